This is an optimization exercise on Yosys and OpenROAD, whose aim is small area, not a production implementation. Only simulation tests tie the RTL to the original design; equivalence was not proved. Runs are listed by start time; runs that overlapped did not see each other's results, and the first one shown may already differ from the original design. Some runs may be left out. An edit can pass the tests and still lose a function that they never use. Power figures rest on the tool's default switching activity, not on a simulated workload.

### flow/config.mk
export PLATFORM = sky130hd
export DESIGN_NAME = lcdCalcTop
export DESIGN_NICKNAME = lcdCalcTop
export VERILOG_FILES = /design/flow/design.v
export SDC_FILE = /design/flow/constraint.sdc
export NUM_CORES = 4
export LEC_CHECK = 0
export CAP_MARGIN = 20
export CORE_MARGIN = 2
export CORE_UTILIZATION = 40
export PLACE_DENSITY = 0.6
export SLEW_MARGIN = 20
### flow/constraint.sdc
create_clock -name core_clock -period 25.0 [get_ports {clk}]
set_input_delay 5.0000 -clock core_clock [delete_from_list [all_inputs] [get_ports {clk}]]
set_output_delay 5.0000 -clock core_clock [all_outputs]
set_load 0.01 [all_outputs]
### flow/design.v
`default_nettype none
package calcPkg;
	localparam int OperandWidth = 8;
	localparam int ResultWidth = 16;  
	localparam int OperandDigits = 3;
	localparam int ProductDigits = 5;
	localparam int SumDigits = 3;  
	typedef logic [OperandWidth-1:0] operand_t;
	typedef logic [ResultWidth-1:0] result_t;
	typedef logic [3:0] digit_t;
	typedef enum logic [1:0] {
		opAdd,
		opSub,
		opMul
	} opCode_t;
endpackage
`default_nettype wire
`default_nettype none
package lcdPkg;
	typedef logic [7:0] lcdByte_t;
	localparam lcdByte_t CmdFunctionSet = 8'h38;  
	localparam lcdByte_t CmdDisplayOn = 8'h0C;
	localparam lcdByte_t CmdClear = 8'h01;
	localparam lcdByte_t CmdEntryMode = 8'h06;  
	localparam lcdByte_t CmdLine2 = 8'hC0;
	localparam lcdByte_t CharZero = 8'd48;
	localparam lcdByte_t CharMinus = 8'd45;
	localparam lcdByte_t CharPlus = 8'd43;
	localparam lcdByte_t CharTimes = 8'd42;
	localparam lcdByte_t CharSpace = 8'd32;
endpackage
`default_nettype wire
`default_nettype none
module keyEdge (
	input logic clk,
	input logic flag_rst,
	input logic keyAdd,
	input logic keySub,
	input logic keyMul,
	input logic keyEquals,
	output logic addPress,
	output logic subPress,
	output logic mulPress,
	output logic equalsPress
);
	logic [3:0] keys;
	logic [3:0] keyPrev;
	logic [3:0] armed;  
	logic [3:0] press;
	assign keys = {keyEquals, keyMul, keySub, keyAdd};
	always_ff @(posedge clk) begin
		if (flag_rst) begin
			keyPrev <= '0;
			armed <= '0;
			press <= '0;
		end else begin
			keyPrev <= keys;
			armed <= armed | ~keys;
			press <= armed & keys & ~keyPrev;  
		end
	end
	assign addPress = press[0];
	assign subPress = press[1];
	assign mulPress = press[2];
	assign equalsPress = press[3];
endmodule
`default_nettype wire
`default_nettype none
module signedAlu (
	input logic clk,
	input logic flag_rst,
	input calcPkg::operand_t operandA,
	input calcPkg::operand_t operandB,
	input logic signA,
	input logic signB,
	input logic addPress,
	input logic subPress,
	input logic mulPress,
	output calcPkg::operand_t aMag,
	output calcPkg::operand_t bMag,
	output logic aNeg,
	output logic bNeg,
	output calcPkg::opCode_t op,
	output calcPkg::result_t resultMag,
	output logic resultNeg
);
	localparam int CalcWidth = calcPkg::ResultWidth + 2;  
	logic anyPress;
	logic signed [CalcWidth-1:0] aVal;
	logic signed [CalcWidth-1:0] bVal;
	logic signed [CalcWidth-1:0] resVal;
	assign anyPress = addPress | subPress | mulPress;
	always_ff @(posedge clk) begin
		if (anyPress) begin
			aMag <= operandA;
			bMag <= operandB;
			aNeg <= signA;
			bNeg <= signB;
		end
	end
	always_ff @(posedge clk) begin
		if (flag_rst) begin
			op <= calcPkg::opAdd;
		end else if (mulPress) begin
			op <= calcPkg::opMul;
		end else if (subPress) begin
			op <= calcPkg::opSub;
		end else if (addPress) begin
			op <= calcPkg::opAdd;
		end
	end
	always_comb begin
		aVal = CalcWidth'(aMag);
		bVal = CalcWidth'(bMag);
		if (aNeg) begin
			aVal = -aVal;
		end
		if (bNeg) begin
			bVal = -bVal;
		end
		case (op)
			calcPkg::opAdd: resVal = aVal + bVal;
			calcPkg::opSub: resVal = aVal - bVal;
			default: resVal = aVal * bVal;
		endcase
	end
	assign resultNeg = resVal[CalcWidth-1];
	assign resultMag = calcPkg::result_t'(resultNeg ? -resVal : resVal);
endmodule
`default_nettype wire
`default_nettype none
module decimalDigits #(
	parameter int Width = 8,
	parameter int Digits = 3
) (
	input logic [Width-1:0] value,
	output calcPkg::digit_t [0:Digits-1] digits
);
	logic [Digits*4-1:0] bcd;
	always_comb begin
		bcd = '0;
		for (int i = Width - 1; i >= 0; i--) begin
			for (int d = 0; d < Digits; d++) begin
				if (bcd[d*4 +: 4] > 4'd4) begin
					bcd[d*4 +: 4] = bcd[d*4 +: 4] + 4'd3;
				end
			end
			bcd = {bcd[Digits*4-2:0], value[i]};
		end
	end
	assign digits = bcd;  
endmodule
`default_nettype wire
`default_nettype none
module lcdWriter #(
	parameter int StepCycles = 250,
	parameter int PulseCycles = 125
) (
	input logic clk,
	input logic flag_rst,
	input logic byteStrobe,
	input logic byteIsChar,
	input lcdPkg::lcdByte_t byteValue,
	output logic byteDone,
	output logic lcdEn,
	output logic lcdRs,
	output lcdPkg::lcdByte_t lcdData
);
	localparam int MaxCycles = (StepCycles > PulseCycles) ? StepCycles : PulseCycles;
	localparam int CountWidth = $clog2(MaxCycles + 1);
	typedef enum logic [1:0] {
		stIdle,
		stSetup,
		stPulse
	} state_t;
	state_t state;
	logic [CountWidth-1:0] count;
	always_ff @(posedge clk) begin
		if (flag_rst) begin
			state <= stIdle;
			count <= '0;
			byteDone <= 1'b0;
			lcdEn <= 1'b0;
			lcdRs <= 1'b0;
			lcdData <= '0;
		end else begin
			byteDone <= 1'b0;
			case (state)
				stIdle: begin
					if (byteStrobe) begin
						lcdRs <= byteIsChar;  
						lcdData <= byteValue;
						count <= CountWidth'(StepCycles - 1);
						state <= stSetup;
					end
				end
				stSetup: begin
					if (count == '0) begin
						lcdEn <= 1'b1;
						count <= CountWidth'(PulseCycles - 1);
						state <= stPulse;
					end else begin
						count <= count - 1'b1;
					end
				end
				stPulse: begin
					if (count == '0) begin
						lcdEn <= 1'b0;  
						byteDone <= 1'b1;
						state <= stIdle;
					end else begin
						count <= count - 1'b1;
					end
				end
				default: state <= stIdle;
			endcase
		end
	end
endmodule
`default_nettype wire
`default_nettype none
module displaySequencer #(
	parameter int PowerUpCycles = 2250
) (
	input logic clk,
	input logic flag_rst,
	input logic opPress,
	input logic equalsPress,
	input logic byteDone,
	input logic aNeg,
	input logic bNeg,
	input logic resultNeg,
	input calcPkg::opCode_t op,
	input calcPkg::digit_t [0:calcPkg::OperandDigits-1] aDigits,
	input calcPkg::digit_t [0:calcPkg::OperandDigits-1] bDigits,
	input calcPkg::digit_t [0:calcPkg::ProductDigits-1] resultDigits,
	output logic byteStrobe,
	output logic byteIsChar,
	output lcdPkg::lcdByte_t byteValue,
	output logic idle
);
	localparam int PowerWidth = $clog2(PowerUpCycles + 1);
	localparam int OperandDigits = calcPkg::OperandDigits;
	localparam logic [3:0] PosADigit = 4'd2;
	localparam logic [3:0] PosOp = 4'(2 + OperandDigits + 1);
	localparam logic [3:0] PosBMinus = PosOp + 4'd2;
	localparam logic [3:0] PosBDigit = PosBMinus + 4'd1;
	localparam logic [3:0] Line1Last = 4'(PosBDigit + OperandDigits - 1);
	localparam logic [3:0] PosRDigit = 4'd2;
	typedef enum logic [1:0] {
		stPowerUp,
		stIssue,
		stWait,
		stIdle
	} state_t;
	typedef enum logic [1:0] {
		lineInit,
		line1,
		line2
	} line_t;
	state_t state;
	line_t line;
	logic [3:0] pos;
	logic [PowerWidth-1:0] powerCount;
	logic opSeen;
	logic entryValid;  
	logic entryIsChar;
	logic entryLast;
	lcdPkg::lcdByte_t entryValue;
	lcdPkg::lcdByte_t opChar;
	logic [3:0] resultCount;
	logic [3:0] resultShift;
	function automatic logic [7:0] charOf(input logic [3:0] d);
		charOf = lcdPkg::CharZero + {4'b0000, d};
	endfunction
	always_comb begin
		case (op)
			calcPkg::opAdd: opChar = lcdPkg::CharPlus;
			calcPkg::opSub: opChar = lcdPkg::CharMinus;
			default: opChar = lcdPkg::CharTimes;
		endcase
	end
	assign idle = (state == stIdle);
	assign resultCount = (op == calcPkg::opMul)
		? 4'(calcPkg::ProductDigits) : 4'(calcPkg::SumDigits);
	assign resultShift = 4'(calcPkg::ProductDigits) - resultCount;
	always_comb begin
		entryValid = 1'b1;
		entryIsChar = 1'b1;
		entryValue = lcdPkg::CharSpace;
		entryLast = 1'b0;
		case (line)
			lineInit: begin
				entryIsChar = 1'b0;
				entryLast = (pos == 4'd3);
				case (pos)
					4'd0: entryValue = lcdPkg::CmdFunctionSet;
					4'd1: entryValue = lcdPkg::CmdDisplayOn;
					4'd2: entryValue = lcdPkg::CmdClear;
					default: entryValue = lcdPkg::CmdEntryMode;
				endcase
			end
			line1: begin
				entryLast = (pos == Line1Last);
				if (pos == 4'd0) begin
					entryIsChar = 1'b0;
					entryValue = lcdPkg::CmdClear;
				end else if (pos == 4'd1) begin
					entryValid = aNeg;
					entryValue = lcdPkg::CharMinus;
				end else if (pos == PosOp) begin
					entryValue = opChar;
				end else if (pos == PosBMinus) begin
					entryValid = bNeg;
					entryValue = lcdPkg::CharMinus;
				end
				for (int i = 0; i < OperandDigits; i++) begin
					if (pos == PosADigit + 4'(i)) begin
						entryValue = charOf(aDigits[i]);
					end
					if (pos == PosBDigit + 4'(i)) begin
						entryValue = charOf(bDigits[i]);
					end
				end
			end
			default: begin
				entryLast = (pos == resultCount + 4'd1);
				if (pos == 4'd0) begin
					entryIsChar = 1'b0;
					entryValue = lcdPkg::CmdLine2;
				end else if (pos == 4'd1) begin
					entryValid = resultNeg;
					entryValue = lcdPkg::CharMinus;
				end
				for (int i = 0; i < calcPkg::ProductDigits; i++) begin
					if (pos >= PosRDigit && pos + resultShift == PosRDigit + 4'(i)) begin
						entryValue = charOf(resultDigits[i]);
					end
				end
			end
		endcase
	end
	always_ff @(posedge clk) begin
		if (flag_rst) begin
			state <= stPowerUp;
			line <= lineInit;
			pos <= '0;
			powerCount <= '0;
			opSeen <= 1'b0;
			byteStrobe <= 1'b0;
			byteIsChar <= 1'b0;
			byteValue <= '0;
		end else begin
			byteStrobe <= 1'b0;
			case (state)
				stPowerUp: begin
					if (powerCount == PowerWidth'(PowerUpCycles - 1)) begin
						state <= stIssue;
					end else begin
						powerCount <= powerCount + 1'b1;
					end
				end
				stIssue: begin
					if (entryValid) begin
						byteStrobe <= 1'b1;
						byteIsChar <= entryIsChar;
						byteValue <= entryValue;
						state <= stWait;
					end else begin
						pos <= pos + 4'd1;  
					end
				end
				stWait: begin
					if (byteDone) begin
						if (entryLast) begin
							state <= stIdle;
						end else begin
							pos <= pos + 4'd1;
							state <= stIssue;
						end
					end
				end
				default: begin
					if (opPress) begin
						line <= line1;
						pos <= '0;
						opSeen <= 1'b1;
						state <= stIssue;
					end else if (equalsPress && opSeen) begin
						line <= line2;
						pos <= '0;
						state <= stIssue;
					end
				end
			endcase
		end
	end
endmodule
`default_nettype wire
`default_nettype none
module lcdCalcTop #(
	parameter int PowerUpCycles = 2250,
	parameter int StepCycles = 250,
	parameter int PulseCycles = 125
) (
	input logic clk,
	input logic flag_rst,
	input calcPkg::operand_t operandA,
	input calcPkg::operand_t operandB,
	input logic signA,
	input logic signB,
	input logic keyAdd,
	input logic keySub,
	input logic keyMul,
	input logic keyEquals,
	output logic lcdEn,
	output logic lcdRs,
	output lcdPkg::lcdByte_t lcdData
);
	logic addPress;
	logic subPress;
	logic mulPress;
	logic equalsPress;
	logic opPress;
	logic seqIdle;  
	calcPkg::operand_t aMag;
	calcPkg::operand_t bMag;
	logic aNeg;
	logic bNeg;
	calcPkg::opCode_t op;
	calcPkg::result_t resultMag;
	logic resultNeg;
	calcPkg::digit_t [0:calcPkg::OperandDigits-1] aDigits;
	calcPkg::digit_t [0:calcPkg::OperandDigits-1] bDigits;
	calcPkg::digit_t [0:calcPkg::ProductDigits-1] resultDigits;
	logic byteStrobe;
	logic byteIsChar;
	logic byteDone;
	lcdPkg::lcdByte_t byteValue;
	assign opPress = addPress | subPress | mulPress;
	keyEdge keys (
		.clk(clk), .flag_rst(flag_rst),
		.keyAdd(keyAdd), .keySub(keySub), .keyMul(keyMul), .keyEquals(keyEquals),
		.addPress(addPress), .subPress(subPress), .mulPress(mulPress),
		.equalsPress(equalsPress)
	);
	signedAlu alu (
		.clk(clk), .flag_rst(flag_rst),
		.operandA(operandA), .operandB(operandB), .signA(signA), .signB(signB),
		.addPress(addPress & seqIdle), .subPress(subPress & seqIdle),
		.mulPress(mulPress & seqIdle),
		.aMag(aMag), .bMag(bMag), .aNeg(aNeg), .bNeg(bNeg), .op(op),
		.resultMag(resultMag), .resultNeg(resultNeg)
	);
	decimalDigits #(.Width(calcPkg::OperandWidth), .Digits(calcPkg::OperandDigits)) aConv (
		.value(aMag), .digits(aDigits)
	);
	decimalDigits #(.Width(calcPkg::OperandWidth), .Digits(calcPkg::OperandDigits)) bConv (
		.value(bMag), .digits(bDigits)
	);
	decimalDigits #(.Width(calcPkg::ResultWidth), .Digits(calcPkg::ProductDigits)) resultConv (
		.value(resultMag), .digits(resultDigits)
	);
	displaySequencer #(.PowerUpCycles(PowerUpCycles)) sequencer (
		.clk(clk), .flag_rst(flag_rst),
		.opPress(opPress), .equalsPress(equalsPress), .byteDone(byteDone),
		.aNeg(aNeg), .bNeg(bNeg), .resultNeg(resultNeg), .op(op),
		.aDigits(aDigits), .bDigits(bDigits), .resultDigits(resultDigits),
		.byteStrobe(byteStrobe), .byteIsChar(byteIsChar), .byteValue(byteValue),
		.idle(seqIdle)
	);
	lcdWriter #(.StepCycles(StepCycles), .PulseCycles(PulseCycles)) writer (
		.clk(clk), .flag_rst(flag_rst),
		.byteStrobe(byteStrobe), .byteIsChar(byteIsChar), .byteValue(byteValue),
		.byteDone(byteDone), .lcdEn(lcdEn), .lcdRs(lcdRs), .lcdData(lcdData)
	);
endmodule
`default_nettype wire
### flow/run.sh
#!/bin/bash
# synth_recipe.tcl (not shown) runs the flow's synth.tcl, then flattens the netlist and writes it again
# the make line also repeats each setting of config.mk as NAME=value (left out here)
make -C /OpenROAD-flow-scripts/flow DESIGN_CONFIG=/design/flow/config.mk WORK_HOME=/design/flow/orfs CLKGATE_MAP_FILE= SYNTH_SCRIPT=/design/flow/synth_recipe.tcl finish
==> results.txt, run 1 <==
R2R setup slack 2260 ps; fraction of layout cells with a size suffix above 1 0.0602; Startpoint Class flip-flop; largest net degree at the start of global routing 62; leakage 8.46 nW; P per Cell Area 17.7 nW/µm²; CP Data Arrival Time 22980 ps; drt total wl 47400 µm; number of buffers added on ports 33; Distinct cells, synth 123; minimum clock period after layout 22740 ps; routed len/inst 15.8 µm; GPL Wtd Cong 0.895; Multi-input gate area 14900 µm²; portion of total power attributed to sequential cells 0.427; drc violations 0; Post-synth EDFFs 18; Root Driver clkbuf_16; Syn-to-layout area delta 6.21%; Die Ht 218 µm; Via density 5.66; Critical-path top delay cell nor2_1; worst setup path class flip-flop to flip-flop; die area 47400 µm²; Top-Level Pins 34; Syn. warnings 6; Setup TNS 0 ps; sequential share of the synthesized area 0.0997; fill cell count 4571; clk_skew 9.71 ps; Mapped Avg Cell Area 7.60 µm²; internal power 240 µW; Initial DRC Count 1100; Area contributors post-synth ha_1 (13%), fa_1 (12%), dfxtp_1 (7.0%); reg2reg start alu.bMag[0]$_DFFE_PP_; total track usage 0.200; CTS Hold Bufs 0; main flop type after synthesis dfxtp_1; drt pass-1 iters 9; max_cap viols 0; Synth area leader ha_1; max frequency 44.0 MHz; Post-DP HPWL 38600 µm; Skew-Pair Late Insertion Delay 350 ps; vias in the first global route 16264; Initial Util 0.404; cell area after synthesis 18300 µm²; DIE WIDTH 218 µm; clock sink count 82; most frequent cells in the layout inv_1 (299), nor2_1 (228), nand2_1 (224), ha_1 (183), a21oi_1 (172); CTS buffer count 9; Post-synth ARST share 0; nets@finish 2705; synthesized flop and latch total 82; Switch Pwr 103 µW; Routed Antenna Nets 0; depth of the CTS H-tree 3; Clock Tree Buf Depth 2; r2r worst-path depth 85; Congestion Overflow GR 0; first-pass GRT wire length 79900 µm; clock power share 0.362; Endpoint, Worst Hold keys.press[3]$_SDFF_PP0_; top-area cell type share of the netlist area 0.125; fin util 0.429; count of final hold-check violations 0; Resize count post-CTS 0; CTS tree done; Logic pwr share 0.211; max incr delay on CP 710 ps; core footprint 45200 µm²; worst reg2reg endpoint sequencer.byteValue[1]$_SDFFE_PP0P_; hold_sp keys.keyPrev[3]$_SDFF_PP0_; Final Cycle Share 0.910; Final setup viols 0; worst hold stages 1; switching share of power 0.300; worst-margin pin slew 1020 ps; outcome no timing/DRC/antenna violations; post-synth net total 2719; commonest non-fill, non-tap cell in the layout inv_1; row count 78; Reg area 1820 µm²; initial antenna violation count 0; Antenna Cells 0; via count 16937; Post-CTS Setup Repair Bufs 0; Hold Path Class flip-flop to flip-flop; worst-path fanout max 20; WP data required 25240 ps; peak supply drop 0.0000537 V; most used cell, CP ha_1; Critical Path Sink Type flip-flop; Slew headroom 0.318; Slew Limit Fails 0; Fin Hold WS 389 ps; Cells after Synth 2403; Clock Pin Slew Worst Setup and Hold Paths 60 ps; RSZ-0062 raised after global routing false
==> critical path, delay by kind of cell (launching register included) <==
kind	cells	cell delay, ps
muxes	3	1020
buffers and inverters	13	1500
adders and majority gates	20	7030
AOI/OAI and AO/OA	18	3770
DFF	1	700
and+or+nand+nor	16	3870
xor gates and xnor gates	15	4720
==> power by group through the flow <==
stage               clock, mW  combinational (mW)  sequential (mW)
detailed placement          0              0.0721            0.149
CTS                     0.130              0.0725            0.146
global placement            0              0.0701            0.149
finish                  0.124              0.0724            0.147
global route            0.133              0.0820            0.147
floorplan                   0              0.0564            0.148
==> cell families after synthesis <==
logic type / count (synthesis) / share of synthesized area
adders and majority gates: 296 / 0.247
AOI/OAI and AO/OA: 629 / 0.240
and+or+nand+nor: 789 / 0.209
muxes: 74 / 0.0439
buffers and inverters: 382 / 0.0826
DFF: 82 / 0.0997
xor gates and xnor gates: 151 / 0.0782
==> how the worst max path moves through the flow <==
stage                               start                                  end  slack, ps  cells past startpoint
detailed placement  alu.bMag[0]$_DFFE_PP_  sequencer.byteValue[1]$_SDFFE_PP0P_       2560                     84
global route        alu.bMag[0]$_DFFE_PP_  sequencer.byteValue[1]$_SDFFE_PP0P_        510                     84
CTS                 alu.bMag[0]$_DFFE_PP_  sequencer.byteValue[1]$_SDFFE_PP0P_       2430                     85
floorplan           alu.bMag[0]$_DFFE_PP_  sequencer.byteValue[1]$_SDFFE_PP0P_       5190                     88
global placement    alu.bMag[0]$_DFFE_PP_  sequencer.byteValue[1]$_SDFFE_PP0P_       3350                     83
finish              alu.bMag[0]$_DFFE_PP_  sequencer.byteValue[1]$_SDFFE_PP0P_       2260                     85
==> routing by layer <==
layer | vias up | track usage | wire (µm)
li1 | 8361 | - | -
met1 | 8100 | 0.268 | 22100
met2 | 403 | 0.350 | 22600
met3 | 73 | 0.0137 | 1670
met4 | 0 | 0.0511 | 1040
met5 | - | 0 | 0
==> flip-flops by register name (all words and copies together), names as in the netlist <==
signal,flops
keys.armed,4
writer.state,2
writer.lcdData,7
keys.press,4
alu.aNeg,1
sequencer.pos,4
writer.lcdRs,1
writer.count,8
sequencer.opSeen,1
alu.bMag,8
sequencer.byteIsChar,1
sequencer.byteValue,7
sequencer.state,2
writer.byteDone,1
alu.aMag,8
writer.lcdEn,1
sequencer.line,2
alu.bNeg,1
keys.keyPrev,4
sequencer.byteStrobe,1
alu.op,2
sequencer.powerCount,12
==> layout make-up <==
type / count / share of cell area
multi-input cells: 1939 / 0.770
flip-flops and latches: 82 / 0.0939
inverters: 305 / 0.0590
well taps: 600 / 0.0387
repair buffers: 52 / 0.0240
clock buffers: 9 / 0.0116
clock inverters: 7 / 0.00277
==> per-stage QoR <==
stage,worst slack (ps),power (mW),std cells,cell area [µm²]
finish,2260,0.343,2994,19400
global route,513,0.362,2994,19400
CTS,2430,0.349,2993,19400
detailed placement,2560,0.221,2977,19100
global placement,3350,0.219,2977,19100
floorplan,5190,0.204,2403,18300
==> synth_stat cells (all sizes together), types with 10 or more instances <==
cell and n:
a211oi 27, xor2 41, nor3 56, or2 14
nor4 12, mux2 27, o211ai 31, a21o 25
o21bai 13, o31ai 22, and3 19, a21boi 14
fa 109, o22ai 12, and2 28, nor3b 14
dfxtp 64, a21oi 177, o21a 22, mux2i 47
buf 41, nand3 54, nand4 23, nor2 231
nand2b 25, inv 302, nand2 224, or3 23
xnor2 104, a22oi 10, nor2b 29, clkbuf 36
edfxtp 18, ha 183, a31oi 26, o21ai 129
==> inputs of run 2 (changes only) <==
==> flow/design.v (replaced) <==
`default_nettype none
package calcPkg;
	localparam int OperandWidth = 8;
	localparam int ResultWidth = 16;  
	localparam int OperandDigits = 3;
	localparam int ProductDigits = 5;
	localparam int SumDigits = 3;  
	typedef logic [OperandWidth-1:0] operand_t;
	typedef logic [ResultWidth-1:0] result_t;
	typedef logic [3:0] digit_t;
	typedef enum logic [1:0] {
		opAdd,
		opSub,
		opMul
	} opCode_t;
endpackage
`default_nettype wire
`default_nettype none
package lcdPkg;
	typedef logic [7:0] lcdByte_t;
	localparam lcdByte_t CmdFunctionSet = 8'h38;  
	localparam lcdByte_t CmdDisplayOn = 8'h0C;
	localparam lcdByte_t CmdClear = 8'h01;
	localparam lcdByte_t CmdEntryMode = 8'h06;  
	localparam lcdByte_t CmdLine2 = 8'hC0;
	localparam lcdByte_t CharZero = 8'd48;
	localparam lcdByte_t CharMinus = 8'd45;
	localparam lcdByte_t CharPlus = 8'd43;
	localparam lcdByte_t CharTimes = 8'd42;
	localparam lcdByte_t CharSpace = 8'd32;
endpackage
`default_nettype wire
`default_nettype none
module lcdCalcTop #(
	parameter int PowerUpCycles = 2250,
	parameter int StepCycles = 250,
	parameter int PulseCycles = 125
) (
	input logic clk,
	input logic flag_rst,
	input logic [7:0] operandA,
	input logic [7:0] operandB,
	input logic signA,
	input logic signB,
	input logic keyAdd,
	input logic keySub,
	input logic keyMul,
	input logic keyEquals,
	output logic lcdEn,
	output logic lcdRs,
	output logic [7:0] lcdData
);
	localparam int FrameLen = StepCycles + PulseCycles + 3;
	localparam logic [8:0] FrameLast = 9'(FrameLen - 1);
	localparam logic [8:0] EnRise = 9'(StepCycles + 1);
	localparam logic [8:0] EnFall = 9'(StepCycles + PulseCycles + 1);
	localparam logic [8:0] PowerStart = 9'(6 * FrameLen - PowerUpCycles);
	localparam logic [1:0] LineInit = 2'd0;
	localparam logic [1:0] LineOps = 2'd1;
	localparam logic [1:0] LineResult = 2'd2;
	logic [3:0] keys;
	logic [3:0] kp;  
	logic [3:0] rise;
	logic opRise;
	logic act;  
	logic [8:0] c;
	logic [3:0] pos;
	logic [1:0] line;
	logic opSeen;
	logic isMul;
	logic isSub;
	logic sA;
	logic sB;
	logic [7:0] A;
	logic [7:0] B;
	logic nz;  
	logic [19:0] W;
	logic cLast;
	logic last;
	logic idleNext;
	logic acceptOp;
	logic acceptEq;
	logic pend;
	logic skip;
	logic realByte;
	logic ge;
	logic diff;
	logic addsub;
	logic rneg;
	logic entryIsChar;
	logic [7:0] entryValue;
	assign keys = {keyEquals, keyMul, keySub, keyAdd};
	assign rise = keys & ~kp;
	assign opRise = |rise[2:0];
	assign cLast = (c == FrameLast);
	always_comb begin
		case (line)
			LineInit: last = (pos == 4'd9);
			LineOps: last = (pos == 4'd11);
			default: last = (pos == (isMul ? 4'd6 : 4'd4));
		endcase
	end
	assign idleNext = !act || (cLast && last);
	assign acceptOp = idleNext && opRise;
	assign acceptEq = idleNext && !opRise && rise[3] && opSeen;
	assign pend = (pos == 4'd15);
	assign ge = (A >= B);
	assign diff = sA ^ sB ^ isSub;
	assign addsub = (line == LineResult) && !isMul;
	assign rneg = nz && (isMul ? (sA ^ sB) : (ge ? sA : (sB ^ isSub)));
	assign skip = (line == LineOps && pos == 4'd1 && !sA)
		|| (line == LineOps && pos == 4'd8 && !sB)
		|| (line == LineResult && pos == 4'd1 && !rneg);
	assign realByte = !(line == LineInit && pos < 4'd6);
	always_comb begin
		entryIsChar = 1'b1;
		entryValue = {4'h3, W[19:16]};
		case (line)
			LineInit: begin
				entryIsChar = 1'b0;
				case (pos)
					4'd6: entryValue = 8'h38;
					4'd7: entryValue = 8'h0C;
					4'd8: entryValue = 8'h01;
					default: entryValue = 8'h06;
				endcase
			end
			LineOps: begin
				case (pos)
					4'd0: begin
						entryIsChar = 1'b0;
						entryValue = 8'h01;
					end
					4'd1, 4'd8: entryValue = 8'h2D;
					4'd5, 4'd7: entryValue = 8'h20;
					4'd6: entryValue = isMul ? 8'h2A : (isSub ? 8'h2D : 8'h2B);
					default: ;
				endcase
			end
			default: begin
				if (pos == 4'd0) begin
					entryIsChar = 1'b0;
					entryValue = 8'hC0;
				end else if (pos == 4'd1) begin
					entryValue = 8'h2D;
				end
			end
		endcase
	end
	always_ff @(posedge clk) begin
		if (flag_rst) begin
			kp <= 4'hF;
		end else begin
			kp <= keys;
		end
	end
	always_ff @(posedge clk) begin
		if (flag_rst) begin
			act <= 1'b1;
			c <= PowerStart;
			pos <= 4'd0;
			line <= LineInit;
			opSeen <= 1'b0;
			lcdEn <= 1'b0;
			lcdRs <= 1'b0;
			lcdData <= 8'd0;
		end else begin
			if (acceptOp || acceptEq) begin
				act <= 1'b1;
				c <= FrameLast;
				pos <= 4'd15;
				line <= acceptOp ? LineOps : LineResult;
				if (acceptOp) begin
					opSeen <= 1'b1;
					isMul <= rise[2];
					isSub <= !rise[2] && rise[1];
				end
			end else if (act) begin
				if (c == 9'd0 && skip) begin
					pos <= pos + 4'd1;
				end else if (cLast) begin
					if (last) begin
						act <= 1'b0;
					end else begin
						pos <= pos + 4'd1;
						c <= 9'd0;
					end
				end else begin
					c <= c + 9'd1;
				end
			end
			if (act && realByte) begin
				if (c == 9'd1) begin
					lcdRs <= entryIsChar;
					lcdData <= entryValue;
				end
				if (c == EnRise) begin
					lcdEn <= 1'b1;
				end
			end
			if (c == EnFall) begin
				lcdEn <= 1'b0;
			end
		end
	end
	always_ff @(posedge clk) begin
		if (act && pend && cLast && line == LineOps) begin
			A <= operandA;
			B <= operandB;
			sA <= signA;
			sB <= signB;
		end
	end
	logic conv;
	logic digitFrame;
	logic wLoad;
	logic wMul;
	logic wZero;
	logic wDab;
	logic wRot8;
	logic wRot4;
	logic [7:0] srcX;
	logic xbit;
	logic loadBit;
	logic [7:0] addend;
	logic cin;
	logic [8:0] sum;
	logic inj;
	logic dbit;
	logic [19:0] corr;
	logic [3:0] mask;
	assign conv = act && ((line == LineOps && (pos == 4'd0 || pos == 4'd5))
		|| (line == LineResult && pos == 4'd0));
	assign digitFrame = act && ((line == LineOps && (pos == 4'd2 || pos == 4'd3 || pos == 4'd4
		|| pos == 4'd9 || pos == 4'd10 || pos == 4'd11))
		|| (line == LineResult && pos >= 4'd2 && pos != 4'd15));
	assign wLoad = conv && c >= 9'd12 && c <= 9'd31;
	assign wMul = conv && line == LineResult && c >= 9'd32 && c <= 9'd39;
	assign wZero = conv && c >= 9'd40 && c <= 9'd43;
	assign wDab = conv && c >= 9'd48 && c <= 9'd63;
	assign wRot8 = conv && !(line == LineResult && isMul) && c >= 9'd64 && c <= 9'd71;
	assign wRot4 = digitFrame && c >= 9'd2 && c <= 9'd5;
	assign srcX = (line == LineOps && pos == 4'd0) ? A : B;
	assign xbit = srcX[~c[2:0]];
	always_comb begin
		if (c < 9'd16) begin
			loadBit = 1'b0;
		end else if (c < 9'd24) begin
			loadBit = addsub && (xbit ^ diff);
		end else begin
			loadBit = addsub ? (c[2:0] == 3'd7) : xbit;
		end
	end
	assign addend = W[0] ? A : 8'd0;
	assign cin = (c == 9'd32) && addsub && diff && ge;
	assign sum = {1'b0, W[15:8]} + {1'b0, addend} + {8'd0, cin};
	assign inj = addsub && diff && !ge && c[3];
	assign dbit = W[19] ^ inj;
	assign mask = {c[3] && c[2], c[3], c[3] || c[2], 1'b1};
	always_comb begin
		corr = W;
		for (int j = 0; j < 4; j++) begin
			if (mask[j] && W[j*4 +: 4] > 4'd4) begin
				corr[j*4 +: 4] = W[j*4 +: 4] + 4'd3;
			end
		end
	end
	always_ff @(posedge clk) begin
		if (wLoad) begin
			W <= {W[18:0], loadBit};
		end else if (wMul) begin
			W[15:0] <= {sum[8] && !(addsub && diff), sum[7:0], W[7:1]};
		end else if (wZero) begin
			W <= {W[18:0], 1'b0};
		end else if (wDab) begin
			W <= {corr[18:0], dbit};
		end else if (wRot8 || wRot4) begin
			W <= {W[18:0], W[19]};
		end
	end
	always_ff @(posedge clk) begin
		if (wDab) begin
			nz <= ((c == 9'd48) ? 1'b0 : nz) | dbit;
		end
	end
endmodule
`default_nettype wire
==> run 2 against run 1 <==
Clock power up 3%. First-iteration DRC count down 74%. Largest power group is now clock. Flip-flop and latch count down 11. Largest cell class unchanged. Via count down 75%. Utilization up 4.1 points. Highest routed layer unchanged. Final cell count down 76%. Die area down 72%. Global-route usage down 0.46 points.
==> results.txt, run 2 <==
outcome no timing/DRC/antenna violations; metal3 WL 644 µm (-62%); post-synth net total 596 (-78%); Top-Level Pins 34 (unchanged); drt pass-1 iters 5 (-4); Resize count post-CTS 0 (unchanged); via count 4247 (-75%); Post-DP HPWL 8870 µm (-77%); Die Ht 116 µm (-47%); Syn-to-layout area delta 13.7%; R2R setup slack 20870 ps (+18610 ps); Skew-Pair Late Insertion Delay 340 ps (about the same); Synth area leader edfxtp_1; worst-margin pin slew 1030 ps (+11.0 ps); vias in the first global route 4093 (-75%); CTS tree done; Distinct cells, synth 83 (-33%); Clock Tree Buf Depth 2 (unchanged); row count 40 (-49%); Cells after Synth 541 (-77%); max FFs per register 20 (+8); Hold Path Class flip-flop to flip-flop; minimum clock period after layout 6750 ps (-15990 ps); WP data required 25200 ps (-40 ps); met2 WL 5660 µm (-75%); final instance area 5720 µm² (-71%); count leader, synth nor2_1; number of buffers added on ports 33 (unchanged); RSZ-0062 raised after global routing false; routed len/inst 16.9 µm (+6.6%); die area 13500 µm² (-72%); Initial Util 0.413 (+0.00902); initial antenna violation count 0 (unchanged); Final Cycle Share 0.270 (-0.640); Placed Area 5430 µm² (-72%); Antenna Cells 0 (unchanged); Slew Limit Fails 0 (unchanged); final std cells w/o fill 729 (-76%); P per Cell Area 46.8 nW/µm² (+160%); Routed Antenna Nets 0 (unchanged); CTS Hold Bufs 0 (unchanged); Via density 5.83 (+3.0%); max frequency 148 MHz (+240%); Setup TNS 0 ps (unchanged); drt total wl 12300 µm (-74%); Critical Path Sink Type flip-flop; GPL Wtd Cong 0.856 (-4.4%); clock sink count 71 (-13%); peak supply drop 0.0000296 V (-45%); DIE WIDTH 116 µm (-47%); leakage 2.03 nW (-76%); biggest regs W: 20 flops, c: 9 flops; synthesized flop and latch total 71 (-13%); synth cell count leaders nor2_1 (47), edfxtp_1 (41), nand2_1 (39), inv_1 (34), a21oi_1 (31); Slew headroom 0.313 (-0.00493); nets@finish 611 (-77%); most frequent cells in the layout nor2_1 (47), edfxtp_1 (41), nand2_1 (39), inv_1 (34), clkdlybuf4s50_1 (32); total track usage 0.196 (-0.00459); largest net degree at the start of global routing 30 (-52%); Startpoint Class input pin; register with the most flip-flops W; Root Driver clkbuf_16; Syn. warnings 1 (-5); Post-CTS Setup Repair Bufs 0 (unchanged); main flop type after synthesis edfxtp_1; fraction of layout cells with a size suffix above 1 0.0963 (+0.0361); drc violations 0 (unchanged); Inst Count DP 713 (-76%); Initial DRC Count 288 (-74%); CTS buffer count 9 (unchanged); first-pass GRT wire length 20900 µm (-74%); Clock Pin Slew Worst Setup and Hold Paths 60 ps (about the same); CP Data Arrival Time 6950 ps (-16030 ps); worst-path fanout max 11 (-45%); commonest non-fill, non-tap cell in the layout nor2_1; Post-synth EDFFs 41 (+23); cell area after synthesis 5030 µm² (-72%); wl on met1 5790 µm (-74%); Area contributors post-synth edfxtp_1 (24%), dfxtp_1 (12%), ha_1 (7.2%); depth of the CTS H-tree 3 (unchanged); core footprint 12200 µm² (-73%); clk_skew 6.81 ps (-2.90 ps); Congestion Overflow GR 0 (unchanged); max_cap viols 0 (unchanged); sequential share of the synthesized area 0.364 (+0.265); Post-synth ARST share 0 (unchanged); worst setup path class input pin to flip-flop; top-area cell type share of the netlist area 0.245 (+0.120); Mapped Avg Cell Area 9.29 µm² (+22%); Top Metal Used met4; count of final hold-check violations 0 (unchanged); Final setup viols 0 (unchanged)
==> run 2: metal layers <==
metal  GRT usage  vias to the layer above
met4      0.0794                        0
met2       0.304                      134
li1            -                     2055
met1       0.277                     2038
met3      0.0270                       20
met5           0                        -
==> run 2: worst paths after layout <==
| kind | endpoint | start | cells past startpoint |
|---|---|---|---|
| min | opSeen$_SDFFE_PP0P_ | opSeen$_SDFFE_PP0P_ | 2 |
| max | pos[1]$_SDFFE_PP0P_ | keyMul | 7 |
| max reg2reg | W[15]$_DFFE_PP_ | A[2]$_DFFE_PP_ | 13 |
| min reg2reg | opSeen$_SDFFE_PP0P_ | opSeen$_SDFFE_PP0P_ | 2 |
==> run 2: worst max-delay path: stages <==
cell and delay (ps):
clkdlybuf4s50_1 420, nor2b_1 150, nand3b_1 210, or2_2 360, and2_1 310, nor4_1 390, nor4_1 100
==> run 2: metrics by stage <==
stage | total power, mW | hold slack (ps) | setup WS, ps | utilization
final | 0.267 | 467 | 18250 | 0.470
after global routing | 0.277 | 487 | 18100 | 0.470
after CTS | 0.270 | 470 | 18250 | 0.470
after detailed placement | 0.141 | 448 | 17920 | 0.446
after global placement | 0.141 | 442 | 17970 | 0.446
after floorplan | 0.136 | 427 | 18540 | -
==> run 2: area by class of cell <==
type,count,area [µm²]
Fill cell,1154,6450
Multi-Input combinational cell,405,2910
Sequential cell,71,1830
Timing Repair Buffer,35,340
Clock buffer,13,250
Tap cell,168,210
Inverter,34,128
Clock inverter,3,41.3
==> run 2: logic make-up (layout without fill, tap and decap cells) <==
logic type,after synthesis,in the layout,synth area share
AOI/OAI and AO/OA,139,139,0.198
xor gates and xnor gates,14,14,0.0271
adders and majority gates,31,31,0.0802
buffers and inverters,65,85,0.0580
DFF,71,71,0.364
muxes,14,14,0.0413
and+or+nand+nor,207,207,0.231
==> run 2: report_power, final <==
group          switching (mW)  internal [mW]
clock network          0.0485         0.0800
logic                 0.00466        0.00726
registers             0.00325          0.124
==> inputs of run 3 (changes only) <==
==> flow/design.v (replaced) <==
`default_nettype none
package calcPkg;
	localparam int OperandWidth = 8;
	localparam int ResultWidth = 16;  
	localparam int OperandDigits = 3;
	localparam int ProductDigits = 5;
	localparam int SumDigits = 3;  
	typedef logic [OperandWidth-1:0] operand_t;
	typedef logic [ResultWidth-1:0] result_t;
	typedef logic [3:0] digit_t;
	typedef enum logic [1:0] {
		opAdd,
		opSub,
		opMul
	} opCode_t;
endpackage
`default_nettype wire
`default_nettype none
package lcdPkg;
	typedef logic [7:0] lcdByte_t;
	localparam lcdByte_t CmdFunctionSet = 8'h38;  
	localparam lcdByte_t CmdDisplayOn = 8'h0C;
	localparam lcdByte_t CmdClear = 8'h01;
	localparam lcdByte_t CmdEntryMode = 8'h06;  
	localparam lcdByte_t CmdLine2 = 8'hC0;
	localparam lcdByte_t CharZero = 8'd48;
	localparam lcdByte_t CharMinus = 8'd45;
	localparam lcdByte_t CharPlus = 8'd43;
	localparam lcdByte_t CharTimes = 8'd42;
	localparam lcdByte_t CharSpace = 8'd32;
endpackage
`default_nettype wire
`default_nettype none
module lcdCalcTop #(
	parameter int PowerUpCycles = 2250,
	parameter int StepCycles = 250,
	parameter int PulseCycles = 125
) (
	input logic clk,
	input logic flag_rst,
	input logic [7:0] operandA,
	input logic [7:0] operandB,
	input logic signA,
	input logic signB,
	input logic keyAdd,
	input logic keySub,
	input logic keyMul,
	input logic keyEquals,
	output logic lcdEn,
	output logic lcdRs,
	output logic [7:0] lcdData
);
	localparam int FrameLen = StepCycles + PulseCycles + 3;
	localparam logic [8:0] FrameLast = 9'(FrameLen - 1);
	localparam logic [8:0] EnRise = 9'(StepCycles + 1);
	localparam logic [8:0] EnFall = 9'(StepCycles + PulseCycles + 1);
	localparam logic [8:0] PowerStart = 9'(6 * FrameLen - PowerUpCycles);
	localparam logic [1:0] LineInit = 2'd0;
	localparam logic [1:0] LineOps = 2'd1;
	localparam logic [1:0] LineResult = 2'd2;
	logic [3:0] keys;
	logic [3:0] kp;  
	logic [3:0] rise;
	logic opRise;
	logic act;  
	logic [8:0] c;
	logic [3:0] pos;
	logic [1:0] line;
	logic opSeen;
	logic isMul;
	logic isSub;
	logic sA;
	logic sB;
	logic [7:0] A;
	logic [7:0] B;
	logic [15:0] W;
	logic [3:0] r;
	logic nz;  
	logic d76;  
	logic [5:0] d50;
	logic cZero;
	logic cLast;
	logic last;
	logic idleNext;
	logic acceptOp;
	logic acceptEq;
	logic skip;
	logic realByte;
	logic ge;
	logic diff;
	logic rneg;
	logic [7:0] entry;
	assign keys = {keyEquals, keyMul, keySub, keyAdd};
	assign rise = keys & ~kp;
	assign opRise = |rise[2:0];
	assign cZero = (c == 9'd0);
	assign cLast = (c == FrameLast);
	always_comb begin
		case (line)
			LineInit: last = (pos == 4'd9);
			LineOps: last = (pos == 4'd11);
			default: last = (pos == (isMul ? 4'd6 : 4'd4));
		endcase
	end
	assign idleNext = !act || (cLast && last);
	assign acceptOp = idleNext && opRise;
	assign acceptEq = idleNext && !opRise && rise[3] && opSeen;
	assign ge = (A >= B);
	assign diff = sA ^ sB ^ isSub;
	assign rneg = nz && (isMul ? (sA ^ sB) : (ge ? sA : (sB ^ isSub)));
	assign skip = (line == LineOps && pos == 4'd1 && !sA)
		|| (line == LineOps && pos == 4'd8 && !sB)
		|| (line == LineResult && pos == 4'd1 && !rneg);
	assign realByte = !(line == LineInit && pos < 4'd6);
	always_comb begin
		entry = {4'h3, r};
		case (line)
			LineInit: begin
				case (pos)
					4'd6: entry = 8'h38;
					4'd7: entry = 8'h0C;
					4'd8: entry = 8'h01;
					default: entry = 8'h06;
				endcase
			end
			LineOps: begin
				case (pos)
					4'd0: entry = 8'h01;
					4'd1, 4'd8: entry = 8'h2D;
					4'd5, 4'd7: entry = 8'h20;
					4'd6: entry = isMul ? 8'h2A : (isSub ? 8'h2D : 8'h2B);
					default: ;
				endcase
			end
			default: begin
				if (pos == 4'd0) begin
					entry = 8'hC0;
				end else if (pos == 4'd1) begin
					entry = 8'h2D;
				end
			end
		endcase
	end
	assign lcdData = {d76, d76, d50};
	assign lcdRs = d50[5] && (line != LineInit);
	always_ff @(posedge clk) begin
		if (flag_rst) begin
			kp <= 4'hF;
		end else begin
			kp <= keys;
		end
	end
	always_ff @(posedge clk) begin
		if (flag_rst) begin
			act <= 1'b1;
			c <= PowerStart;
			pos <= 4'd0;
			line <= LineInit;
			opSeen <= 1'b0;
			lcdEn <= 1'b0;
			d76 <= 1'b0;
			d50 <= 6'd0;
		end else begin
			if (acceptOp || acceptEq) begin
				act <= 1'b1;
				c <= 9'd511;
				pos <= 4'd0;
				line <= acceptOp ? LineOps : LineResult;
				if (acceptOp) begin
					opSeen <= 1'b1;
					isMul <= rise[2];
					isSub <= !rise[2] && rise[1];
				end
			end else begin
				if (cLast || (act && cZero && skip)) begin
					c <= 9'd0;
				end else begin
					c <= c + 9'd1;
				end
				if (act && ((cZero && skip) || (cLast && !last))) begin
					pos <= pos + 4'd1;
				end
				if (act && cLast && last) begin
					act <= 1'b0;
				end
			end
			if (act && realByte) begin
				if (c == 9'd1) begin
					d76 <= entry[7];
					d50 <= entry[5:0];
				end
				if (c == EnRise) begin
					lcdEn <= 1'b1;
				end
			end
			if (c == EnFall) begin
				lcdEn <= 1'b0;
			end
		end
	end
	always_ff @(posedge clk) begin
		if (c[8] && c[7] && line == LineOps) begin
			A <= operandA;
			B <= operandB;
			sA <= signA;
			sB <= signB;
		end
	end
	logic aDisp;
	logic bDisp;
	logic rMul;
	logic rAdd;
	logic [2:0] k;
	logic clearW;
	logic stepW;
	logic passW;
	logic passOn;
	logic bbit;
	logic inj;
	logic addEn;
	logic cin;
	logic supp8;
	logic [8:0] lowSum;
	logic [7:0] highSum;
	logic sbit;
	logic [3:0] rp;
	logic q;
	logic [2:0] rHigh;
	assign aDisp = (line == LineOps) && (pos < 4'd4);
	assign bDisp = (line == LineOps) && (pos >= 4'd4);
	assign rMul = (line == LineResult) && isMul;
	assign rAdd = (line == LineResult) && !isMul;
	always_comb begin
		if (line == LineOps) begin
			case (pos)
				4'd2, 4'd9: k = 3'd1;
				4'd3, 4'd10: k = 3'd0;
				default: k = 3'd2;
			endcase
		end else begin
			case (pos)
				4'd0, 4'd1: k = isMul ? 3'd4 : 3'd2;
				4'd2: k = isMul ? 3'd3 : 3'd1;
				4'd3: k = isMul ? 3'd2 : 3'd0;
				4'd4: k = 3'd1;
				default: k = 3'd0;
			endcase
		end
	end
	assign clearW = (c[8:3] == 6'b001101) || (c[8:3] == 6'b001110);
	assign stepW = (c[8:3] == 6'b001111);
	assign passW = (c[8:7] == 2'b01);
	assign passOn = passW && (c[6:4] <= k);
	assign bbit = B[~c[2:0]];
	assign addEn = stepW && (rMul ? bbit : ((c[2:0] == 3'd7) && (aDisp || rAdd)));
	assign cin = stepW && (c[2:0] == 3'd7) && rAdd && diff && ge;
	assign supp8 = rAdd && diff;
	assign sbit = W[15] ^ (rAdd && diff && !ge && c[6:4] == 3'd0 && c[3]);
	assign rp = (c[3:0] == 4'd0) ? 4'd0 : r;
	assign q = rp[3] || (rp[2] && (rp[1] || rp[0]));
	always_comb begin
		case (rp)
			4'd5: rHigh = 3'd0;
			4'd6: rHigh = 3'd1;
			4'd7: rHigh = 3'd2;
			4'd8: rHigh = 3'd3;
			4'd9: rHigh = 3'd4;
			default: rHigh = rp[2:0];
		endcase
	end
	always_comb begin
		if (stepW) begin
			inj = (bDisp || rAdd) && (bbit ^ (rAdd && diff));
		end else if (passW) begin
			inj = q;
		end else begin
			inj = 1'b0;
		end
	end
	assign lowSum = {1'b0, W[6:0], inj} + {1'b0, addEn ? A : 8'd0} + {8'd0, cin};
	assign highSum = W[14:7] + {7'd0, lowSum[8] && !supp8};
	always_ff @(posedge clk) begin
		W <= {highSum, lowSum[7:0]};
	end
	always_ff @(posedge clk) begin
		if (passOn) begin
			r <= {rHigh, sbit};
		end
		if (passW && c[6:4] == 3'd0) begin
			nz <= ((c[3:0] == 4'd0) ? 1'b0 : nz) | sbit;
		end
	end
endmodule
`default_nettype wire
==> run 3 against run 2 <==
Still clean on timing, DRC and antenna. Via count down 27%. Clock-buffer cell count fell by 1. Hold slack lost 31 ps. First-iteration DRC count is 50% lower. Critical path depth decreased by 4. Sequential share of layout area increased by 3.9 points. Sequential power is 6% lower. Global-route usage down 2.9 points. Flip-flop and latch count decreased by 1. Die area is 20% lower. Non-clock buffer count shrank 2. Highest routed layer unchanged.
==> results.txt, run 3 <==
CP Data Arrival Time 2010 ps (-4940 ps); worst hold stages 1 (-1); Slew Limit Fails 0 (unchanged); worst-margin pin slew 799 ps (-230 ps); Antenna Cells 0 (unchanged); CTS tree done; Slew headroom 0.467 (+0.154); peak supply drop 0.0000240 V (-19%); synthesized flop and latch total 70 (-1.4%); CP Launch Point line[1]$_SDFFE_PP0P_; clock sink count 70 (-1.4%); main flop type after synthesis dfxtp_1; Area contributors post-synth dfxtp_1 (22%), edfxtp_1 (19%), ha_1 (8.7%); via count 3087 (-27%); Distinct cells, synth 68 (-18%); WP data required 20000 ps (-5200 ps); drt pass-1 iters 4 (-1); DIE WIDTH 104 µm (-10%); number of buffers added on ports 33 (unchanged); routed len/inst 14.8 µm (-13%); P per Cell Area 47.8 nW/µm² (+2.3%); Post-CTS Setup Repair Bufs 0 (unchanged); largest net degree at the start of global routing 23 (-23%); Resize count post-CTS 0 (unchanged); first-pass GRT wire length 14600 µm (-30%); Initial DRC Count 143 (-50%); Post-DP HPWL 6350 µm (-28%); depth of the CTS H-tree 3 (unchanged); Routed Antenna Nets 0 (unchanged); Final Cycle Share 0.280 (+0.0105); sequential share of the synthesized area 0.412 (+0.0479); drc violations 0 (unchanged); clk_skew 13.7 ps (+6.93 ps); worst setup path class flip-flop to primary output; post-synth net total 468 (-21%); total track usage 0.167 (-0.0287); most frequent cells in the layout dfxtp_1 (45), a21oi_1 (36), clkdlybuf4s50_1 (33), nor2_1 (28), ha_1 (28); slack of the critical path 17990 ps (-262 ps); Setup TNS 0 ps (unchanged); max frequency 143 MHz (-3.7%); Clock Pin Slew Worst Setup and Hold Paths 80 ps (+20 ps); biggest regs W: 16 flops, c: 9 flops; Fin Hold WS 436 ps (-31.0 ps); CTS Hold Bufs 0 (unchanged); Post-synth EDFFs 25 (-39%); final instance area 4590 µm² (-20%); count leader, synth dfxtp_1; top-area cell type share of the netlist area 0.225 (-0.0200); row count 36 (-10%); worst-path fanout max 16 (+5); Synth area leader dfxtp_1; fin util 0.472 (+0.00201); Syn. warnings 1 (unchanged); total power 220 µW (-18%); nets@finish 494 (-19%); Root Driver clkbuf_8; Mapped Avg Cell Area 9.67 µm² (+4.1%); Clock Tree Buf Depth 2 (unchanged); Hold Path Class flip-flop to flip-flop; final std cells w/o fill 578 (-21%); commonest non-fill, non-tap cell in the layout dfxtp_1; pre-CTS setup slack 18040 ps (+124 ps); Inst Count DP 562 (-21%); Die Ht 104 µm (-10%); Critical Path Sink Type primary output; cell area after synthesis 4010 µm² (-20%); r2r worst-path depth 20 (+7); hold_sp W[14]$_DFF_P_; max FFs per register 16 (-20%); minimum clock period after layout 7010 ps (+262 ps); reg2reg start c[0]$_SDFF_PP0_; max_cap viols 0 (unchanged); Initial Util 0.412 (-0.00162); Skew-Pair Late Insertion Delay 350 ps (about the same); Via density 5.34 (-8.3%); fraction of layout cells with a size suffix above 1 0.0787 (-0.0176); die area 10800 µm² (-20%); register with the most flip-flops W; Startpoint Class flip-flop; initial antenna violation count 0 (unchanged); CTS buffer count 9 (unchanged); synth cell count leaders dfxtp_1 (45), a21oi_1 (36), ha_1 (28), nor2_1 (28), inv_1 (27); Final setup viols 0 (unchanged); Congestion Overflow GR 0 (unchanged); drt total wl 8530 µm (-31%); leakage 1.82 nW (-10%); count of final hold-check violations 0 (unchanged); vias in the first global route 3036 (-26%); Cells after Synth 414 (-23%); Syn-to-layout area delta 14.7%; Placed Area 4410 µm² (-19%); RSZ-0062 raised after global routing false; Top-Level Pins 34 (unchanged); outcome no timing/DRC/antenna violations; Post-synth ARST share 0 (unchanged); core footprint 9730 µm² (-20%); GPL Wtd Cong 0.884 (+3.2%)
[run 3: changes by cell type after synthesis, moves of 7 or more]
cell      before  now
nor4_1        15    0
inv_1         34   27
edfxtp_1      41   25
o21ai_0       21   14
xnor2_1        8   16
nor2_1        47   28
nor3_1        16    8
nand2_1       39   25
dfxtp_1       30   45
[run 3: where the power goes]
part           internal [mW]  switching (mW)  total, mW
sequential             0.119         0.00163      0.120
combinational        0.00621         0.00396     0.0102
clock                 0.0463          0.0430     0.0893
[run 3: area by class of cell]
cell class / instances / area, µm²
clock buffers: 12 / 135
clock inverters: 4 / 50.0
fillers: 963 / 5140
inverters: 28 / 105
multi-input cells: 298 / 2150
flip-flops and latches: 70 / 1650
well taps: 133 / 166
repair buffers: 33 / 330
[run 3: worst max-delay path, stage by stage, from the launching register on]
cell and delay [ps]:
dfxtp_1 730, or2_2 280, and2_1 130, clkdlybuf4s50_1 520
[run 3: metal layers]
metal / GRT usage / vias to the layer above / routed length (µm)
met4: 0.0569 / 0 / 139
met1: 0.217 / 1458 / 4060
li1: - / 1551 / -
met5: 0 / - / 0
met2: 0.277 / 65 / 3990
met3: 0.0351 / 13 / 343
[run 3: worst paths after layout]
check                   to  slack [ps]
min          W[15]$_DFF_P_         440
min reg2reg  W[15]$_DFF_P_         440
max reg2reg  W[14]$_DFF_P_       20450
max                  lcdRs       17990
[run 3: cells by family (layout without fill, tap and decap cells)]
logic type / after synthesis / in the layout / share of synthesized area
AOI/OAI and AO/OA: 102 / 102 / 0.171
xor gates and xnor gates: 26 / 26 / 0.0569
adders and majority gates: 30 / 30 / 0.0975
buffers and inverters: 46 / 77 / 0.0500
DFF: 70 / 70 / 0.412
muxes: 4 / 4 / 0.0162
and+or+nand+nor: 136 / 136 / 0.196
==> inputs of run 4 (changes only) <==
--- a/flow/design.v
+++ b/flow/design.v
@@ -86,7 +86,7 @@
 	logic acceptEq;
 	logic skip;
 	logic realByte;
-	logic ge;
+	logic gt;  
 	logic diff;
 	logic rneg;
 	logic [7:0] entry;
@@ -105,9 +105,8 @@
 	assign idleNext = !act || (cLast && last);
 	assign acceptOp = idleNext && opRise;
 	assign acceptEq = idleNext && !opRise && rise[3] && opSeen;
-	assign ge = (A >= B);
 	assign diff = sA ^ sB ^ isSub;
-	assign rneg = nz && (isMul ? (sA ^ sB) : (ge ? sA : (sB ^ isSub)));
+	assign rneg = nz && (isMul ? (sA ^ sB) : (gt ? sA : (sB ^ isSub)));
 	assign skip = (line == LineOps && pos == 4'd1 && !sA)
 		|| (line == LineOps && pos == 4'd8 && !sB)
 		|| (line == LineResult && pos == 4'd1 && !rneg);
@@ -212,16 +211,17 @@
 	logic rAdd;
 	logic [2:0] k;
 	logic clearW;
-	logic stepW;
+	logic loadW;
+	logic turnW;
 	logic passW;
 	logic passOn;
+	logic step;
 	logic bbit;
 	logic inj;
 	logic addEn;
-	logic cin;
-	logic supp8;
-	logic [8:0] lowSum;
-	logic [7:0] highSum;
+	logic [7:0] addend;
+	logic [8:0] carry;
+	logic [7:0] lowSum;
 	logic sbit;
 	logic [3:0] rp;
 	logic q;
@@ -247,15 +247,36 @@
 			endcase
 		end
 	end
-	assign clearW = (c[8:3] == 6'b001101) || (c[8:3] == 6'b001110);
-	assign stepW = (c[8:3] == 6'b001111);
-	assign passW = (c[8:7] == 2'b01);
+	assign clearW = (c[8:4] == 5'b00111) || (c[8:3] == 6'b010000);
+	assign loadW = (c[8:3] == 6'b010001);
+	assign turnW = (c[8:7] == 2'b01) && !clearW && !loadW;
+	assign passW = (c[8:7] == 2'b10);
 	assign passOn = passW && (c[6:4] <= k);
+	assign step = (c[8:7] == 2'b01) && c[3] && (c[2:0] == ~c[6:4]);
 	assign bbit = B[~c[2:0]];
-	assign addEn = stepW && (rMul ? bbit : ((c[2:0] == 3'd7) && (aDisp || rAdd)));
-	assign cin = stepW && (c[2:0] == 3'd7) && rAdd && diff && ge;
-	assign supp8 = rAdd && diff;
-	assign sbit = W[15] ^ (rAdd && diff && !ge && c[6:4] == 3'd0 && c[3]);
+	assign addEn = step && (rMul ? bbit : ((c[6:4] == 3'd0) && (aDisp || rAdd)));
+	assign addend = addEn ? A : 8'd0;
+	always_comb begin
+		if (loadW) begin
+			inj = (bDisp || rAdd) && (bbit ^ (rAdd && diff));
+		end else if (turnW) begin
+			inj = W[15];
+		end else if (passW) begin
+			inj = q;
+		end else begin
+			inj = 1'b0;
+		end
+	end
+	assign carry[0] = (c[8:0] == 9'd159) && rAdd && diff && gt;
+	always_comb begin
+		for (int i = 0; i < 8; i++) begin
+			logic x;
+			x = (i == 0) ? inj : W[i-1];
+			lowSum[i] = x ^ addend[i] ^ carry[i];
+			carry[i+1] = (x & addend[i]) | (x & carry[i]) | (addend[i] & carry[i]);
+		end
+	end
+	assign sbit = W[15] ^ (rAdd && diff && !gt && c[6:4] == 3'd0 && c[3]);
 	assign rp = (c[3:0] == 4'd0) ? 4'd0 : r;
 	assign q = rp[3] || (rp[2] && (rp[1] || rp[0]));
 	always_comb begin
@@ -268,21 +289,13 @@
 			default: rHigh = rp[2:0];
 		endcase
 	end
-	always_comb begin
-		if (stepW) begin
-			inj = (bDisp || rAdd) && (bbit ^ (rAdd && diff));
-		end else if (passW) begin
-			inj = q;
-		end else begin
-			inj = 1'b0;
-		end
-	end
-	assign lowSum = {1'b0, W[6:0], inj} + {1'b0, addEn ? A : 8'd0} + {8'd0, cin};
-	assign highSum = W[14:7] + {7'd0, lowSum[8] && !supp8};
 	always_ff @(posedge clk) begin
-		W <= {highSum, lowSum[7:0]};
+		W <= {W[14:8], W[7] | (carry[8] && !(rAdd && diff)), lowSum};
 	end
 	always_ff @(posedge clk) begin
+		if (step && c[6:4] == 3'd0) begin
+			gt <= carry[8];
+		end
 		if (passOn) begin
 			r <= {rHigh, sbit};
 		end
==> run 4 against run 3 <==
Clock-buffer cell count down 3. Sequential power about the same. Register-to-register slack worse by 780 ps. First-iteration DRC count up 28%. Die area down 6.2%.
==> results.txt, run 4 <==
Slew Limit Fails 0 (unchanged); Mapped Avg Cell Area 9.96 µm² (+3.0%); drt pass-1 iters 4 (unchanged); row count 35 (-2.8%); total power 225 µW (+2.6%); Initial Util 0.409 (-0.00236); Antenna Cells 0 (unchanged); Syn-to-layout area delta 14.9%; drt total wl 8590 µm (+0.74%); CTS tree done; clk_skew 11.8 ps (-1.90 ps); Post-synth EDFFs 26 (+4.0%); Fin Hold WS 334 ps (-103 ps); Root Driver clkbuf_8; outcome no timing/DRC/antenna violations; Slew headroom 0.392 (-0.0752); main flop type after synthesis dfxtp_1; CTS buffer count 9 (unchanged); routed len/inst 16.7 µm (+13%); worst-margin pin slew 906 ps (+107 ps); cell area after synthesis 3750 µm² (-6.5%); Post-DP HPWL 6220 µm (-2.0%); Skew-Pair Late Insertion Delay 360 ps (about the same); peak supply drop 0.0000252 V (+5.4%); Distinct cells, synth 60 (-12%); leakage 1.59 nW (-12%); max_cap viols 0 (unchanged); worst hold stages 0 (-1); r2r worst-path depth 16 (-20%); Critical Path Sink Type primary output; register with the most flip-flops W; Post-CTS Setup Repair Bufs 0 (unchanged); final instance area 4310 µm² (-6.2%); count of final hold-check violations 0 (unchanged); fraction of layout cells with a size suffix above 1 0.0819 (+0.00323); total track usage 0.181 (+0.0139); Final Cycle Share 0.283 (+0.00213); Post-synth ARST share 0 (unchanged); fin util 0.470 (-0.00156); Startpoint Class flip-flop; worst-path fanout max 16 (unchanged); Inst Count DP 498 (-11%); P per Cell Area 52.4 nW/µm² (+9.4%); synthesized flop and latch total 71 (+1.4%); WP data required 20000 ps (about the same); DIE WIDTH 101 µm (-3.2%); minimum clock period after layout 7060 ps (+53.3 ps); vias in the first global route 2795 (-7.9%); max FFs per register 16 (unchanged); commonest non-fill, non-tap cell in the layout dfxtp_1; via count 2866 (-7.2%); slack of the critical path 17940 ps (-53.3 ps); Hold Path Class flip-flop to flip-flop; top-area cell type share of the netlist area 0.240 (+0.0156); Synth area leader dfxtp_1; Routed Antenna Nets 0 (unchanged); max frequency 142 MHz (-0.75%); most frequent cells in the layout dfxtp_1 (45), clkdlybuf4s50_1 (33), edfxtp_1 (26); core footprint 9150 µm² (-5.9%); synth cell count leaders dfxtp_1 (45), edfxtp_1 (26), inv_1 (21), nor2_1 (21), o21ai_0 (21); nets@finish 440 (-11%); pre-CTS setup slack 17670 ps (-370 ps); count leader, synth dfxtp_1; biggest regs W: 16 flops, c: 9 flops; drc violations 0 (unchanged); Initial DRC Count 183 (+28%); Area contributors post-synth dfxtp_1 (24%), edfxtp_1 (21%), fa_1 (4.3%); Via density 5.58 (+4.4%); initial antenna violation count 0 (unchanged); die area 10200 µm² (-6.2%); Congestion Overflow GR 0 (unchanged); RSZ-0062 raised after global routing false; Final setup viols 0 (unchanged); number of buffers added on ports 33 (unchanged); depth of the CTS H-tree 3 (unchanged); GPL Wtd Cong 0.896 (+1.4%); CP Data Arrival Time 2060 ps (+50 ps); Top-Level Pins 34 (unchanged); Die Ht 101 µm (-3.2%); Resize count post-CTS 0 (unchanged); first-pass GRT wire length 14100 µm (-3.2%); sequential share of the synthesized area 0.449 (+0.0365); Clock Pin Slew Worst Setup and Hold Paths 90 ps (about the same); clock sink count 71 (+1.4%); Syn. warnings 1 (unchanged); Setup TNS 0 ps (unchanged); largest net degree at the start of global routing 21 (-8.7%); Cells after Synth 376 (-9.2%); worst setup path class flip-flop to primary output; final std cells w/o fill 514 (-11%); CTS Hold Bufs 0 (unchanged); Clock Tree Buf Depth 2 (unchanged); post-synth net total 418 (-11%); Placed Area 4110 µm² (-6.7%)
run 4: logic make-up (layout without fill, tap and decap cells):
family                     Yosys count  count (layout)  synth area share
DFF                                 71              71             0.449
AOI/OAI and AO/OA                   90              90             0.161
buffers and inverters               44              71            0.0504
xor gates and xnor gates            16              16            0.0411
and+or+nand+nor                    129             129             0.194
adders and majority gates           18              18            0.0762
muxes                                8               8            0.0281
run 4: path summary, 6_finish.rpt:
kind                        startpoint       endpoint  slack, ps
setup / recovery  line[1]$_SDFFE_PP0P_          lcdRs      17940
hold reg to reg          W[12]$_DFF_P_  W[13]$_DFF_P_        330
hold / removal           W[12]$_DFF_P_  W[13]$_DFF_P_        330
setup reg to reg  line[1]$_SDFFE_PP0P_   gt$_DFFE_PP_      19670
run 4: layout make-up:
| class | count | area (µm²) |
|---|---|---|
| Clock buffer | 9 | 124 |
| Clock inverter | 7 | 68.8 |
| Fill cell | 900 | 4850 |
| Inverter | 21 | 78.8 |
| Multi-Input combinational cell | 261 | 1880 |
| Sequential cell | 71 | 1680 |
| Tap cell | 111 | 139 |
| Timing Repair Buffer | 34 | 338 |
run 4: layer usage:
layer  track usage  part of all wire
met1         0.246              0.46
met2         0.294              0.48
met3        0.0277             0.047
met4        0.0643             0.013
met5             0                 0
run 4: where the power goes:
part | switching (mW) | internal [mW]
Combinational | 0.00410 | 0.00640
Clock | 0.0533 | 0.0394
Sequential | 0.00190 | 0.120
Total | 0.0593 | 0.166
run 4: worst max-delay path, stage by stage (launching register included):
cell,delay (ps)
dfxtp_1,740
or2_2,300
and2_1,140
clkdlybuf4s50_1,530
==> inputs of run 5 (changes only) <==
--- a/flow/config.mk
+++ b/flow/config.mk
@@ -5,8 +5,11 @@
 export SDC_FILE = /design/flow/constraint.sdc
 export NUM_CORES = 4
 export LEC_CHECK = 0
+export ABC_AREA = 1
 export CAP_MARGIN = 20
 export CORE_MARGIN = 2
 export CORE_UTILIZATION = 40
+export CTS_CLUSTER_DIAMETER = 500
+export CTS_CLUSTER_SIZE = 100
 export PLACE_DENSITY = 0.6
 export SLEW_MARGIN = 20
==> run 5 against run 4 <==
Global-route usage decreased by 0.64 points. Highest routed layer unchanged. Register-to-register slack better by 470 ps. Hold slack got worse by 1.5 ps. Synthesized area shrank 1.8%. Clock skew fell by 1.1 ps. Die area down 1.7%. Utilization rose by 1.7 points. Sequential power about the same. Final cell count is 16% higher. Clock power shrank 5.5%. Routed wire length down 8.8%. Cell area shrank 0.32%.
==> results.txt, run 5 <==
outcome no timing/DRC/antenna violations; drt pass-1 iters 4 (unchanged); cell area after synthesis 3680 µm² (-1.8%); CTS buffer count 9 (unchanged); Post-CTS Setup Repair Bufs 0 (unchanged); total power 221 µW (-1.9%); drc violations 0 (unchanged); Startpoint Class flip-flop; Setup TNS 0 ps (unchanged); final instance area 4290 µm² (-0.32%); fill cell count 876 (-2.7%); Initial Util 0.418 (+0.00844); drt total wl 7840 µm (-8.8%); R2R setup slack 20140 ps (+470 ps); count of final hold-check violations 0 (unchanged); first-pass GRT wire length 13700 µm (-3.4%); fraction of layout cells with a size suffix above 1 0.0902 (+0.00828); count leader, synth nand2_1; main flop type after synthesis dfxtp_1; Mapped Avg Cell Area 8.27 µm² (-17%); Critical Path Sink Type primary output; Antenna Cells 0 (unchanged); synth cell count leaders nand2_1 (82), inv_1 (65), nor2_1 (52), dfxtp_1 (45), a21oi_1 (30); depth of the CTS H-tree 3 (unchanged); Syn. warnings 1 (unchanged); DIE WIDTH 99.9 µm (-0.87%); max incr delay on CP 570 ps (-170 ps); leakage 1.85 nW (+16%); Slew Limit Fails 0 (unchanged); Logic pwr share 0.053 (+0.006); Initial DRC Count 150 (-18%); internal power 164 µW (-1.2%); r2r worst-path depth 21 (+5); Root Driver clkbuf_8; die area 9980 µm² (-1.7%); GPL Wtd Cong 0.846 (-5.6%); RSZ-0062 raised after global routing false; Slew headroom 0.639 (+0.247); max_cap viols 0 (unchanged); worst-margin pin slew 542 ps (-364 ps); core footprint 8810 µm² (-3.8%); Top-Level Pins 34 (unchanged); Routed Antenna Nets 0 (unchanged); total track usage 0.175 (-0.00643); post-synth net total 487 (+17%); clk_skew 10.7 ps (-1.09 ps); Skew-Pair Late Insertion Delay 360 ps (about the same); worst setup path class flip-flop to primary output; Post-synth ARST share 0 (unchanged); Hold Path Class flip-flop to flip-flop; CTS tree done; number of buffers added on ports 33 (unchanged); initial antenna violation count 0 (unchanged); Final Cycle Share 0.268 (-0.0143); Cells after Synth 445 (+18%); Placed Area 4110 µm² (about the same); commonest non-fill, non-tap cell in the layout nand2_1; register with the most flip-flops W; nets@finish 525 (+19%); synthesized flop and latch total 71 (unchanged); sequential share of the synthesized area 0.457 (+0.00825); top-area cell type share of the netlist area 0.245 (+0.00442); P per Cell Area 51.5 nW/µm² (-1.6%); Congestion Overflow GR 0 (unchanged); largest net degree at the start of global routing 19 (-9.5%); clock power share 0.396 (-0.015); CP Data Arrival Time 1710 ps (-350 ps); reg2reg start c[0]$_SDFF_PP0_; Resize count post-CTS 0 (unchanged); Clock Tree Buf Depth 2 (unchanged); Post-synth EDFFs 26 (unchanged); via count 2996 (+4.5%); biggest regs W: 16 flops, c: 9 flops; Post-DP HPWL 5860 µm (-5.8%); met1 Track Usage GR 0.217 (-0.0288); Syn-to-layout area delta 16.7%; switching share of power 0.258 (-0.00521); worst-path fanout max 9 (-7); CP Launch Point line[1]$_SDFFE_PP0P_; Area contributors post-synth dfxtp_1 (24%), edfxtp_1 (21%), nand2_1 (8.4%); minimum clock period after layout 6710 ps (-357 ps); max frequency 149 MHz (+5.3%); met2 Usage GRT 0.288 (-0.00590); CTS Hold Bufs 0 (unchanged); clock sink count 71 (unchanged); most frequent cells in the layout nand2_1 (82), inv_1 (65), nor2_1 (52), dfxtp_1 (45), clkdlybuf4s50_1 (33); row count 34 (-2.9%); max FFs per register 16 (unchanged); routed len/inst 13.2 µm (-21%); Die Ht 99.9 µm (-0.87%); peak supply drop 0.0000241 V (-4.4%); end of the critical path lcdRs; Final setup viols 0 (unchanged); Via density 5.03 (-9.8%); Switch Pwr 57.0 µW (-3.8%); vias in the first global route 2958 (+5.8%); Critical-path top delay cell dfxtp_1; GRT busiest layer met2; portion of total power attributed to sequential cells 0.551 (+0.009); global-route met3 utilization 0.0383 (+0.0106); Distinct cells, synth 36 (-40%); Synth area leader dfxtp_1; WP data required 20000 ps (about the same); critical-path cell list nor2_2, nor2_1, clkdlybuf4s50_1; worst reg2reg endpoint W[7]$_DFF_P_; Clock Pin Slew Worst Setup and Hold Paths 80 ps (about the same)
run 5: cell types whose count changed after synthesis, sizes merged, moves of 11 or more:
| cell | delta |
|---|---|
| nor2 | +37 |
| nor2b | -11 |
| inv | +48 |
| nand2 | +72 |
| nand3 | +16 |
| clkbuf | -17 |
| a21oi | +13 |
run 5: area by class of cell:
| cell class | instances | area (µm²) | area share |
|---|---|---|---|
| timing repair buffer | 34 | 338 | 0.0787 |
| multi-input combinational | 298 | 1700 | 0.395 |
| sequential | 71 | 1680 | 0.392 |
| tap | 108 | 135 | 0.0315 |
| inverter | 69 | 259 | 0.0603 |
| clock buffer | 9 | 124 | 0.0289 |
| clock inverter | 7 | 57.6 | 0.0134 |
run 5: through the flow:
| stage | hold WS [ps] | utilization | worst slack, ps | cells |
|---|---|---|---|---|
| after detailed placement | 312 | 0.467 | 18150 | 580 |
| after global routing | 344 | 0.487 | 18220 | 596 |
| after global placement | 313 | 0.467 | 18250 | 580 |
| after CTS | 334 | 0.487 | 18270 | 596 |
| after floorplan | 310 | - | 19120 | 445 |
| final | 332 | 0.487 | 18290 | 596 |
run 5: how the worst min path moves through the flow:
| stage | from | endpoint | slack (ps) | cells past startpoint |
|---|---|---|---|---|
| 4_1_cts | W[10]$_DFF_P_ | W[11]$_DFF_P_ | 330 | 0 |
| 3_3_place_gp | W[10]$_DFF_P_ | W[11]$_DFF_P_ | 310 | 0 |
| 6_report | W[10]$_DFF_P_ | W[11]$_DFF_P_ | 330 | 0 |
| 3_5_place_dp | W[10]$_DFF_P_ | W[11]$_DFF_P_ | 310 | 0 |
| 2_1_floorplan | W[9]$_DFF_P_ | W[10]$_DFF_P_ | 310 | 0 |
| 5_1_grt | W[10]$_DFF_P_ | W[11]$_DFF_P_ | 340 | 0 |
run 5: logic make-up (layout without fill, tap and decap cells):
kind of cell             Yosys count  after routing  synth area share
XOR/XNOR                          11             11            0.0262
AND/OR/NAND/NOR                  207            207             0.263
AO/OA/AOI/OAI                     62             62            0.0929
flip-flops                        71             71             0.457
buffers and inverters             76            119            0.0830
adder cells (fa/ha/maj)           18             18            0.0776
run 5: power by group through the flow:
stage | Clock (mW) | Combinational (mW) | Sequential [mW]
floorplan | 0 | 0.00719 | 0.124
global placement | 0 | 0.0117 | 0.124
detailed placement | 0 | 0.0118 | 0.125
CTS | 0.0901 | 0.0119 | 0.122
global route | 0.0958 | 0.0133 | 0.122
finish | 0.0875 | 0.0117 | 0.122
run 5: worst max-delay path, delay by kind of cell, from the launching register on:
kind / cells / cell delay [ps]
buf+inv: 1 / 530
flops: 1 / 570
simple gates: 2 / 250
run 5: layer usage:
metal / vias to the layer above / share of wire / wire, µm
li1: 1517 / - / -
met1: 1390 / 0.46 / 3620
met2: 68 / 0.47 / 3720
met3: 21 / 0.043 / 338
met4: 0 / 0.021 / 162
met5: - / 0 / 0

[separate check: timing with driven ports]
The flow's constraints put no driver on any port. The routed layouts listed below were extracted and timed again, unchanged, in two steps. Step 1 assumes that a clkbuf_16 drives the clock port and a buf_2 every other input. Step 2 times the ports against the registers' clock, not the clock port: input delays grow and output delays shrink by t, the midpoint of the rising clock arrivals with the driver on. Slacks: ideal ports / drivers / drivers and shift; pairs: ideal ports / drivers.
| run | t (ns) | setup slack, ns | clock arrival spread, ns | slew at the worst register clock pin (ns) |
|---|---|---|---|---|
| run 1 | 0.383 | 2.261 / 2.261 / 2.261 | 0.010 / 0.010 | 0.07 / 0.07 |
| run 2 | 0.376 | 18.251 / 18.267 / 17.892 | 0.007 / 0.007 | 0.06 / 0.06 |
| run 3 | 0.375 | 17.990 / 17.958 / 18.037 | 0.014 / 0.014 | 0.08 / 0.08 |
| run 4 | 0.384 | 17.936 / 17.906 / 17.663 | 0.012 / 0.012 | 0.09 / 0.09 |
| run 5 | 0.382 | 18.294 / 18.263 / 18.221 | 0.010 / 0.010 | 0.09 / 0.09 |
After both steps setup and hold are still met in every run listed. For run 2, which loses most, drivers alone change the setup slack by +0.016 ns; drivers and shift together by -0.359 ns.
